From an optimization exercise on the open Yosys and OpenROAD flow, aimed at small area, a short achievable clock period and few clock cycles per item; shortcuts taken in it are not production practice. Where RTL was checked, it was by simulation tests only, not by an equivalence proof against the original. Runs are listed by start time; runs that overlapped did not see each other's results, and the first one shown may already differ from the original design. Some runs may be left out. An edit can pass the tests and still lose a function that they never use. Only the layout flow was run in run 2; the RTL was not checked for function there.

File: flow/run.sh
#!/bin/bash
# synth_recipe.tcl (not shown) runs the flow's synth.tcl, then flattens the netlist and writes it again
# the make line also repeats each setting of config.mk as NAME=value (left out here)
make -C /OpenROAD-flow-scripts/flow DESIGN_CONFIG=/design/flow/config.mk WORK_HOME=/design/flow/orfs CLKGATE_MAP_FILE= SYNTH_SCRIPT=/design/flow/synth_recipe.tcl finish
File: flow/config.mk
export PLATFORM = sky130hd
export DESIGN_NAME = look_at_view_matrix
export DESIGN_NICKNAME = look_at_view_matrix
export VERILOG_FILES = /design/flow/design.v
export SDC_FILE = /design/flow/constraint.sdc
export NUM_CORES = 4
export LEC_CHECK = 0
export CAP_MARGIN = 20
export CORE_MARGIN = 2
export CORE_UTILIZATION = 40
export SLEW_MARGIN = 20
File: flow/constraint.sdc
create_clock -name core_clock -period 11.0 [get_ports {i_clk}]
set_input_delay 2.2000 -clock core_clock [delete_from_list [all_inputs] [get_ports {i_clk}]]
set_output_delay 2.2000 -clock core_clock [all_outputs]
set_load 0.01 [all_outputs]
File: flow/design.v
package lav_pkg;
    localparam int FRAC_BITS = 16;
    localparam int IN_W      = 32;
    localparam int D_W       = IN_W + 1;
    localparam int AX_W      = FRAC_BITS + 2;
    localparam int YA_W      = FRAC_BITS + 3;
    localparam int PR_W      = IN_W + YA_W;
    localparam int CR_W      = PR_W;
    localparam int ACC_W     = PR_W + 2;
    localparam int SQ_W      = 63;
    localparam int LEN_W     = 31;
    localparam int DC_W      = $clog2(FRAC_BITS + 1);
    localparam int Q_DEPTH   = 2;
    localparam int Q_PTR_W   = $clog2(Q_DEPTH);
    localparam int Q_CNT_W   = $clog2(Q_DEPTH + 1);
    localparam int K_W       = 5;
    localparam logic [K_W-1:0] K_CR_LAST = 5'd5;
    localparam logic [K_W-1:0] K_YT_LAST = 5'd20;
    localparam logic [1:0]     ROW_LAST  = 2'd3;
    localparam logic [16:0]    ONE_E3    = 17'((64'd1 << FRAC_BITS) & 64'h1FFFF);
    typedef struct packed {
        logic [2:0][IN_W-1:0] eye;
        logic [2:0][IN_W-1:0] up;
        logic [2:0][D_W-1:0]  d;
    } t_item;
    typedef enum logic [2:0] {
        N_IDLE,
        N_SHIFT,
        N_SQ,
        N_SQRT,
        N_DIV
    } t_nstate;
    typedef enum logic [3:0] {
        B_IDLE,
        B_NZ_WAIT,
        B_MAC_CR,
        B_CR_DRAIN,
        B_NX_START,
        B_NX_WAIT,
        B_MAC_YT,
        B_T_DRAIN,
        B_OUT
    } t_bstate;
endpackage
import lav_pkg::*;
module lav_front (
    input  logic                i_clk,
    input  logic                i_rst_n,
    input  logic                i_start,
    input  logic signed [31:0]  i_eye_x,
    input  logic signed [31:0]  i_eye_y,
    input  logic signed [31:0]  i_eye_z,
    input  logic signed [31:0]  i_target_x,
    input  logic signed [31:0]  i_target_y,
    input  logic signed [31:0]  i_target_z,
    input  logic signed [31:0]  i_up_x,
    input  logic signed [31:0]  i_up_y,
    input  logic signed [31:0]  i_up_z,
    input  logic                i_pop,
    output logic                o_busy,
    output logic                o_valid,
    output lav_pkg::t_item      o_item
);
    logic [6*IN_W+3*D_W-1:0] r_q [Q_DEPTH];
    logic [Q_PTR_W-1:0]   r_wr;
    logic [Q_PTR_W-1:0]   r_rd;
    logic [Q_CNT_W-1:0]   r_cnt;
    logic                 push;
    lav_pkg::t_item                n_item;
    assign o_busy  = (r_cnt == Q_CNT_W'(Q_DEPTH));
    assign o_valid = (r_cnt != '0);
    assign push    = i_start && !o_busy;
    assign o_item  = r_q[r_rd];
    always_comb begin
        n_item.eye = {i_eye_z, i_eye_y, i_eye_x};
        n_item.up  = {i_up_z, i_up_y, i_up_x};
        n_item.d[0] = D_W'(i_eye_x) - D_W'(i_target_x);
        n_item.d[1] = D_W'(i_eye_y) - D_W'(i_target_y);
        n_item.d[2] = D_W'(i_eye_z) - D_W'(i_target_z);
    end
    always_ff @(posedge i_clk) begin
        if (push) begin
            r_q[r_wr] <= n_item;
        end
    end
    always_ff @(posedge i_clk) begin
        if (!i_rst_n) begin
            r_wr  <= '0;
            r_rd  <= '0;
            r_cnt <= '0;
        end else begin
            if (push) begin
                r_wr <= r_wr + 1'b1;
            end
            if (i_pop) begin
                r_rd <= r_rd + 1'b1;
            end
            if (push && !i_pop) begin
                r_cnt <= r_cnt + 1'b1;
            end else if (!push && i_pop) begin
                r_cnt <= r_cnt - 1'b1;
            end
        end
    end
endmodule
import lav_pkg::*;
module lav_norm (
    input  logic                               i_clk,
    input  logic                               i_rst_n,
    input  logic                               i_start,
    input  logic [2:0][lav_pkg::CR_W-1:0]      i_vec,
    output logic                               o_done,
    output logic                               o_zero,
    output logic [2:0][lav_pkg::AX_W-1:0]      o_res
);
    lav_pkg::t_nstate                r_state;
    lav_pkg::t_nstate                n_state;
    logic [CR_W-1:0]        r_m [3];
    logic                   r_s [3];
    logic [CR_W-1:0]        all_m;
    logic                   in_zero;
    logic [1:0]             r_cnt;
    logic [59:0]            r_sq;
    logic [61:0]            r_sum;
    logic [CR_W-1:0]        sq_sel;
    logic [SQ_W-1:0]        r_rn;
    logic [SQ_W-1:0]        r_rr;
    logic [SQ_W-1:0]        r_rbit;
    logic [SQ_W:0]          sq_t;
    logic                   sq_ge;
    logic [SQ_W-1:0]        rr_next;
    logic [LEN_W-1:0]       r_len;
    logic [1:0]             r_ci;
    logic [DC_W-1:0]        r_dc;
    logic [LEN_W-1:0]       r_rem;
    logic [FRAC_BITS:0]     r_q;
    logic [CR_W-1:0]        m_cur;
    logic [CR_W-1:0]        m_nxt;
    logic [LEN_W:0]         dv_t;
    logic                   dv_ge;
    logic [FRAC_BITS:0]     q_fin;
    logic signed [AX_W-1:0] q_pos;
    logic                   r_done;
    logic                   r_zero;
    logic signed [AX_W-1:0] r_res [3];
    assign all_m   = r_m[0] | r_m[1] | r_m[2];
    assign in_zero = (i_vec[0] == '0) && (i_vec[1] == '0) && (i_vec[2] == '0);
    always_comb begin
        unique case (r_cnt)
            2'd0:    sq_sel = r_m[0];
            2'd1:    sq_sel = r_m[1];
            2'd2:    sq_sel = r_m[2];
            default: sq_sel = '0;
        endcase
        unique case (r_ci)
            2'd0:    begin m_cur = r_m[0]; m_nxt = r_m[1]; end
            2'd1:    begin m_cur = r_m[1]; m_nxt = r_m[2]; end
            default: begin m_cur = r_m[2]; m_nxt = r_m[2]; end
        endcase
    end
    assign sq_t    = {1'b0, r_rr} + {1'b0, r_rbit};
    assign sq_ge   = ({1'b0, r_rn} >= sq_t);
    assign rr_next = sq_ge ? ((r_rr >> 1) + r_rbit) : (r_rr >> 1);
    assign dv_t  = {r_rem, (r_dc == '0) ? m_cur[0] : 1'b0};
    assign dv_ge = (dv_t >= {1'b0, r_len});
    assign q_fin = {r_q[FRAC_BITS-1:0], dv_ge};
    assign q_pos = AX_W'({1'b0, q_fin});
    always_ff @(posedge i_clk) begin
        if (!i_rst_n) begin
            r_state <= N_IDLE;
        end else begin
            r_state <= n_state;
        end
    end
    always_comb begin
        n_state = r_state;
        unique case (r_state)
            N_IDLE: begin
                if (i_start && !in_zero) begin
                    n_state = N_SHIFT;
                end
            end
            N_SHIFT: begin
                if (~|all_m[CR_W-1:30] && all_m[29]) begin
                    n_state = N_SQ;
                end
            end
            N_SQ: begin
                if (r_cnt == 2'd3) begin
                    n_state = N_SQRT;
                end
            end
            N_SQRT: begin
                if ((r_rbit >> 2) == '0) begin
                    n_state = N_DIV;
                end
            end
            N_DIV: begin
                if (r_dc == DC_W'(FRAC_BITS) && r_ci == 2'd2) begin
                    n_state = N_IDLE;
                end
            end
            default: n_state = N_IDLE;
        endcase
    end
    always_ff @(posedge i_clk) begin
        if (!i_rst_n) begin
            r_done <= 1'b0;
        end else begin
            r_done <= (r_state == N_IDLE && i_start && in_zero) ||
                      (r_state == N_DIV && r_dc == DC_W'(FRAC_BITS) && r_ci == 2'd2);
        end
    end
    always_ff @(posedge i_clk) begin
        unique case (r_state)
            N_IDLE: begin
                if (i_start) begin
                    r_zero <= in_zero;
                    for (int i = 0; i < 3; i++) begin
                        r_m[i] <= i_vec[i][CR_W-1] ? CR_W'(-i_vec[i]) : CR_W'(i_vec[i]);
                        r_s[i] <= i_vec[i][CR_W-1];
                        if (in_zero) begin
                            r_res[i] <= '0;
                        end
                    end
                end
            end
            N_SHIFT: begin
                for (int i = 0; i < 3; i++) begin
                    if (|all_m[CR_W-1:30]) begin
                        r_m[i] <= r_m[i] >> 1;
                    end else if (!all_m[29]) begin
                        r_m[i] <= r_m[i] << 1;
                    end
                end
                r_cnt <= '0;
                r_sum <= '0;
            end
            N_SQ: begin
                r_sq  <= sq_sel[29:0] * sq_sel[29:0];
                r_cnt <= r_cnt + 2'd1;
                if (r_cnt != 2'd0) begin
                    r_sum <= r_sum + 62'(r_sq);
                end
                r_rn   <= SQ_W'(r_sum) + SQ_W'(r_sq);
                r_rr   <= '0;
                r_rbit <= SQ_W'(1) << (SQ_W - 1);
            end
            N_SQRT: begin
                if (sq_ge) begin
                    r_rn <= r_rn - sq_t[SQ_W-1:0];
                end
                r_rr   <= rr_next;
                r_rbit <= r_rbit >> 2;
                r_len  <= rr_next[LEN_W-1:0];
                r_ci   <= '0;
                r_dc   <= '0;
                r_q    <= '0;
                r_rem  <= LEN_W'(r_m[0] >> 1);
            end
            N_DIV: begin
                if (r_dc == DC_W'(FRAC_BITS)) begin
                    r_res[r_ci] <= r_s[r_ci] ? -q_pos : q_pos;
                    r_ci  <= r_ci + 2'd1;
                    r_dc  <= '0;
                    r_q   <= '0;
                    r_rem <= LEN_W'(m_nxt >> 1);
                end else begin
                    r_dc  <= r_dc + 1'b1;
                    r_q   <= q_fin;
                    r_rem <= dv_ge ? LEN_W'(dv_t - {1'b0, r_len}) : dv_t[LEN_W-1:0];
                end
            end
            default: begin
            end
        endcase
    end
    assign o_done = r_done;
    assign o_zero = r_zero;
    assign o_res[0] = r_res[0];
    assign o_res[1] = r_res[1];
    assign o_res[2] = r_res[2];
endmodule
import lav_pkg::*;
module lav_back (
    input  logic                i_clk,
    input  logic                i_rst_n,
    input  logic                i_valid,
    input  lav_pkg::t_item      i_item,
    output logic                o_pop,
    output logic                o_valid,
    output logic [1:0]          o_row_index,
    output logic signed [31:0]  o_entry0,
    output logic signed [31:0]  o_entry1,
    output logic signed [31:0]  o_entry2,
    output logic [16:0]         o_entry3,
    output logic                o_last_row,
    output logic                o_degenerate
);
    lav_pkg::t_bstate                 r_state;
    lav_pkg::t_bstate                 n_state;
    logic signed [IN_W-1:0]  r_eye [3];
    logic signed [IN_W-1:0]  r_up [3];
    logic signed [AX_W-1:0]  r_zc [3];
    logic signed [AX_W-1:0]  r_xa [3];
    logic signed [YA_W-1:0]  r_ya [3];
    logic signed [CR_W-1:0]  r_cr [3];
    logic signed [31:0]      r_tr [3];
    logic                    r_degen;
    logic [K_W-1:0]          r_k;
    logic [1:0]              r_row;
    logic                    issue;
    logic signed [IN_W-1:0]  mul_a;
    logic signed [YA_W-1:0]  mul_b;
    logic signed [PR_W-1:0]  r_prod;
    logic                    r_pv;
    logic [K_W-1:0]          r_pk;
    logic                    acc_first;
    logic                    acc_neg;
    logic signed [ACC_W-1:0] r_acc;
    logic signed [ACC_W-1:0] prod_ext;
    logic signed [ACC_W-1:0] acc_new;
    logic signed [ACC_W-1:0] acc_sh;
    logic signed [31:0]      acc_sat;
    logic                    nrm_start;
    logic [2:0][CR_W-1:0]    nrm_in;
    logic                    nrm_done;
    logic                    nrm_zero;
    logic [2:0][AX_W-1:0]    nrm_res;
    assign issue     = (r_state == B_MAC_CR) || (r_state == B_MAC_YT);
    assign o_pop     = (r_state == B_IDLE) && i_valid;
    assign nrm_start = o_pop || (r_state == B_NX_START);
    always_comb begin
        for (int i = 0; i < 3; i++) begin
            nrm_in[i] = (r_state == B_IDLE) ? CR_W'($signed(i_item.d[i])) : r_cr[i];
        end
    end
    lav_norm u_norm (
        .i_clk   (i_clk),
        .i_rst_n (i_rst_n),
        .i_start (nrm_start),
        .i_vec   (nrm_in),
        .o_done  (nrm_done),
        .o_zero  (nrm_zero),
        .o_res   (nrm_res)
    );
    always_comb begin
        mul_a = '0;
        mul_b = '0;
        unique case (r_k)
            5'd0:  begin mul_a = r_up[1]; mul_b = YA_W'(r_zc[2]); end
            5'd1:  begin mul_a = r_up[2]; mul_b = YA_W'(r_zc[1]); end
            5'd2:  begin mul_a = r_up[2]; mul_b = YA_W'(r_zc[0]); end
            5'd3:  begin mul_a = r_up[0]; mul_b = YA_W'(r_zc[2]); end
            5'd4:  begin mul_a = r_up[0]; mul_b = YA_W'(r_zc[1]); end
            5'd5:  begin mul_a = r_up[1]; mul_b = YA_W'(r_zc[0]); end
            5'd6:  begin mul_a = IN_W'(r_zc[1]); mul_b = YA_W'(r_xa[2]); end
            5'd7:  begin mul_a = IN_W'(r_zc[2]); mul_b = YA_W'(r_xa[1]); end
            5'd8:  begin mul_a = IN_W'(r_zc[2]); mul_b = YA_W'(r_xa[0]); end
            5'd9:  begin mul_a = IN_W'(r_zc[0]); mul_b = YA_W'(r_xa[2]); end
            5'd10: begin mul_a = IN_W'(r_zc[0]); mul_b = YA_W'(r_xa[1]); end
            5'd11: begin mul_a = IN_W'(r_zc[1]); mul_b = YA_W'(r_xa[0]); end
            5'd12: begin mul_a = r_eye[0]; mul_b = YA_W'(r_xa[0]); end
            5'd13: begin mul_a = r_eye[1]; mul_b = YA_W'(r_xa[1]); end
            5'd14: begin mul_a = r_eye[2]; mul_b = YA_W'(r_xa[2]); end
            5'd15: begin mul_a = r_eye[0]; mul_b = r_ya[0]; end
            5'd16: begin mul_a = r_eye[1]; mul_b = r_ya[1]; end
            5'd17: begin mul_a = r_eye[2]; mul_b = r_ya[2]; end
            5'd18: begin mul_a = r_eye[0]; mul_b = YA_W'(r_zc[0]); end
            5'd19: begin mul_a = r_eye[1]; mul_b = YA_W'(r_zc[1]); end
            5'd20: begin mul_a = r_eye[2]; mul_b = YA_W'(r_zc[2]); end
            default: begin end
        endcase
    end
    always_comb begin
        acc_first = 1'b0;
        unique case (r_pk)
            5'd0, 5'd2, 5'd4, 5'd6, 5'd8, 5'd10, 5'd12, 5'd15, 5'd18: acc_first = 1'b1;
            default: acc_first = 1'b0;
        endcase
        acc_neg  = (r_pk >= 5'd12) || r_pk[0];
        prod_ext = ACC_W'(r_prod);
        acc_new  = (acc_first ? ACC_W'(0) : r_acc) + (acc_neg ? -prod_ext : prod_ext);
        acc_sh   = acc_new >>> FRAC_BITS;
        if (&acc_sh[ACC_W-1:31] || ~|acc_sh[ACC_W-1:31]) begin
            acc_sat = acc_sh[31:0];
        end else begin
            acc_sat = acc_sh[ACC_W-1] ? 32'sh8000_0000 : 32'sh7FFF_FFFF;
        end
    end
    always_ff @(posedge i_clk) begin
        if (!i_rst_n) begin
            r_state <= B_IDLE;
        end else begin
            r_state <= n_state;
        end
    end
    always_comb begin
        n_state = r_state;
        unique case (r_state)
            B_IDLE:     if (i_valid) n_state = B_NZ_WAIT;
            B_NZ_WAIT:  if (nrm_done) n_state = B_MAC_CR;
            B_MAC_CR:   if (r_k == K_CR_LAST) n_state = B_CR_DRAIN;
            B_CR_DRAIN: n_state = B_NX_START;
            B_NX_START: n_state = B_NX_WAIT;
            B_NX_WAIT:  if (nrm_done) n_state = B_MAC_YT;
            B_MAC_YT:   if (r_k == K_YT_LAST) n_state = B_T_DRAIN;
            B_T_DRAIN:  n_state = B_OUT;
            B_OUT:      if (r_row == ROW_LAST) n_state = B_IDLE;
            default:    n_state = B_IDLE;
        endcase
    end
    always_ff @(posedge i_clk) begin
        if (o_pop) begin
            for (int i = 0; i < 3; i++) begin
                r_eye[i] <= $signed(i_item.eye[i]);
                r_up[i]  <= $signed(i_item.up[i]);
            end
            r_k <= '0;
        end
        if (issue) begin
            r_k <= r_k + 1'b1;
        end
        if (nrm_done && r_state == B_NZ_WAIT) begin
            for (int i = 0; i < 3; i++) r_zc[i] <= $signed(nrm_res[i]);
            r_degen <= nrm_zero;
        end
        if (nrm_done && r_state == B_NX_WAIT) begin
            for (int i = 0; i < 3; i++) r_xa[i] <= $signed(nrm_res[i]);
            r_degen <= r_degen | nrm_zero;
        end
        r_prod <= mul_a * mul_b;
        r_pk   <= r_k;
        if (r_pv) begin
            r_acc <= acc_new;
            unique case (r_pk)
                5'd1:    r_cr[0] <= acc_new[CR_W-1:0];
                5'd3:    r_cr[1] <= acc_new[CR_W-1:0];
                5'd5:    r_cr[2] <= acc_new[CR_W-1:0];
                5'd7:    r_ya[0] <= acc_sh[YA_W-1:0];
                5'd9:    r_ya[1] <= acc_sh[YA_W-1:0];
                5'd11:   r_ya[2] <= acc_sh[YA_W-1:0];
                5'd14:   r_tr[0] <= acc_sat;
                5'd17:   r_tr[1] <= acc_sat;
                5'd20:   r_tr[2] <= acc_sat;
                default: begin end
            endcase
        end
        if (r_state == B_T_DRAIN) begin
            r_row <= '0;
        end else if (r_state == B_OUT) begin
            r_row <= r_row + 2'd1;
        end
        o_row_index  <= r_row;
        o_last_row   <= (r_row == ROW_LAST);
        o_entry3     <= (r_row == ROW_LAST) ? ONE_E3 : 17'd0;
        o_degenerate <= r_degen;
        unique case (r_row)
            2'd0: begin
                o_entry0 <= 32'(r_xa[0]); o_entry1 <= 32'(r_ya[0]); o_entry2 <= 32'(r_zc[0]);
            end
            2'd1: begin
                o_entry0 <= 32'(r_xa[1]); o_entry1 <= 32'(r_ya[1]); o_entry2 <= 32'(r_zc[1]);
            end
            2'd2: begin
                o_entry0 <= 32'(r_xa[2]); o_entry1 <= 32'(r_ya[2]); o_entry2 <= 32'(r_zc[2]);
            end
            default: begin
                o_entry0 <= r_tr[0]; o_entry1 <= r_tr[1]; o_entry2 <= r_tr[2];
            end
        endcase
    end
    always_ff @(posedge i_clk) begin
        if (!i_rst_n) begin
            r_pv    <= 1'b0;
            o_valid <= 1'b0;
        end else begin
            r_pv    <= issue;
            o_valid <= (r_state == B_OUT);
        end
    end
endmodule
import lav_pkg::*;
module look_at_view_matrix (
    input  logic                i_clk,
    input  logic                i_rst_n,
    input  logic                i_start,
    input  logic signed [31:0]  i_eye_x,
    input  logic signed [31:0]  i_eye_y,
    input  logic signed [31:0]  i_eye_z,
    input  logic signed [31:0]  i_target_x,
    input  logic signed [31:0]  i_target_y,
    input  logic signed [31:0]  i_target_z,
    input  logic signed [31:0]  i_up_x,
    input  logic signed [31:0]  i_up_y,
    input  logic signed [31:0]  i_up_z,
    output logic                o_busy,
    output logic                o_valid,
    output logic [1:0]          o_row_index,
    output logic signed [31:0]  o_entry0,
    output logic signed [31:0]  o_entry1,
    output logic signed [31:0]  o_entry2,
    output logic [16:0]         o_entry3,
    output logic                o_last_row,
    output logic                o_degenerate
);
    lav_pkg::t_item q_item;
    logic  q_valid;
    logic  q_pop;
    lav_front u_front (
        .i_clk      (i_clk),
        .i_rst_n    (i_rst_n),
        .i_start    (i_start),
        .i_eye_x    (i_eye_x),
        .i_eye_y    (i_eye_y),
        .i_eye_z    (i_eye_z),
        .i_target_x (i_target_x),
        .i_target_y (i_target_y),
        .i_target_z (i_target_z),
        .i_up_x     (i_up_x),
        .i_up_y     (i_up_y),
        .i_up_z     (i_up_z),
        .i_pop      (q_pop),
        .o_busy     (o_busy),
        .o_valid    (q_valid),
        .o_item     (q_item)
    );
    lav_back u_back (
        .i_clk        (i_clk),
        .i_rst_n      (i_rst_n),
        .i_valid      (q_valid),
        .i_item       (q_item),
        .o_pop        (q_pop),
        .o_valid      (o_valid),
        .o_row_index  (o_row_index),
        .o_entry0     (o_entry0),
        .o_entry1     (o_entry1),
        .o_entry2     (o_entry2),
        .o_entry3     (o_entry3),
        .o_last_row   (o_last_row),
        .o_degenerate (o_degenerate)
    );
endmodule
==> summary.txt, run 1 <==
CTS tree built; Reg2Reg Depth 32; DR vias 108,633; Routed Antenna Nets 0; Final Hold Viols 0; CTS buffer count 222; post-route setup TNS 0 ps; DRC viols 0; Max-Cap Viols 0; First-pass DRT Iterations 9; H-tree Lvls 4; FF-to-FF End u_back.u_norm.r_sq[58]; initial core utilization 40.2%; core box area 366,000 um2; Slew HR 11.2%; outcome timing/DRC/antenna clean; ys flop type edfxtp_1; Die Wd 610 um; Fmax 94.9 MHz; asr flop ratio synth 0%; Yosys reg bits 1,998; area grow syn2layout 12.5%; clk sinks 1,998; clk_skew 100 ps; Post-synth EDFFs 1,824; Crit Path Category register to register; sequential-to-total area share from yosys stat 39.6%; HPWL after DPL 403,000 um; Clock transition at path regs 60 ps; vias in the first global route 105,553; Root Buffer clkbuf_16; synth top area cells edfxtp_1 37%, fa_1 18%, ha_1 6.6%; Die ar. 372,000 um2; Critical Path Most Common Cell fa_1; reg-to-reg startpoint u_back.u_norm.r_cnt[0]; crit path from u_back.u_norm.r_cnt[0]; Required @ worst endpoint 11,650 ps; Cells after Synth 13,907; Clk Latency, worst-skew pair 980 ps; synth unique cells 104; fin. max-slew vios 0; Filler cells 34,525; DR iter-0 viols 13,214; Mapped Area 147,000 um2; critical path arrival 11,180 ps; num ports 410; Startpoint Class register; Nets 16,713; wire per inst 26.3 um; share of the synthesized area in the top cell type 37.3%; initial antenna violation count 41; cell accounting for the most synthesized area edfxtp_1; row count 222; Slew @ Worst Pin 1330 ps; largest net degree at the start of global routing 208; GRT Total Usage 26.9%; crit-path max cell delay 680 ps; fin crit period 10,540 ps; Tcrit/Tclk final 95.8%; Avg Cell Area, Syn 10.6 um2; port bufs 393; unrepaired setup endpoints after global routing no; Cell Area, Placed 158,000 um2; maximum clock insertion buffer count 4; r2r setup slk 460 ps; Post-Layout Inst Area 165,000 um2; CTS resizes 0; CP max-delay cell fa_1; total global routing overflow 0; CP endpoint u_back.u_norm.r_sq[58]; # setup viols final 0; Yosys warnings 12; WL final 509,000 um; Die Y 610 um; vias per cell 5.61; crit end category register; share of cells above drive strength 1 7.22%; HP Class register to register; global-route wire length before repair 734,000 um; gpl congestion 1.02; CP Max Fanout 12
## worst min-delay path by stage
stage	startpoint	endpoint	slack (ps)	cells past startpoint
CTS	u_back.u_norm.r_res[1][3]	u_back.r_zc[1][3]	380	0
floorplan	u_back.r_k[2]	u_back.r_pk[2]	350	0
detailed placement	u_back.u_norm.r_res[1][16]	u_back.r_xa[1][16]	430	0
global route	u_back.u_norm.r_res[1][3]	u_back.r_zc[1][3]	380	0
global placement	u_back.u_norm.r_res[1][1]	u_back.r_xa[1][1]	420	0
finish	u_back.u_norm.r_res[1][2]	u_back.r_xa[1][2]	370	0
## sequential cells by signal, summed over array words and instances (netlist names), 51 cells and up, named ones only
name                 count
u_back.u_norm.r_sum     62
u_back.r_tr             96
u_back.r_prod           51
u_back.r_cr            153
u_back.r_eye            96
u_back.r_acc            53
u_back.r_ya             57
u_back.u_norm.r_rr      63
u_back.u_norm.r_res     54
u_back.r_zc             54
u_back.u_norm.r_sq      59
u_back.u_norm.r_rn      63
u_back.r_xa             54
u_front.r_q            582
u_back.r_up             96
u_back.u_norm.r_m      153
## cells in the mapped netlist, types with 48 or more instances
library cell,number
a21o_1,244
nor2_1,1182
o21bai_1,70
a221oi_1,48
mux2_2,205
mux2i_1,211
o21ai_0,510
a222oi_1,108
or3_1,64
inv_1,1928
a31oi_1,174
nand3_1,173
fa_1,1302
xnor2_1,417
xor2_1,283
nand2b_1,91
o31ai_1,63
nand4_1,96
edfxtp_1,1824
and2_1,146
and3_1,96
dfxtp_1,174
nand2_1,1343
nor2b_1,115
clkbuf_1,472
a22oi_1,82
nor4_1,63
a211oi_1,80
o21a_1,61
ha_1,775
nor3_1,204
a21oi_1,740
## cells by family after synthesis
logic type      after synthesis  synth area share [%]
compound gates             2467                  10.8
xor+xnor                    700                  4.17
flops                      1998                  39.6
simple gates               3729                  11.5
fa+ha+maj                  2077                  24.3
mux                         416                  3.01
buf+inv                    2519                  6.55
other cells                   1               0.00255
## cell type report
type	instances	area [um2]	area share, %
Multi-Input combinational cell	9405	79400	48.0
Sequential cell	1998	58300	35.3
Inverter	1938	7280	4.41
Timing Repair Buffer	780	6980	4.22
Tap cell	4816	6030	3.65
Clock buffer	263	5800	3.51
Clock inverter	145	1460	0.883
Antenna cell	21	52.6	0.0318
## layer usage
layer / share of wire (%) / global-route usage [%] / wire length, um / vias to the layer above
met3: 11 / 6.71 / 55100 / 645
met5: 0.021 / 0 / 105 / -
li1: - / - / - / 48388
met4: 3.2 / 7.45 / 16100 / 16
met2: 42 / 39.6 / 215000 / 5213
met1: 44 / 39.0 / 222000 / 54371
## worst max-delay path, delay by kind of cell (launching register included)
family	cells	cell delay (ps)
adder cells (fa/ha/maj)	10	5030
AO/OA/AOI/OAI	9	2720
AND/OR/NAND/NOR	5	1150
buffers and inverters	7	820
flip-flops	1	440
XOR/XNOR	1	100
## layout by cell type, fill, tap and decap left out, types with 57 or more instances in the layout
cell type / Yosys / layout
a211oi_1: 80 / 76
a21o_1: 244 / 244
a21oi_1: 740 / 740
a222oi_1: 108 / 108
a22oi_1: 82 / 82
a31oi_1: 174 / 174
and2_1: 146 / 145
and3_1: 96 / 95
buf_4: 24 / 376
clkbuf_16: 0 / 223
clkdlybuf4s50_1: 0 / 393
dfxtp_1: 174 / 171
edfxtp_1: 1824 / 1824
fa_1: 1302 / 1302
ha_1: 775 / 770
inv_1: 1928 / 1925
mux2_2: 205 / 205
mux2i_1: 211 / 210
nand2_1: 1343 / 1339
nand2b_1: 91 / 90
nand3_1: 173 / 172
nand4_1: 96 / 96
nor2_1: 1182 / 1179
nor2b_1: 115 / 113
nor3_1: 204 / 197
nor4_1: 63 / 57
o21a_1: 61 / 61
o21ai_0: 510 / 507
o21bai_1: 70 / 70
o31ai_1: 63 / 63
or3_1: 64 / 63
xnor2_1: 417 / 414
xor2_1: 283 / 283
## per-stage QoR
stage / instances / hold slack (ps) / util [%] / setup slack [ps]
final: 19366 / 369 / 45.2 / 464
after global routing: 19350 / 384 / 45.2 / 8.34
after CTS: 19344 / 381 / 45.2 / 574
after detailed placement: 18936 / 430 / 43.2 / 605
after global placement: 18936 / 424 / 43.2 / 714
after floorplan: 13922 / 346 / - / 651
## repair_timing
item / in CTS / in global routing
setup endpoints to repair: 0 / 1
hold buffers: 0 / 0
setup buffers: 0 / 1
Testbench counts, summed over its fixed seeds: cycles 55,393, items 256.
Power of run 1 is left out: the tool's default activity adds up to more than one toggle a clock period on the data nets, which glitch-free logic cannot reach.
==> inputs of run 2 (changes only) <==
==> flow/design.v (replaced) <==
package lav_pkg;
    localparam int FRAC_BITS = 16;
    localparam int KS        = 3;
    localparam int KD        = 3;
    localparam int NSQ       = ((31 + KS - 1) / KS) * KS;
    localparam int SQC       = NSQ / KS;
    localparam int NDV       = 18;
    localparam int DVC       = NDV / KD;
    localparam int MW        = 50;
    localparam int AW        = (2 * NSQ > 64) ? 2 * NSQ : 64;
endpackage
import lav_pkg::*;
module look_at_view_matrix (
    input  logic                i_clk,
    input  logic                i_rst_n,
    input  logic                i_start,
    input  logic signed [31:0]  i_eye_x,
    input  logic signed [31:0]  i_eye_y,
    input  logic signed [31:0]  i_eye_z,
    input  logic signed [31:0]  i_target_x,
    input  logic signed [31:0]  i_target_y,
    input  logic signed [31:0]  i_target_z,
    input  logic signed [31:0]  i_up_x,
    input  logic signed [31:0]  i_up_y,
    input  logic signed [31:0]  i_up_z,
    output logic                o_busy,
    output logic                o_valid,
    output logic [1:0]          o_row_index,
    output logic signed [31:0]  o_entry0,
    output logic signed [31:0]  o_entry1,
    output logic signed [31:0]  o_entry2,
    output logic [16:0]         o_entry3,
    output logic                o_last_row,
    output logic                o_degenerate
);
    localparam logic [3:0] S_IDLE  = 4'd0;
    localparam logic [3:0] S_ABS   = 4'd1;
    localparam logic [3:0] S_SHIFT = 4'd2;
    localparam logic [3:0] S_SQ    = 4'd3;
    localparam logic [3:0] S_SQW   = 4'd4;
    localparam logic [3:0] S_SQRT  = 4'd5;
    localparam logic [3:0] S_DIV   = 4'd6;
    localparam logic [3:0] S_RES   = 4'd7;
    localparam logic [3:0] S_CR    = 4'd8;
    localparam logic [3:0] S_YT    = 4'd9;
    localparam logic [4:0] K_SQ_LAST = 5'd5;
    localparam logic [4:0] K_CR      = 5'd6;
    localparam logic [4:0] K_CR_LAST = 5'd14;
    localparam logic [4:0] K_YT      = 5'd15;
    localparam logic [4:0] K_YT_LAST = 5'd26;
    localparam logic [3:0] W_NONE = 4'd0;
    localparam logic [3:0] W_C0   = 4'd1;
    localparam logic [3:0] W_C1   = 4'd2;
    localparam logic [3:0] W_C2   = 4'd3;
    localparam logic [3:0] W_Y0   = 4'd4;
    localparam logic [3:0] W_Y1   = 4'd5;
    localparam logic [3:0] W_Y2   = 4'd6;
    localparam logic [3:0] W_TX   = 4'd7;
    localparam logic [3:0] W_TY   = 4'd8;
    localparam logic [3:0] W_TZ   = 4'd9;
    logic [3:0]              r_state;
    logic                    r_ph;         
    logic [4:0]              r_k;
    logic [3:0]              r_cnt;
    logic signed [31:0]      r_eye [3];
    logic signed [31:0]      r_up  [3];
    logic [MW-1:0]           r_m   [3];
    logic                    r_s   [3];
    logic signed [17:0]      r_z   [3];
    logic signed [17:0]      r_x   [3];
    logic signed [18:0]      r_y   [3];
    logic signed [31:0]      r_t   [3];
    logic                    r_deg;
    logic                    r_zf;         
    logic [31:0]             r_rr;         
    logic [30:0]             r_rq;         
    logic signed [50:0]      r_prod;
    logic                    r_v1;
    logic                    r_first1;
    logic                    r_neg1;
    logic                    r_sh1;
    logic [3:0]              r_wb1;
    logic [3:0]              r_wb2;
    logic signed [AW-1:0]    r_acc;
    logic                    r_oval;
    logic [1:0]              r_orow;
    logic                    r_odeg;
    logic cap_en;
    logic accept;
    logic issue;
    logic last_issue;
    logic [MW-1:0] all_m;
    logic m_zero;
    logic need_r;
    logic need_l;
    assign last_issue = (r_state == S_YT) && (r_k == K_YT_LAST);
    assign cap_en     = (r_state == S_IDLE) || last_issue;
    assign o_busy     = !cap_en;
    assign accept     = cap_en && i_start;
    assign issue      = (r_state == S_SQ) || (r_state == S_CR) || (r_state == S_YT);
    assign all_m  = r_m[0] | r_m[1] | r_m[2];
    assign m_zero = (all_m == '0);
    assign need_r = |all_m[MW-1:30];
    assign need_l = !all_m[29];
    always_ff @(posedge i_clk) begin
        if (!i_rst_n) begin
            r_state <= S_IDLE;
        end else begin
            unique case (r_state)
                S_IDLE:  if (accept) r_state <= S_ABS;
                S_ABS:   r_state <= S_SHIFT;
                S_SHIFT: if (r_zf || (!need_r && !need_l)) r_state <= S_SQ;
                S_SQ:    if (r_k == K_SQ_LAST) r_state <= S_SQW;
                S_SQW:   r_state <= S_SQRT;
                S_SQRT:  if (r_cnt == 4'(SQC - 1)) r_state <= S_DIV;
                S_DIV:   if (r_cnt == 4'(DVC - 1)) r_state <= S_RES;
                S_RES:   r_state <= r_ph ? S_YT : S_CR;
                S_CR:    if (r_k == K_CR_LAST) r_state <= S_ABS;
                S_YT:    if (r_k == K_YT_LAST) r_state <= accept ? S_ABS : S_IDLE;
                default: r_state <= S_IDLE;
            endcase
        end
    end
    always_ff @(posedge i_clk) begin
        if (accept) begin
            r_ph <= 1'b0;
        end else if (r_state == S_CR && r_k == K_CR_LAST) begin
            r_ph <= 1'b1;
        end
        if (accept || (r_state == S_SHIFT)) begin
            r_k <= '0;
        end else if (r_state == S_RES) begin
            r_k <= r_ph ? K_YT : K_CR;
        end else if (issue) begin
            r_k <= r_k + 5'd1;
        end
        if (r_state == S_SQW || (r_state == S_SQRT && r_cnt == 4'(SQC - 1))) begin
            r_cnt <= '0;
        end else begin
            r_cnt <= r_cnt + 4'd1;
        end
    end
    logic [31:0] sq_r [KS+1];
    logic [30:0] sq_q [KS+1];
    logic [33:0] sq_rp [KS];
    logic [34:0] sq_df [KS];
    always_comb begin
        sq_r[0] = r_rr;
        sq_q[0] = r_rq;
        for (int j = 0; j < KS; j++) begin
            sq_rp[j] = {sq_r[j], r_acc[2*NSQ-1-2*j -: 2]};
            sq_df[j] = {1'b0, sq_rp[j]} - {2'b0, sq_q[j], 2'b01};
            if (!sq_df[j][34]) begin
                sq_r[j+1] = sq_df[j][31:0];
                sq_q[j+1] = {sq_q[j][29:0], 1'b1};
            end else begin
                sq_r[j+1] = sq_rp[j][31:0];
                sq_q[j+1] = {sq_q[j][29:0], 1'b0};
            end
        end
    end
    always_ff @(posedge i_clk) begin
        if (r_state == S_SQW) begin
            r_rr <= '0;
            r_rq <= '0;
        end else if (r_state == S_SQRT) begin
            r_rr <= sq_r[KS];
            r_rq <= sq_q[KS];
        end
    end
    logic [48:0] dv_x [3][KD+1];
    logic [31:0] dv_t [3][KD];
    logic [32:0] dv_d [3][KD];
    always_comb begin
        for (int i = 0; i < 3; i++) begin
            dv_x[i][0] = r_m[i][48:0];
            for (int j = 0; j < KD; j++) begin
                dv_t[i][j] = {dv_x[i][j][48:18], dv_x[i][j][17]};
                dv_d[i][j] = {1'b0, dv_t[i][j]} - {2'b0, r_rq};
                if (!dv_d[i][j][32]) begin
                    dv_x[i][j+1] = {dv_d[i][j][30:0], dv_x[i][j][16:0], 1'b1};
                end else begin
                    dv_x[i][j+1] = {dv_t[i][j][30:0], dv_x[i][j][16:0], 1'b0};
                end
            end
        end
    end
    logic signed [31:0] mul_a;
    logic signed [18:0] mul_b;
    logic               op_first;
    logic               op_neg;
    logic               op_sh;
    logic [3:0]         op_wb;
    always_comb begin
        mul_a    = '0;
        mul_b    = '0;
        op_first = 1'b0;
        op_neg   = 1'b0;
        op_sh    = 1'b0;
        op_wb    = W_NONE;
        unique case (r_k)
            5'd0:  begin mul_a = {2'b0, r_m[0][29:0]}; mul_b = {4'b0, r_m[0][14:0]};  op_first = 1'b1; end
            5'd1:  begin mul_a = {2'b0, r_m[0][29:0]}; mul_b = {4'b0, r_m[0][29:15]}; op_sh = 1'b1; end
            5'd2:  begin mul_a = {2'b0, r_m[1][29:0]}; mul_b = {4'b0, r_m[1][14:0]};  end
            5'd3:  begin mul_a = {2'b0, r_m[1][29:0]}; mul_b = {4'b0, r_m[1][29:15]}; op_sh = 1'b1; end
            5'd4:  begin mul_a = {2'b0, r_m[2][29:0]}; mul_b = {4'b0, r_m[2][14:0]};  end
            5'd5:  begin mul_a = {2'b0, r_m[2][29:0]}; mul_b = {4'b0, r_m[2][29:15]}; op_sh = 1'b1; end
            5'd6:  begin mul_a = r_up[1]; mul_b = 19'(r_z[2]); op_first = 1'b1; end
            5'd7:  begin mul_a = r_up[2]; mul_b = 19'(r_z[1]); op_neg = 1'b1; op_wb = W_C0; end
            5'd8:  begin mul_a = r_up[2]; mul_b = 19'(r_z[0]); op_first = 1'b1; end
            5'd9:  begin mul_a = r_up[0]; mul_b = 19'(r_z[2]); op_neg = 1'b1; op_wb = W_C1; end
            5'd10: begin mul_a = r_up[0]; mul_b = 19'(r_z[1]); op_first = 1'b1; end
            5'd11: begin mul_a = r_up[1]; mul_b = 19'(r_z[0]); op_neg = 1'b1; op_wb = W_C2; end
            5'd12: begin mul_a = r_eye[0]; mul_b = 19'(r_z[0]); op_first = 1'b1; op_neg = 1'b1; end
            5'd13: begin mul_a = r_eye[1]; mul_b = 19'(r_z[1]); op_neg = 1'b1; end
            5'd14: begin mul_a = r_eye[2]; mul_b = 19'(r_z[2]); op_neg = 1'b1; op_wb = W_TZ; end
            5'd15: begin mul_a = 32'(r_z[1]); mul_b = 19'(r_x[2]); op_first = 1'b1; end
            5'd16: begin mul_a = 32'(r_z[2]); mul_b = 19'(r_x[1]); op_neg = 1'b1; op_wb = W_Y0; end
            5'd17: begin mul_a = 32'(r_z[2]); mul_b = 19'(r_x[0]); op_first = 1'b1; end
            5'd18: begin mul_a = 32'(r_z[0]); mul_b = 19'(r_x[2]); op_neg = 1'b1; op_wb = W_Y1; end
            5'd19: begin mul_a = 32'(r_z[0]); mul_b = 19'(r_x[1]); op_first = 1'b1; end
            5'd20: begin mul_a = 32'(r_z[1]); mul_b = 19'(r_x[0]); op_neg = 1'b1; op_wb = W_Y2; end
            5'd21: begin mul_a = r_eye[0]; mul_b = 19'(r_x[0]); op_first = 1'b1; op_neg = 1'b1; end
            5'd22: begin mul_a = r_eye[1]; mul_b = 19'(r_x[1]); op_neg = 1'b1; end
            5'd23: begin mul_a = r_eye[2]; mul_b = 19'(r_x[2]); op_neg = 1'b1; op_wb = W_TX; end
            5'd24: begin mul_a = r_eye[0]; mul_b = r_y[0]; op_first = 1'b1; op_neg = 1'b1; end
            5'd25: begin mul_a = r_eye[1]; mul_b = r_y[1]; op_neg = 1'b1; end
            5'd26: begin mul_a = r_eye[2]; mul_b = r_y[2]; op_neg = 1'b1; op_wb = W_TY; end
            default: begin end
        endcase
    end
    logic signed [63:0] acc_p;
    logic signed [63:0] acc_new;
    logic signed [47:0] acc_sh;
    logic signed [31:0] acc_sat;
    always_comb begin
        acc_p   = r_sh1 ? (64'(r_prod) <<< 15) : 64'(r_prod);
        acc_new = (r_first1 ? 64'sd0 : r_acc[63:0]) + (r_neg1 ? -acc_p : acc_p);
        acc_sh  = r_acc[63:16];
        if (&acc_sh[47:31] || ~|acc_sh[47:31]) begin
            acc_sat = acc_sh[31:0];
        end else begin
            acc_sat = acc_sh[47] ? 32'sh8000_0000 : 32'sh7FFF_FFFF;
        end
    end
    always_ff @(posedge i_clk) begin
        r_prod   <= mul_a * mul_b;
        r_first1 <= op_first;
        r_neg1   <= op_neg;
        r_sh1    <= op_sh;
        if (r_v1) begin
            r_acc <= AW'(acc_new);
        end else if (r_state == S_SQRT) begin
            r_acc <= r_acc << (2 * KS);
        end
    end
    always_ff @(posedge i_clk) begin
        if (!i_rst_n) begin
            r_v1  <= 1'b0;
            r_wb1 <= W_NONE;
            r_wb2 <= W_NONE;
        end else begin
            r_v1  <= issue;
            r_wb1 <= issue ? op_wb : W_NONE;
            r_wb2 <= r_wb1;
        end
    end
    logic [32:0] in_d [3];
    assign in_d[0] = 33'(i_eye_x) - 33'(i_target_x);
    assign in_d[1] = 33'(i_eye_y) - 33'(i_target_y);
    assign in_d[2] = 33'(i_eye_z) - 33'(i_target_z);
    always_ff @(posedge i_clk) begin
        if (cap_en) begin
            r_eye[0] <= i_eye_x;
            r_eye[1] <= i_eye_y;
            r_eye[2] <= i_eye_z;
            r_up[0]  <= i_up_x;
            r_up[1]  <= i_up_y;
            r_up[2]  <= i_up_z;
            r_deg    <= 1'b0;
        end else if (r_state == S_ABS && m_zero) begin
            r_deg    <= 1'b1;
        end
        if (r_state == S_ABS) begin
            r_zf <= m_zero;
        end
        for (int i = 0; i < 3; i++) begin
            if (cap_en) begin
                r_m[i] <= MW'($signed(in_d[i]));
            end else if (r_state == S_ABS) begin
                r_m[i] <= r_m[i][MW-1] ? -r_m[i] : r_m[i];
                r_s[i] <= r_m[i][MW-1];
            end else if (r_state == S_SHIFT && !r_zf) begin
                if (need_r) begin
                    r_m[i] <= r_m[i] >> 1;
                end else if (need_l) begin
                    r_m[i] <= r_m[i] << 1;
                end
            end else if (r_state == S_SQW) begin
                r_m[i] <= MW'({r_m[i][29:0], 16'b0});
            end else if (r_state == S_DIV) begin
                r_m[i] <= MW'(dv_x[i][KD]);
            end else if (r_wb2 == W_C0 + 4'(i)) begin
                r_m[i] <= r_acc[MW-1:0];
            end
        end
    end
    logic signed [17:0] q_res [3];
    always_comb begin
        for (int i = 0; i < 3; i++) begin
            q_res[i] = r_s[i] ? -$signed({1'b0, r_m[i][16:0]}) : $signed({1'b0, r_m[i][16:0]});
        end
    end
    always_ff @(posedge i_clk) begin
        for (int i = 0; i < 3; i++) begin
            if (r_state == S_RES && !r_ph) begin
                r_z[i] <= r_zf ? 18'sd0 : q_res[i];
            end
            if (r_state == S_RES && r_ph) begin
                r_x[i] <= r_zf ? 18'sd0 : q_res[i];
            end
            if (r_wb2 == W_Y0 + 4'(i)) begin
                r_y[i] <= acc_sh[18:0];
            end
        end
        if (r_wb2 == W_TX) r_t[0] <= acc_sat;
        if (r_wb2 == W_TY) r_t[1] <= acc_sat;
        if (r_wb2 == W_TZ) r_t[2] <= acc_sat;
    end
    always_ff @(posedge i_clk) begin
        if (!i_rst_n) begin
            r_oval <= 1'b0;
        end else if (last_issue) begin
            r_oval <= 1'b1;
        end else if (r_orow == 2'd3) begin
            r_oval <= 1'b0;
        end
        if (last_issue) begin
            r_orow <= 2'd0;
            r_odeg <= r_deg;
        end else begin
            r_orow <= r_orow + 2'd1;
        end
    end
    assign o_valid      = r_oval;
    assign o_row_index  = r_orow;
    assign o_last_row   = (r_orow == 2'd3);
    assign o_entry3     = (r_orow == 2'd3) ? 17'h10000 : 17'h0;
    assign o_degenerate = r_odeg;
    always_comb begin
        unique case (r_orow)
            2'd0: begin o_entry0 = 32'(r_x[0]); o_entry1 = 32'(r_y[0]); o_entry2 = 32'(r_z[0]); end
            2'd1: begin o_entry0 = 32'(r_x[1]); o_entry1 = 32'(r_y[1]); o_entry2 = 32'(r_z[1]); end
            2'd2: begin o_entry0 = 32'(r_x[2]); o_entry1 = 32'(r_y[2]); o_entry2 = 32'(r_z[2]); end
            default: begin o_entry0 = r_t[0]; o_entry1 = r_t[1]; o_entry2 = r_t[2]; end
        endcase
    end
endmodule
==> run 2 against run 1 <==
Count of clock-buffer cells in the layout down 125. Worst setup slack got worse by 110 ps. Clock skew fell by 19 ps. Design area is 35% lower. Maximum frequency fell by 1.0%. Via count shrank 17%. Non-clock buffer count is 70 higher. Utilization grew 0.80 points. Hold slack better by 60 ps. Critical path type unchanged. Largest cell class unchanged. Highest routed layer unchanged.
==> summary.txt, run 2 <==
DR vias 89,637 (-17%); Tcrit/Tclk final 96.8% (+0.97 points); outcome timing/DRC/antenna clean; crit-path max cell delay 770 ps (+90 ps); CP Max Fanout 30 (+18); Mapped Area 93,600 um2 (-36%); Slew @ Worst Pin 1270 ps (-57.2 ps); maximum clock insertion buffer count 3 (-1); critical path arrival 11,290 ps (+110 ps); synth top area cells edfxtp_1 22%, fa_1 13%, ha_1 9.2%; fin. max-slew vios 0 (unchanged); unrepaired setup endpoints after global routing no; crit end category register; HPWL after DPL 376,000 um (-6.6%); max reg flops 150 (-74%); HP Class register to register; core box area 233,000 um2 (-36%); FF+latch area 23,100 um2 (-60%); clk sinks 818 (-59%); CP endpoint r_prod[47]; Avg Cell Area, Syn 8.74 um2 (-17%); Commonest cells post-synth 1,038 x inv_1, 1,032 x nand2_1, 778 x nor2_1, 752 x a21oi_1, 689 x ha_1; share of the synthesized area in the top cell type 21.6% (-16 points); Required @ worst endpoint 11,650 ps (about the same); Min Hold Slack 429 ps (+59.9 ps); Nets 12,665 (-24%); DRC viols 0 (unchanged); most frequent cells in the layout 1,036 x inv_1, 1,026 x nand2_1, 766 x nor2_1, 734 x a21oi_1, 685 x ha_1; WL final 469,000 um (-7.8%); synth unique cells 98 (-5.8%); Final Hold Viols 0 (unchanged); port bufs 393 (unchanged); largest net degree at the start of global routing 79 (-62%); Die ar. 238,000 um2 (-36%); wire per inst 32.8 um (+25%); Multi-input gate area 64,600 um2 (-19%); num ports 410 (unchanged); Clk Latency, worst-skew pair 820 ps (-160 ps); most common cell in the synthesized netlist inv_1; Biggest register r_m; Reg2Reg Depth 30 (-6.3%); Routed Antenna Nets 0 (unchanged); Filler cells 22,531 (-35%); DR iter-0 viols 11,084 (-16%); Critical Path Most Common Cell fa_1; most common cell after layout, fill and taps aside inv_1; CP max-delay cell a22oi_1; clk_skew 80.9 ps (-19.1 ps); Crit Path Category register to register; global-route wire length before repair 651,000 um (-11%); initial core utilization 40.2% (+0.047 points); ys flop type edfxtp_1; Die Y 488 um (-20%); cell accounting for the most synthesized area edfxtp_1; reg-to-reg startpoint r_k[0]; Slew HR 14.7% (+3.5 points); crit path from r_k[0]; hold buffers post-CTS 0 (unchanged); Post-synth EDFFs 674 (-63%); fin crit period 10,640 ps (+107 ps); vias per cell 6.28 (+12%); FF-to-FF End r_prod[47]; H-tree Lvls 3 (-1); Max-Cap Viols 0 (unchanged); r2r setup slk 360 ps (-110 ps); Yosys warnings 18 (+6); Setup Fix Bufs, Post-CTS 0 (unchanged); Yosys reg bits 818 (-59%); CTS buffer count 104 (-53%); Root Buffer clkbuf_16; gpl congestion 1.04 (+1.4%); CTS tree built; total global routing overflow 0 (unchanged); sequential-to-total area share from yosys stat 24.7% (-15 points); row count 177 (-20%); share of cells above drive strength 1 8.56% (+1.3 points); # setup viols final 0 (unchanged); vias in the first global route 86,126 (-18%); Fmax 94.0 MHz (-1.0%); Startpoint Class register; area grow syn2layout 14.3%; Clock transition at path regs 60 ps (about the same); asr flop ratio synth 0% (unchanged); Cells after Synth 10,707 (-23%); GRT Total Usage 38.2% (+11 points); Die Wd 488 um (-20%); First-pass DRT Iterations 11 (+2); initial antenna violation count 38 (-7.3%)
==> run 2: final cells by class <==
class	count	area share, %
antenna	52	0.122
clock buffer	138	2.75
clock inverter	59	0.845
inverter	1043	3.66
multi-input combinational	8265	60.4
sequential	818	21.6
tap	3043	3.56
timing repair buffer	850	7.04
==> run 2: how the worst min path moves through the flow <==
stage,cells after the start,slack (ps),from,to
CTS,1,440,r_wb1[0],r_wb2[0]
finish,1,430,r_wb1[0],r_wb2[0]
global route,1,470,r_wb1[3],r_wb2[3]
global placement,1,430,r_wb1[3],r_wb2[3]
detailed placement,1,430,r_wb1[0],r_wb2[0]
floorplan,0,410,r_deg,r_odeg
==> run 2: timing repair <==
| item | 4_1_cts | 5_1_grt |
|---|---|---|
| pin swaps | 0 | 1 |
| endpoints found under the setup margin | 5 | 81 |
| gates cloned | 0 | 0 |
| resized for setup | 1 | 12 |
==> run 2: critical path: cells and delay by family (launching register included) <==
| kind | cells | cell delay (ps) |
|---|---|---|
| xor+xnor | 1 | 170 |
| simple gates | 7 | 2190 |
| compound gates | 11 | 3470 |
| flops | 1 | 350 |
| buf+inv | 2 | 130 |
| fa+ha+maj | 9 | 4150 |
==> run 2: logic make-up (layout without fill, tap and decap cells) <==
family                   count (synthesis)  count (layout)  share of synthesized area (%)
AO/OA/AOI/OAI                         2890            2890                           20.7
XOR/XNOR                               709             709                           6.64
adder cells (fa/ha/maj)               1292            1292                           22.1
buffers and inverters                 1639            2090                           6.70
flip-flops                             818             818                           24.7
multiplexers                           382             382                           4.30
other                                    1              68                        0.00401
AND/OR/NAND/NOR                       2976            2976                           14.9
==> run 2: metal layers <==
| layer | share of wire [%] | GRT usage, % | vias to the layer above |
|---|---|---|---|
| li1 | - | - | 38968 |
| met1 | 38 | 47.7 | 44173 |
| met2 | 43 | 57.3 | 5098 |
| met3 | 9.5 | 8.51 | 1382 |
| met4 | 9.5 | 29.6 | 16 |
| met5 | 0.024 | 0 | - |
==> run 2: per-stage QoR <==
stage / worst slack [ps] / utilization [%] / TNS, ps / cell area (um2) / std cells
after detailed placement: -135 / 44.3 / -374 / 103000 / 14016
final: 356 / 46.0 / 0 / 107000 / 14268
after floorplan: 602 / - / 0 / 93600 / 10722
after global routing: 9.55 / 46.0 / 0 / 107000 / 14257
after CTS: 59.8 / 45.9 / 0 / 107000 / 14213
after global placement: -159 / 44.3 / -376 / 103000 / 14015
Power of run 2 is left out for the same reason.
==> inputs of run 3 (changes only) <==
==> flow/design.v (replaced) <==
package lav_pkg;
    localparam int FRAC_BITS = 16;
    localparam int SQ_CYC    = 16;
    localparam int DV_CYC    = 17;
    localparam int MW        = 50;
    localparam int AW        = 64;
endpackage
module lav_booth (
    input  logic signed [18:0] i_b,
    input  logic               i_neg,
    output logic [29:0]        o_d
);
    logic [19:0] bx;
    logic        hi;
    assign bx = {i_b, 1'b0};
    always_comb begin
        for (int j = 0; j < 10; j++) begin
            hi = (j == 9) ? bx[19] : bx[2*j+2];
            o_d[3*j]   = bx[2*j+1] ^ bx[2*j];
            o_d[3*j+1] = (hi & ~bx[2*j+1] & ~bx[2*j]) | (~hi & bx[2*j+1] & bx[2*j]);
            o_d[3*j+2] = hi ^ i_neg;
        end
    end
endmodule
module lav_mul (
    input  logic signed [31:0] i_a,
    input  logic [29:0]        i_d,
    output logic [63:0]        o_s,
    output logic [63:0]        o_c
);
    localparam logic [63:0] K_FIX = 64'hFFF5_5556_0000_0000;
    logic [63:0] row [11];
    logic [33:0] mag [10];
    logic [33:0] v   [10];
    logic [63:0] nrow;
    always_comb begin
        nrow = K_FIX;
        for (int j = 0; j < 10; j++) begin
            mag[j] = i_d[3*j] ? {{2{i_a[31]}}, i_a} : (i_d[3*j+1] ? {i_a[31], i_a, 1'b0} : 34'd0);
            v[j]   = i_d[3*j+2] ? ~mag[j] : mag[j];
            row[j] = 64'({~v[j][33], v[j][32:0]}) << (2 * j);
            nrow   = nrow | (64'(i_d[3*j+2]) << (2 * j));
        end
        row[10] = nrow;
    end
    function automatic logic [127:0] csa(input logic [63:0] x, input logic [63:0] y,
                                         input logic [63:0] z);
        csa = {((x & y) | (x & z) | (y & z)) << 1, x ^ y ^ z};
    endfunction
    logic [63:0] l1 [8];
    logic [63:0] l2 [6];
    logic [63:0] l3 [4];
    logic [63:0] l4 [3];
    always_comb begin
        {l1[1], l1[0]} = csa(row[0], row[1], row[2]);
        {l1[3], l1[2]} = csa(row[3], row[4], row[5]);
        {l1[5], l1[4]} = csa(row[6], row[7], row[8]);
        l1[6] = row[9];
        l1[7] = row[10];
        {l2[1], l2[0]} = csa(l1[0], l1[1], l1[2]);
        {l2[3], l2[2]} = csa(l1[3], l1[4], l1[5]);
        l2[4] = l1[6];
        l2[5] = l1[7];
        {l3[1], l3[0]} = csa(l2[0], l2[1], l2[2]);
        {l3[3], l3[2]} = csa(l2[3], l2[4], l2[5]);
        {l4[1], l4[0]} = csa(l3[0], l3[1], l3[2]);
        l4[2] = l3[3];
        {o_c, o_s} = csa(l4[0], l4[1], l4[2]);
    end
endmodule
import lav_pkg::*;
module look_at_view_matrix (
    input  logic                i_clk,
    input  logic                i_rst_n,
    input  logic                i_start,
    input  logic signed [31:0]  i_eye_x,
    input  logic signed [31:0]  i_eye_y,
    input  logic signed [31:0]  i_eye_z,
    input  logic signed [31:0]  i_target_x,
    input  logic signed [31:0]  i_target_y,
    input  logic signed [31:0]  i_target_z,
    input  logic signed [31:0]  i_up_x,
    input  logic signed [31:0]  i_up_y,
    input  logic signed [31:0]  i_up_z,
    output logic                o_busy,
    output logic                o_valid,
    output logic [1:0]          o_row_index,
    output logic signed [31:0]  o_entry0,
    output logic signed [31:0]  o_entry1,
    output logic signed [31:0]  o_entry2,
    output logic [16:0]         o_entry3,
    output logic                o_last_row,
    output logic                o_degenerate
);
    localparam logic [3:0] S_IDLE  = 4'd0;
    localparam logic [3:0] S_ABS   = 4'd1;
    localparam logic [3:0] S_SHIFT = 4'd2;
    localparam logic [3:0] S_SQ    = 4'd3;
    localparam logic [3:0] S_SQW   = 4'd4;
    localparam logic [3:0] S_SQRT  = 4'd5;
    localparam logic [3:0] S_DIV   = 4'd6;
    localparam logic [3:0] S_CR    = 4'd7;
    localparam logic [3:0] S_YT    = 4'd8;
    localparam logic [3:0] S_SUB   = 4'd9;
    localparam logic [4:0] K_SQ_LAST = 5'd5;
    localparam logic [4:0] K_CR      = 5'd6;
    localparam logic [4:0] K_CR_LAST = 5'd14;
    localparam logic [4:0] K_YT      = 5'd15;
    localparam logic [4:0] K_YT_LAST = 5'd26;
    localparam logic [3:0] W_NONE = 4'd0;
    localparam logic [3:0] W_C0   = 4'd1;
    localparam logic [3:0] W_C1   = 4'd2;
    localparam logic [3:0] W_C2   = 4'd3;
    localparam logic [3:0] W_Y0   = 4'd4;
    localparam logic [3:0] W_Y1   = 4'd5;
    localparam logic [3:0] W_Y2   = 4'd6;
    localparam logic [3:0] W_TX   = 4'd7;
    localparam logic [3:0] W_TY   = 4'd8;
    localparam logic [3:0] W_TZ   = 4'd9;
    localparam logic [1:0] A_ZERO = 2'd0;
    localparam logic [1:0] A_ACC  = 2'd1;
    localparam logic [1:0] A_SH15 = 2'd2;
    logic [3:0]              r_state;
    logic [9:0]              r_f;          
    logic                    r_ph;         
    logic [4:0]              r_k;
    logic [4:0]              r_cnt;
    logic signed [31:0]      r_eye [3];
    logic signed [31:0]      r_up  [3];
    logic [MW-1:0]           r_m   [3];
    logic                    r_s   [3];
    logic signed [17:0]      r_z   [3];
    logic signed [17:0]      r_x   [3];
    logic signed [18:0]      r_y   [3];
    logic signed [31:0]      r_t   [3];
    logic                    r_deg;
    logic                    r_zf;         
    logic [31:0]             r_rr;         
    logic [30:0]             r_rq;         
    logic signed [31:0]      r_ma;
    logic [29:0]             r_md;         
    logic                    r_v0;
    logic [1:0]              r_ain0;
    logic [3:0]              r_wb0;
    logic [63:0]             r_ps;
    logic [63:0]             r_pc;
    logic                    r_v1;
    logic [1:0]              r_ain1;
    logic [3:0]              r_wb1;
    logic [3:0]              r_wb2;
    logic [AW-1:0]           r_acc;
    logic                    r_oval;
    logic [1:0]              r_orow;
    logic                    r_odeg;
    logic                    r_cap;        
    logic                    r_busy;       
    logic [3:0]              r_osel;       
    logic cap_en;
    logic accept;
    logic issue;
    logic last_issue;
    logic [MW-1:0] all_m;
    logic m_zero;
    logic need_r;
    logic need_l;
    logic need_l4;
    logic [3:0] n_state;
    logic [4:0] n_k;
    assign last_issue = (r_state == S_YT) && (r_k == K_YT_LAST);
    assign cap_en     = r_cap;
    assign o_busy     = r_busy;
    assign accept     = r_cap && i_start;
    assign issue      = (r_state == S_SQ) || (r_state == S_CR) || (r_state == S_YT);
    assign all_m   = r_m[0] | r_m[1] | r_m[2];
    assign m_zero  = (all_m == '0);
    assign need_r  = |all_m[MW-1:30];
    assign need_l  = !all_m[29];
    assign need_l4 = ~|all_m[29:26];
    logic shift_done;
    assign shift_done = need_r ? ~|all_m[MW-1:31] :
                        need_l4 ? all_m[25] :
                        need_l ? all_m[28] : 1'b1;
    always_comb begin
        n_state = r_state;
        unique case (r_state)
            S_IDLE:  if (accept) n_state = S_SUB;
            S_SUB:   n_state = S_ABS;
            S_ABS:   n_state = S_SHIFT;
            S_SHIFT: if (r_zf || shift_done) n_state = S_SQ;
            S_SQ:    if (r_k == K_SQ_LAST) n_state = S_SQW;
            S_SQW:   if (r_cnt[0]) n_state = S_SQRT;
            S_SQRT:  if (r_cnt == 5'(SQ_CYC - 1)) n_state = S_DIV;
            S_DIV:   if (r_cnt == 5'(DV_CYC - 1)) n_state = r_ph ? S_YT : S_CR;
            S_CR:    if (r_k == K_CR_LAST) n_state = S_ABS;
            S_YT:    if (r_k == K_YT_LAST) n_state = accept ? S_SUB : S_IDLE;
            default: n_state = S_IDLE;
        endcase
        if (accept || (r_state == S_SHIFT)) begin
            n_k = '0;
        end else if (r_state == S_DIV) begin
            n_k = r_ph ? K_YT : K_CR;
        end else if (issue) begin
            n_k = r_k + 5'd1;
        end else begin
            n_k = r_k;
        end
    end
    always_ff @(posedge i_clk) begin
        if (!i_rst_n) begin
            r_state <= S_IDLE;
            r_f     <= 10'(1) << S_IDLE;
            r_cap   <= 1'b1;
            r_busy  <= 1'b0;
        end else begin
            r_state <= n_state;
            r_f     <= 10'(1) << n_state;
            r_cap   <= (n_state == S_IDLE) || (n_state == S_YT && n_k == K_YT_LAST);
            r_busy  <= !((n_state == S_IDLE) || (n_state == S_YT && n_k == K_YT_LAST));
        end
    end
    always_ff @(posedge i_clk) begin
        if (accept) begin
            r_ph <= 1'b0;
        end else if (r_state == S_CR && r_k == K_CR_LAST) begin
            r_ph <= 1'b1;
        end
        r_k <= n_k;
        if (r_state == S_SQ || (r_state == S_SQW && r_cnt[0]) ||
            (r_state == S_SQRT && r_cnt == 5'(SQ_CYC - 1))) begin
            r_cnt <= '0;
        end else begin
            r_cnt <= r_cnt + 5'd1;
        end
    end
    logic [3:0]  r_chunk;
    logic        r_sqf;        
    logic [3:0]  sq_c;
    logic [35:0] sq_x;
    logic [36:0] sq_e1;
    logic [36:0] sq_e2;
    logic [36:0] sq_e3;
    always_comb begin
        sq_c  = r_sqf ? r_acc[63:60] : r_chunk;
        sq_x  = {r_rr, sq_c};
        sq_e1 = {1'b0, sq_x} - {3'b0, r_rq, 3'b001};
        sq_e2 = {1'b0, sq_x} - {2'b0, r_rq, 4'b0100};
        sq_e3 = {1'b0, sq_x} - {2'b0, r_rq, 4'b0000} - {3'b0, r_rq, 3'b000} - 37'd9;
    end
    always_ff @(posedge i_clk) begin
        r_chunk <= r_acc[59 - 4 * r_cnt[3:0] -: 4];
        r_sqf   <= r_f[S_SQW] && r_cnt[0];
        if (r_f[S_SQW]) begin
            r_rr <= '0;
            r_rq <= '0;
        end else if (r_f[S_SQRT]) begin
            if (!sq_e3[36]) begin
                r_rr <= sq_e3[31:0];
                r_rq <= {r_rq[28:0], 2'd3};
            end else if (!sq_e2[36]) begin
                r_rr <= sq_e2[31:0];
                r_rq <= {r_rq[28:0], 2'd2};
            end else if (!sq_e1[36]) begin
                r_rr <= sq_e1[31:0];
                r_rq <= {r_rq[28:0], 2'd1};
            end else begin
                r_rr <= sq_x[31:0];
                r_rq <= {r_rq[28:0], 2'd0};
            end
        end
    end
    logic [47:0] dv_x [3];
    logic [31:0] dv_t [3];
    logic [32:0] dv_d [3];
    always_comb begin
        for (int i = 0; i < 3; i++) begin
            dv_t[i] = {r_m[i][47:17], r_m[i][16]};
            dv_d[i] = {1'b0, dv_t[i]} - {2'b0, r_rq};
            if (!dv_d[i][32]) begin
                dv_x[i] = {dv_d[i][30:0], r_m[i][15:0], 1'b1};
            end else begin
                dv_x[i] = {dv_t[i][30:0], r_m[i][15:0], 1'b0};
            end
        end
    end
    logic signed [31:0] op_a;
    logic signed [18:0] q2_b;       
    assign q2_b = r_zf ? 19'd0 : {2'b0, r_m[2][16:0]};
    logic signed [18:0] op_b;
    logic               op_neg;
    logic [1:0]         op_ain;
    logic [3:0]         op_wb;
    always_comb begin
        op_a   = '0;
        op_b   = '0;
        op_neg = 1'b0;
        op_ain = A_ACC;
        op_wb  = W_NONE;
        unique case (r_k)
            5'd0:  begin op_a = {2'b0, r_m[0][29:0]}; op_b = {4'b0, r_m[0][29:15]}; op_ain = A_ZERO; end
            5'd1:  begin op_a = {2'b0, r_m[1][29:0]}; op_b = {4'b0, r_m[1][29:15]}; end
            5'd2:  begin op_a = {2'b0, r_m[2][29:0]}; op_b = {4'b0, r_m[2][29:15]}; end
            5'd3:  begin op_a = {2'b0, r_m[0][29:0]}; op_b = {4'b0, r_m[0][14:0]};  op_ain = A_SH15; end
            5'd4:  begin op_a = {2'b0, r_m[1][29:0]}; op_b = {4'b0, r_m[1][14:0]};  end
            5'd5:  begin op_a = {2'b0, r_m[2][29:0]}; op_b = {4'b0, r_m[2][14:0]};  end
            5'd6:  begin op_a = r_up[1]; op_b = q2_b; op_neg = r_s[2]; op_ain = A_ZERO; end
            5'd7:  begin op_a = r_up[2]; op_b = 19'(r_z[1]); op_neg = 1'b1; op_wb = W_C0; end
            5'd8:  begin op_a = r_up[2]; op_b = 19'(r_z[0]); op_ain = A_ZERO; end
            5'd9:  begin op_a = r_up[0]; op_b = 19'(r_z[2]); op_neg = 1'b1; op_wb = W_C1; end
            5'd10: begin op_a = r_up[0]; op_b = 19'(r_z[1]); op_ain = A_ZERO; end
            5'd11: begin op_a = r_up[1]; op_b = 19'(r_z[0]); op_neg = 1'b1; op_wb = W_C2; end
            5'd12: begin op_a = r_eye[0]; op_b = 19'(r_z[0]); op_ain = A_ZERO; op_neg = 1'b1; end
            5'd13: begin op_a = r_eye[1]; op_b = 19'(r_z[1]); op_neg = 1'b1; end
            5'd14: begin op_a = r_eye[2]; op_b = 19'(r_z[2]); op_neg = 1'b1; op_wb = W_TZ; end
            5'd15: begin op_a = 32'(r_z[1]); op_b = q2_b; op_neg = r_s[2]; op_ain = A_ZERO; end
            5'd16: begin op_a = 32'(r_z[2]); op_b = 19'(r_x[1]); op_neg = 1'b1; op_wb = W_Y0; end
            5'd17: begin op_a = 32'(r_z[2]); op_b = 19'(r_x[0]); op_ain = A_ZERO; end
            5'd18: begin op_a = 32'(r_z[0]); op_b = 19'(r_x[2]); op_neg = 1'b1; op_wb = W_Y1; end
            5'd19: begin op_a = 32'(r_z[0]); op_b = 19'(r_x[1]); op_ain = A_ZERO; end
            5'd20: begin op_a = 32'(r_z[1]); op_b = 19'(r_x[0]); op_neg = 1'b1; op_wb = W_Y2; end
            5'd21: begin op_a = r_eye[0]; op_b = 19'(r_x[0]); op_ain = A_ZERO; op_neg = 1'b1; end
            5'd22: begin op_a = r_eye[1]; op_b = 19'(r_x[1]); op_neg = 1'b1; end
            5'd23: begin op_a = r_eye[2]; op_b = 19'(r_x[2]); op_neg = 1'b1; op_wb = W_TX; end
            5'd24: begin op_a = r_eye[0]; op_b = r_y[0]; op_ain = A_ZERO; op_neg = 1'b1; end
            5'd25: begin op_a = r_eye[1]; op_b = r_y[1]; op_neg = 1'b1; end
            5'd26: begin op_a = r_eye[2]; op_b = r_y[2]; op_neg = 1'b1; op_wb = W_TY; end
            default: begin end
        endcase
    end
    logic [63:0] mul_s;
    logic [63:0] mul_c;
    logic [29:0] op_d;
    lav_booth u_booth (
        .i_b   (op_b),
        .i_neg (op_neg),
        .o_d   (op_d)
    );
    lav_mul u_mul (
        .i_a   (r_ma),
        .i_d   (r_md),
        .o_s   (mul_s),
        .o_c   (mul_c)
    );
    logic [63:0]        acc_in;
    logic [63:0]        acc_new;
    logic signed [47:0] acc_sh;
    logic signed [31:0] acc_sat;
    always_comb begin
        unique case (r_ain1)
            A_ZERO:  acc_in = 64'd0;
            A_SH15:  acc_in = r_acc << 15;
            default: acc_in = r_acc;
        endcase
        acc_new = acc_in + r_ps + r_pc;
        acc_sh  = r_acc[63:16];
        if (&acc_sh[47:31] || ~|acc_sh[47:31]) begin
            acc_sat = acc_sh[31:0];
        end else begin
            acc_sat = acc_sh[47] ? 32'sh8000_0000 : 32'sh7FFF_FFFF;
        end
    end
    always_ff @(posedge i_clk) begin
        r_ma   <= op_a;
        r_md   <= op_d;
        r_ain0 <= op_ain;
        r_ps   <= mul_s;
        r_pc   <= mul_c;
        r_ain1 <= r_ain0;
        if (r_v1) begin
            r_acc <= acc_new;
        end
    end
    always_ff @(posedge i_clk) begin
        if (!i_rst_n) begin
            r_v0  <= 1'b0;
            r_v1  <= 1'b0;
            r_wb0 <= W_NONE;
            r_wb1 <= W_NONE;
            r_wb2 <= W_NONE;
        end else begin
            r_v0  <= issue;
            r_v1  <= r_v0;
            r_wb0 <= issue ? op_wb : W_NONE;
            r_wb1 <= r_wb0;
            r_wb2 <= r_wb1;
        end
    end
    always_ff @(posedge i_clk) begin
        if (cap_en) begin
            r_eye[0] <= i_eye_x;
            r_eye[1] <= i_eye_y;
            r_eye[2] <= i_eye_z;
            r_up[0]  <= i_up_x;
            r_up[1]  <= i_up_y;
            r_up[2]  <= i_up_z;
            r_deg    <= 1'b0;
        end else if (r_f[S_ABS] && m_zero) begin
            r_deg    <= 1'b1;
        end
        if (r_f[S_ABS]) begin
            r_zf <= m_zero;
        end
        for (int i = 0; i < 3; i++) begin
            if (r_f[S_DIV]) begin
                r_m[i] <= MW'(dv_x[i]);
            end else if (cap_en) begin
                r_m[i] <= MW'(i == 0 ? i_target_x : i == 1 ? i_target_y : i_target_z);
            end else if (r_f[S_SUB]) begin
                r_m[i] <= MW'($signed({r_eye[i][31], r_eye[i]}) - $signed({r_m[i][31], r_m[i][31:0]}));
            end else if (r_f[S_ABS]) begin
                r_m[i] <= r_m[i][MW-1] ? -r_m[i] : r_m[i];
                r_s[i] <= r_m[i][MW-1];
            end else if (r_f[S_SHIFT] && !r_zf) begin
                if (need_r) begin
                    r_m[i] <= r_m[i] >> 1;
                end else if (need_l4) begin
                    r_m[i] <= r_m[i] << 4;
                end else if (need_l) begin
                    r_m[i] <= r_m[i] << 1;
                end
            end else if (r_f[S_SQW] && !r_cnt[0]) begin
                r_m[i] <= MW'({r_m[i][29:0], 16'b0});
            end else if (r_wb2 == W_C0 + 4'(i)) begin
                r_m[i] <= r_acc[MW-1:0];
            end
        end
    end
    logic signed [17:0] q_res [3];
    always_comb begin
        for (int i = 0; i < 3; i++) begin
            q_res[i] = r_s[i] ? -$signed({1'b0, r_m[i][16:0]}) : $signed({1'b0, r_m[i][16:0]});
        end
    end
    always_ff @(posedge i_clk) begin
        for (int i = 0; i < 3; i++) begin
            if (r_f[S_CR] && r_k == K_CR) begin
                r_z[i] <= r_zf ? 18'sd0 : q_res[i];
            end
            if (r_f[S_YT] && r_k == K_YT) begin
                r_x[i] <= r_zf ? 18'sd0 : q_res[i];
            end
            if (r_wb2 == W_Y0 + 4'(i)) begin
                r_y[i] <= acc_sh[18:0];
            end
        end
        if (r_wb2 == W_TX) r_t[0] <= acc_sat;
        if (r_wb2 == W_TY) r_t[1] <= acc_sat;
        if (r_wb2 == W_TZ) r_t[2] <= acc_sat;
    end
    always_ff @(posedge i_clk) begin
        if (!i_rst_n) begin
            r_oval <= 1'b0;
        end else if (last_issue) begin
            r_oval <= 1'b1;
        end else if (r_orow == 2'd3) begin
            r_oval <= 1'b0;
        end
        if (last_issue) begin
            r_orow <= 2'd0;
            r_osel <= 4'b0001;
            r_odeg <= r_deg;
        end else begin
            r_orow <= r_orow + 2'd1;
            r_osel <= {r_osel[2:0], r_osel[3]};
        end
    end
    assign o_valid      = r_oval;
    assign o_row_index  = r_orow;
    assign o_last_row   = r_osel[3];
    assign o_entry3     = {r_osel[3], 16'h0};
    assign o_degenerate = r_odeg;
    always_comb begin
        o_entry0 = ({32{r_osel[0]}} & 32'(r_x[0])) | ({32{r_osel[1]}} & 32'(r_x[1])) |
                   ({32{r_osel[2]}} & 32'(r_x[2])) | ({32{r_osel[3]}} & r_t[0]);
        o_entry1 = ({32{r_osel[0]}} & 32'(r_y[0])) | ({32{r_osel[1]}} & 32'(r_y[1])) |
                   ({32{r_osel[2]}} & 32'(r_y[2])) | ({32{r_osel[3]}} & r_t[1]);
        o_entry2 = ({32{r_osel[0]}} & 32'(r_z[0])) | ({32{r_osel[1]}} & 32'(r_z[1])) |
                   ({32{r_osel[2]}} & 32'(r_z[2])) | ({32{r_osel[3]}} & r_t[2]);
    end
endmodule
==> run 3 against run 2 <==
Utilization shrank 0.45 points. Count of clock-buffer cells in the layout rose by 1. Still clean. Clock skew up 35 ps. Routed wire length down 15%. Global-route usage is 1.0 points lower.
==> summary.txt, run 3 <==
outcome timing/DRC/antenna clean; Crit Path Category register to register; critical path arrival 6340 ps (-4950 ps); wire per inst 33.0 um (+0.47%); row count 165 (-6.8%); hold buffers post-CTS 0 (unchanged); fin. max-slew vios 0 (unchanged); hold_sp r_ain0[0]; Startpoint Class register; GR Util met3 8.27% (-0.24 points); total global routing overflow 0 (unchanged); First-pass DRT Iterations 14 (+3); clk_skew 116 ps (+34.6 ps); most common cell in the synthesized netlist nand2_1; Cells after Synth 9,157 (-14%); initial antenna violation count 37 (-2.6%); crit end category register; crit path from r_ain1[0]; synth top area cells edfxtp_1 25%, fa_1 8.2%, ha_1 7.6%; gpl congestion 1.04 (+0.39%); Post-synth EDFFs 666 (-1.2%); Slew @ Worst Pin 1330 ps (+59.9 ps); synth unique cells 97 (-1.0%); WL final 398,000 um (-15%); clk sinks 951 (+16%); Commonest cells post-synth 1,028 x nand2_1, 666 x edfxtp_1, 621 x inv_1, 607 x o21ai_0, 581 x xnor2_1; Tcrit/Tclk final 53.2% (-44 points); CP max-delay cell dfxtp_2; Yosys reg bits 951 (+16%); reg-to-reg startpoint r_ain1[0]; cell accounting for the most synthesized area edfxtp_1; # setup viols final 0 (unchanged); unrepaired setup endpoints after global routing no; Avg Cell Area, Syn 8.90 um2 (+1.8%); Root Buffer clkbuf_16; CP Max Fanout 41 (+37%); vias per cell 6.51 (+3.7%); share of the synthesized area in the top cell type 24.5% (+2.9 points); HPWL after DPL 295,000 um (-22%); Required @ worst endpoint 11,490 ps (-160 ps); Clock transition at path regs 60 ps (about the same); Final Hold Viols 0 (unchanged); vias in the first global route 73,685 (-14%); met1 usage 46.8% (-0.92 points); area grow syn2layout 13.1%; crit-path max cell delay 690 ps (-80 ps); maximum clock insertion buffer count 3 (unchanged); fin crit period 5850 ps (-4790 ps); HP Class register to register; post-route setup TNS 0 ps (unchanged); Nets 10,330 (-18%); post-layout util 45.6% (-0.45 points); most common cell after layout, fill and taps aside nand2_1; H-tree Lvls 3 (unchanged); most frequent cells in the layout 1,027 x nand2_1, 666 x edfxtp_1, 620 x inv_1, 606 x o21ai_0, 581 x xnor2_1; crit-path cells buf_4 > a22o_1 > fa_1 > ha_1 > nand4_1 > nor3_1 > o211ai_1 > nand3b_1 > nand3_1 > a41oi_1 > o21ai_0 > o31a_1 > o211a_1 > o41ai_1 > xor2_1; Routed Antenna Nets 0 (unchanged); DR vias 78,490 (-12%); DR iter-0 viols 12,293 (+11%); ys flop type edfxtp_1; Max-Cap Viols 0 (unchanged); Yosys warnings 22 (+4); asr flop ratio synth 0% (unchanged); Biggest register r_m; Die Wd 455 um (-6.6%); sequential-to-total area share from yosys stat 31.5% (+6.8 points); met2 Use GR 54.7% (-2.6 points); Clk Latency, worst-skew pair 860 ps (+40 ps); DRC viols 0 (unchanged); global-route wire length before repair 553,000 um (-15%); Filler cells 19,499 (-13%); Slew HR 10.5% (-4.2 points); CTS tree built; initial core utilization 40.3% (about the same); max reg flops 150 (unchanged); port bufs 393 (unchanged); gr busiest metal met2; Die ar. 207,000 um2 (-13%); CP bufs+invs 1 (-1); core box area 202,000 um2 (-13%); num ports 410 (unchanged); CTS buffer count 110 (+5.8%); share of cells above drive strength 1 5.82% (-2.7 points); Fmax 171 MHz (+82%); largest net degree at the start of global routing 155 (+96%); family with the most delay on the worst path compound AO/OA/AOI/OAI gates; Setup Fix Bufs, Post-CTS 0 (unchanged); Die Y 455 um (-6.6%); CTS resizes 0 (-1); GRT Total Usage 37.2% (-1.0 points); Mapped Area 81,500 um2 (-13%)
## run 3: cells by family (layout without fill, tap and decap cells)
kind of cell / count (synthesis) / count (layout) / share of synthesized area, %
AO/OA/AOI/OAI: 2789 / 2789 / 23.3
XOR/XNOR: 787 / 787 / 8.46
adder cells (fa/ha/maj): 828 / 828 / 15.8
buffers and inverters: 1313 / 1447 / 6.17
flip-flops: 951 / 951 / 31.5
multiplexers: 86 / 86 / 1.32
other: 1 / 86 / 0.00460
AND/OR/NAND/NOR: 2402 / 2402 / 13.5
## run 3: final cells by class
class                      count  area (um2)  area share (%)
antenna                       70         175           0.190
clock buffer                 139        3060            3.31
clock inverter                68         845           0.916
inverter                     631        2370            2.57
multi-input combinational   6908       51100            55.4
sequential                   951       25700            27.9
tap                         2672        3340            3.63
timing repair buffer         609        5590            6.07
## run 3: worst paths after layout
path,end,slack [ps],cells past startpoint
worst min register to register,r_ain1[0],340,0
worst max register to register,r_acc[60],5150,15
worst max-delay path,r_acc[60],5150,15
worst min-delay path,r_ain1[0],340,0
## run 3: per-stage QoR
| stage | worst slack [ps] | std cells | hold WS (ps) | instance area [um2] |
|---|---|---|---|---|
| after floorplan | 1670 | 9172 | 310 | 81600 |
| after global placement | 5340 | 11768 | 319 | 88100 |
| after detailed placement | 5470 | 11770 | 334 | 88100 |
| after CTS | 5380 | 11977 | 344 | 92000 |
| after global routing | 4970 | 12030 | 351 | 92100 |
| final | 5150 | 12048 | 341 | 92200 |
## run 3: layer usage
metal	part of all wire (%)	wire length [um]	vias to the layer above
met5	0.071	283	-
met4	9.9	39200	28
met3	11	43800	1321
met2	42	167000	5588
met1	37	147000	38084
li1	-	-	33469
Testbench counts for the RTL of run 3, summed over its fixed seeds: cycles 28,608, items 256.
Power of run 3 is left out for the same reason.
==> inputs of run 4 (changes only) <==
--- a/flow/design.v
+++ b/flow/design.v
@@ -1,21 +1,21 @@
 package lav_pkg;
     localparam int FRAC_BITS = 16;
-    localparam int SQ_CYC    = 16;
+    localparam int SQ_CYC    = 15;
     localparam int DV_CYC    = 17;
     localparam int MW        = 50;
     localparam int AW        = 64;
 endpackage
 module lav_booth (
-    input  logic signed [18:0] i_b,
+    input  logic signed [17:0] i_b,
     input  logic               i_neg,
-    output logic [29:0]        o_d
+    output logic [26:0]        o_d
 );
-    logic [19:0] bx;
+    logic [18:0] bx;
     logic        hi;
     assign bx = {i_b, 1'b0};
     always_comb begin
-        for (int j = 0; j < 10; j++) begin
-            hi = (j == 9) ? bx[19] : bx[2*j+2];
+        for (int j = 0; j < 9; j++) begin
+            hi = bx[2*j+2];
             o_d[3*j]   = bx[2*j+1] ^ bx[2*j];
             o_d[3*j+1] = (hi & ~bx[2*j+1] & ~bx[2*j]) | (~hi & bx[2*j+1] & bx[2*j]);
             o_d[3*j+2] = hi ^ i_neg;
@@ -24,31 +24,31 @@
 endmodule
 module lav_mul (
     input  logic signed [31:0] i_a,
-    input  logic [29:0]        i_d,
+    input  logic [26:0]        i_d,
     output logic [63:0]        o_s,
     output logic [63:0]        o_c
 );
-    localparam logic [63:0] K_FIX = 64'hFFF5_5556_0000_0000;
-    logic [63:0] row [11];
-    logic [33:0] mag [10];
-    logic [33:0] v   [10];
+    localparam logic [63:0] K_FIX = 64'hFFFD_5556_0000_0000;
+    logic [63:0] row [10];
+    logic [33:0] mag [9];
+    logic [33:0] v   [9];
     logic [63:0] nrow;
     always_comb begin
         nrow = K_FIX;
-        for (int j = 0; j < 10; j++) begin
+        for (int j = 0; j < 9; j++) begin
             mag[j] = i_d[3*j] ? {{2{i_a[31]}}, i_a} : (i_d[3*j+1] ? {i_a[31], i_a, 1'b0} : 34'd0);
             v[j]   = i_d[3*j+2] ? ~mag[j] : mag[j];
             row[j] = 64'({~v[j][33], v[j][32:0]}) << (2 * j);
             nrow   = nrow | (64'(i_d[3*j+2]) << (2 * j));
         end
-        row[10] = nrow;
+        row[9] = nrow;
     end
     function automatic logic [127:0] csa(input logic [63:0] x, input logic [63:0] y,
                                          input logic [63:0] z);
         csa = {((x & y) | (x & z) | (y & z)) << 1, x ^ y ^ z};
     endfunction
-    logic [63:0] l1 [8];
-    logic [63:0] l2 [6];
+    logic [63:0] l1 [7];
+    logic [63:0] l2 [5];
     logic [63:0] l3 [4];
     logic [63:0] l4 [3];
     always_comb begin
@@ -56,13 +56,12 @@
         {l1[3], l1[2]} = csa(row[3], row[4], row[5]);
         {l1[5], l1[4]} = csa(row[6], row[7], row[8]);
         l1[6] = row[9];
-        l1[7] = row[10];
         {l2[1], l2[0]} = csa(l1[0], l1[1], l1[2]);
         {l2[3], l2[2]} = csa(l1[3], l1[4], l1[5]);
         l2[4] = l1[6];
-        l2[5] = l1[7];
         {l3[1], l3[0]} = csa(l2[0], l2[1], l2[2]);
-        {l3[3], l3[2]} = csa(l2[3], l2[4], l2[5]);
+        l3[2] = l2[3];
+        l3[3] = l2[4];
         {l4[1], l4[0]} = csa(l3[0], l3[1], l3[2]);
         l4[2] = l3[3];
         {o_c, o_s} = csa(l4[0], l4[1], l4[2]);
@@ -138,7 +137,7 @@
     logic [31:0]             r_rr;         
     logic [30:0]             r_rq;         
     logic signed [31:0]      r_ma;
-    logic [29:0]             r_md;         
+    logic [26:0]             r_md;         
     logic                    r_v0;
     logic [1:0]              r_ain0;
     logic [3:0]              r_wb0;
@@ -233,27 +232,42 @@
         end
     end
     logic [3:0]  r_chunk;
-    logic        r_sqf;        
-    logic [3:0]  sq_c;
     logic [35:0] sq_x;
     logic [36:0] sq_e1;
     logic [36:0] sq_e2;
     logic [36:0] sq_e3;
+    function automatic logic [12:0] sqrt4_head(input logic [6:0] r, input logic [5:0] q,
+                                               input logic [3:0] c);
+        logic [10:0] x;
+        logic [11:0] e1;
+        logic [11:0] e2;
+        logic [11:0] e3;
+        x  = {r, c};
+        e1 = {1'b0, x} - {3'b0, q, 3'b001};
+        e2 = {1'b0, x} - {2'b0, q, 4'b0100};
+        e3 = {1'b0, x} - {2'b0, q, 4'b0000} - {3'b0, q, 3'b000} - 12'd9;
+        if (!e3[11])      sqrt4_head = {e3[6:0], q[3:0], 2'd3};
+        else if (!e2[11]) sqrt4_head = {e2[6:0], q[3:0], 2'd2};
+        else if (!e1[11]) sqrt4_head = {e1[6:0], q[3:0], 2'd1};
+        else              sqrt4_head = {x[6:0], q[3:0], 2'd0};
+    endfunction
+    logic [12:0] sq_h1;
+    logic [12:0] sq_h2;
     always_comb begin
-        sq_c  = r_sqf ? r_acc[63:60] : r_chunk;
-        sq_x  = {r_rr, sq_c};
+        sq_h1 = sqrt4_head(7'd0, 6'd0, r_acc[63:60]);
+        sq_h2 = sqrt4_head(sq_h1[12:6], sq_h1[5:0], r_acc[59:56]);
+        sq_x  = {r_rr, r_chunk};
         sq_e1 = {1'b0, sq_x} - {3'b0, r_rq, 3'b001};
         sq_e2 = {1'b0, sq_x} - {2'b0, r_rq, 4'b0100};
         sq_e3 = {1'b0, sq_x} - {2'b0, r_rq, 4'b0000} - {3'b0, r_rq, 3'b000} - 37'd9;
     end
     always_ff @(posedge i_clk) begin
-        r_chunk <= r_acc[59 - 4 * r_cnt[3:0] -: 4];
-        r_sqf   <= r_f[S_SQW] && r_cnt[0];
-        if (r_f[S_SQW]) begin
-            r_rr <= '0;
-            r_rq <= '0;
-        end else if (r_f[S_SQRT]) begin
-            if (!sq_e3[36]) begin
+        r_chunk <= r_acc[55 - 4 * r_cnt[3:0] -: 4];
+        if (r_f[S_SQRT]) begin
+            if (r_cnt == 5'd0) begin
+                r_rr <= 32'(sq_h2[12:6]);
+                r_rq <= 31'(sq_h2[5:0]);
+            end else if (!sq_e3[36]) begin
                 r_rr <= sq_e3[31:0];
                 r_rq <= {r_rq[28:0], 2'd3};
             end else if (!sq_e2[36]) begin
@@ -283,9 +297,9 @@
         end
     end
     logic signed [31:0] op_a;
-    logic signed [18:0] q2_b;       
-    assign q2_b = r_zf ? 19'd0 : {2'b0, r_m[2][16:0]};
-    logic signed [18:0] op_b;
+    logic signed [17:0] q2_b;       
+    assign q2_b = r_zf ? 18'd0 : {1'b0, r_m[2][16:0]};
+    logic signed [17:0] op_b;
     logic               op_neg;
     logic [1:0]         op_ain;
     logic [3:0]         op_wb;
@@ -296,39 +310,39 @@
         op_ain = A_ACC;
         op_wb  = W_NONE;
         unique case (r_k)
-            5'd0:  begin op_a = {2'b0, r_m[0][29:0]}; op_b = {4'b0, r_m[0][29:15]}; op_ain = A_ZERO; end
-            5'd1:  begin op_a = {2'b0, r_m[1][29:0]}; op_b = {4'b0, r_m[1][29:15]}; end
-            5'd2:  begin op_a = {2'b0, r_m[2][29:0]}; op_b = {4'b0, r_m[2][29:15]}; end
-            5'd3:  begin op_a = {2'b0, r_m[0][29:0]}; op_b = {4'b0, r_m[0][14:0]};  op_ain = A_SH15; end
-            5'd4:  begin op_a = {2'b0, r_m[1][29:0]}; op_b = {4'b0, r_m[1][14:0]};  end
-            5'd5:  begin op_a = {2'b0, r_m[2][29:0]}; op_b = {4'b0, r_m[2][14:0]};  end
+            5'd0:  begin op_a = {2'b0, r_m[0][29:0]}; op_b = {3'b0, r_m[0][29:15]}; op_ain = A_ZERO; end
+            5'd1:  begin op_a = {2'b0, r_m[1][29:0]}; op_b = {3'b0, r_m[1][29:15]}; end
+            5'd2:  begin op_a = {2'b0, r_m[2][29:0]}; op_b = {3'b0, r_m[2][29:15]}; end
+            5'd3:  begin op_a = {2'b0, r_m[0][29:0]}; op_b = {3'b0, r_m[0][14:0]};  op_ain = A_SH15; end
+            5'd4:  begin op_a = {2'b0, r_m[1][29:0]}; op_b = {3'b0, r_m[1][14:0]};  end
+            5'd5:  begin op_a = {2'b0, r_m[2][29:0]}; op_b = {3'b0, r_m[2][14:0]};  end
             5'd6:  begin op_a = r_up[1]; op_b = q2_b; op_neg = r_s[2]; op_ain = A_ZERO; end
-            5'd7:  begin op_a = r_up[2]; op_b = 19'(r_z[1]); op_neg = 1'b1; op_wb = W_C0; end
-            5'd8:  begin op_a = r_up[2]; op_b = 19'(r_z[0]); op_ain = A_ZERO; end
-            5'd9:  begin op_a = r_up[0]; op_b = 19'(r_z[2]); op_neg = 1'b1; op_wb = W_C1; end
-            5'd10: begin op_a = r_up[0]; op_b = 19'(r_z[1]); op_ain = A_ZERO; end
-            5'd11: begin op_a = r_up[1]; op_b = 19'(r_z[0]); op_neg = 1'b1; op_wb = W_C2; end
-            5'd12: begin op_a = r_eye[0]; op_b = 19'(r_z[0]); op_ain = A_ZERO; op_neg = 1'b1; end
-            5'd13: begin op_a = r_eye[1]; op_b = 19'(r_z[1]); op_neg = 1'b1; end
-            5'd14: begin op_a = r_eye[2]; op_b = 19'(r_z[2]); op_neg = 1'b1; op_wb = W_TZ; end
+            5'd7:  begin op_a = r_up[2]; op_b = 18'(r_z[1]); op_neg = 1'b1; op_wb = W_C0; end
+            5'd8:  begin op_a = r_up[2]; op_b = 18'(r_z[0]); op_ain = A_ZERO; end
+            5'd9:  begin op_a = r_up[0]; op_b = 18'(r_z[2]); op_neg = 1'b1; op_wb = W_C1; end
+            5'd10: begin op_a = r_up[0]; op_b = 18'(r_z[1]); op_ain = A_ZERO; end
+            5'd11: begin op_a = r_up[1]; op_b = 18'(r_z[0]); op_neg = 1'b1; op_wb = W_C2; end
+            5'd12: begin op_a = r_eye[0]; op_b = 18'(r_z[0]); op_ain = A_ZERO; op_neg = 1'b1; end
+            5'd13: begin op_a = r_eye[1]; op_b = 18'(r_z[1]); op_neg = 1'b1; end
+            5'd14: begin op_a = r_eye[2]; op_b = 18'(r_z[2]); op_neg = 1'b1; op_wb = W_TZ; end
             5'd15: begin op_a = 32'(r_z[1]); op_b = q2_b; op_neg = r_s[2]; op_ain = A_ZERO; end
-            5'd16: begin op_a = 32'(r_z[2]); op_b = 19'(r_x[1]); op_neg = 1'b1; op_wb = W_Y0; end
-            5'd17: begin op_a = 32'(r_z[2]); op_b = 19'(r_x[0]); op_ain = A_ZERO; end
-            5'd18: begin op_a = 32'(r_z[0]); op_b = 19'(r_x[2]); op_neg = 1'b1; op_wb = W_Y1; end
-            5'd19: begin op_a = 32'(r_z[0]); op_b = 19'(r_x[1]); op_ain = A_ZERO; end
-            5'd20: begin op_a = 32'(r_z[1]); op_b = 19'(r_x[0]); op_neg = 1'b1; op_wb = W_Y2; end
-            5'd21: begin op_a = r_eye[0]; op_b = 19'(r_x[0]); op_ain = A_ZERO; op_neg = 1'b1; end
-            5'd22: begin op_a = r_eye[1]; op_b = 19'(r_x[1]); op_neg = 1'b1; end
-            5'd23: begin op_a = r_eye[2]; op_b = 19'(r_x[2]); op_neg = 1'b1; op_wb = W_TX; end
-            5'd24: begin op_a = r_eye[0]; op_b = r_y[0]; op_ain = A_ZERO; op_neg = 1'b1; end
-            5'd25: begin op_a = r_eye[1]; op_b = r_y[1]; op_neg = 1'b1; end
-            5'd26: begin op_a = r_eye[2]; op_b = r_y[2]; op_neg = 1'b1; op_wb = W_TY; end
+            5'd16: begin op_a = 32'(r_z[2]); op_b = 18'(r_x[1]); op_neg = 1'b1; op_wb = W_Y0; end
+            5'd17: begin op_a = 32'(r_z[2]); op_b = 18'(r_x[0]); op_ain = A_ZERO; end
+            5'd18: begin op_a = 32'(r_z[0]); op_b = 18'(r_x[2]); op_neg = 1'b1; op_wb = W_Y1; end
+            5'd19: begin op_a = 32'(r_z[0]); op_b = 18'(r_x[1]); op_ain = A_ZERO; end
+            5'd20: begin op_a = 32'(r_z[1]); op_b = 18'(r_x[0]); op_neg = 1'b1; op_wb = W_Y2; end
+            5'd21: begin op_a = r_eye[0]; op_b = 18'(r_x[0]); op_ain = A_ZERO; op_neg = 1'b1; end
+            5'd22: begin op_a = r_eye[1]; op_b = 18'(r_x[1]); op_neg = 1'b1; end
+            5'd23: begin op_a = r_eye[2]; op_b = 18'(r_x[2]); op_neg = 1'b1; op_wb = W_TX; end
+            5'd24: begin op_a = r_eye[0]; op_b = 18'(r_y[0]); op_ain = A_ZERO; op_neg = 1'b1; end
+            5'd25: begin op_a = r_eye[1]; op_b = 18'(r_y[1]); op_neg = 1'b1; end
+            5'd26: begin op_a = r_eye[2]; op_b = 18'(r_y[2]); op_neg = 1'b1; op_wb = W_TY; end
             default: begin end
         endcase
     end
     logic [63:0] mul_s;
     logic [63:0] mul_c;
-    logic [29:0] op_d;
+    logic [26:0] op_d;
     lav_booth u_booth (
         .i_b   (op_b),
         .i_neg (op_neg),
==> run 4 against run 3 <==
Hold slack got worse by 26 ps. Synthesized cell count rose by 2.5%. Via count fell by 0.49%. Flip-flop and latch count fell by 3. First-iteration DRC count fell by 8.6%. Critical path type is now register to output port. Still clean on timing, DRC and antenna. Critical path depth fell by 10. Cell count rose by 1.6%. Global-route usage fell by 1.8 points. Sequential share of layout area rose by 0.42 points. Count of clock-buffer cells in the layout rose by 1.
==> summary.txt, run 4 <==
placed insts 12,019 (+2.1%); initial antenna violation count 32 (-14%); Finished Layout Cells 12,246 (+1.6%); clk sinks 948 (-0.32%); First-pass DRT Iterations 10 (-4); clk_skew 90.9 ps (-24.7 ps); Startpoint Class register; row count 166 (+0.61%); Die Wd 457 um (+0.44%); Max-Cap Viols 0 (unchanged); wire per inst 31.5 um (-4.5%); Yosys warnings 22 (unchanged); WL final 386,000 um (-2.9%); vias per cell 6.38 (-2.1%); Clock transition at path regs 70 ps (about the same); outcome timing/DRC/antenna clean; port bufs 393 (unchanged); vias in the first global route 73,284 (-0.54%); number of cells on the worst hold path 0 (unchanged); max reg flops 150 (unchanged); most common cell in the synthesized netlist nand2_1; gpl congestion 1.05 (+0.65%); Post-synth EDFFs 729 (+9.5%); Commonest cells post-synth 1,136 x nand2_1, 729 x edfxtp_1, 667 x inv_1, 651 x a21oi_1, 575 x xnor2_1; DR iter-0 viols 11,236 (-8.6%); hold buffers post-CTS 0 (unchanged); sequential-to-total area share from yosys stat 32.0% (+0.42 points); Cells after Synth 9,384 (+2.5%); Setup Fix Bufs, Post-CTS 0 (unchanged); CTS buffer count 113 (+2.7%); H-tree Lvls 3 (unchanged); Routed Antenna Nets 0 (unchanged); core box area 204,000 um2 (+1.0%); Nets 10,561 (+2.2%); most common cell after layout, fill and taps aside nand2_1; CTS resizes 0 (unchanged); DRC viols 0 (unchanged); Root Buffer clkbuf_16; CTS tree built; maximum clock insertion buffer count 3 (unchanged); Clk Latency, worst-skew pair 860 ps (about the same); total global routing overflow 0 (unchanged); Die Y 457 um (+0.44%); Min Hold Slack 315 ps (-26.0 ps); largest net degree at the start of global routing 114 (-26%); crit end category output port; most frequent cells in the layout 1,136 x nand2_1, 729 x edfxtp_1, 666 x inv_1, 651 x a21oi_1, 573 x xnor2_1; num ports 410 (unchanged); Required @ worst endpoint 8800 ps (-2690 ps); ys flop type edfxtp_1; Yosys reg bits 948 (-0.32%); synth top area cells edfxtp_1 27%, ha_1 7.9%, fa_1 7.4%; unrepaired setup endpoints after global routing no; HPWL after DPL 293,000 um (-0.43%); post-route setup TNS 0 ps (unchanged); Avg Cell Area, Syn 8.76 um2 (-1.6%); global-route wire length before repair 540,000 um (-2.3%); Filler cells 19,771 (+1.4%); HP Class register to register; Mapped Area 82,200 um2 (+0.89%); fin. max-slew vios 0 (unchanged); asr flop ratio synth 0% (unchanged); initial core utilization 40.2% (-0.051 points); share of cells above drive strength 1 5.83% (+0.011 points); critical path arrival 3580 ps (-2760 ps); Biggest register r_m; area grow syn2layout 12.9%; fin crit period 5780 ps (-71.4 ps); DR vias 78,106 (-0.49%); # setup viols final 0 (unchanged); Crit Path Category register to output port; share of the synthesized area in the top cell type 26.6% (+2.1 points); Slew @ Worst Pin 1240 ps (-87.8 ps); Final Hold Viols 0 (unchanged); synth unique cells 99 (+2.1%); Die ar. 209,000 um2 (+0.88%); Fmax 173 MHz (+1.2%); cell accounting for the most synthesized area edfxtp_1; Tcrit/Tclk final 52.5% (-0.65 points); Reg2Reg Depth 15 (unchanged); FF+latch area 26,300 um2 (+2.2%); Slew HR 16.3% (+5.8 points); GRT Total Usage 35.4% (-1.8 points); Multi-input gate area 51,000 um2 (about the same); CP Max Fanout 34 (-17%)
run 4: cell types whose count changed in the layout (fill, tap and decap cells not counted), moves of 35 or more:
cell,delta
a21oi_1,+156
a222oi_1,-112
nand3_1,+111
nand2_1,+109
edfxtp_1,+63
dfxtp_1,-58
diode_2,-58
o21ai_0,-54
inv_1,+46
and3_1,-42
a211oi_1,-35
run 4: kinds of logic after synthesis:
group	Yosys count	synth area share, %
flip-flops	948	32.0
XOR/XNOR	785	8.36
other	1	0.00456
adder cells (fa/ha/maj)	822	15.3
AO/OA/AOI/OAI	2828	22.7
buffers and inverters	1356	6.34
AND/OR/NAND/NOR	2570	14.3
multiplexers	74	1.09
run 4: cell type report:
class | count | share of cell area [%]
Sequential cell | 948 | 28.3
Clock inverter | 73 | 0.924
Timing Repair Buffer | 615 | 6.04
Inverter | 675 | 2.73
Multi-Input combinational cell | 7095 | 55.0
Antenna cell | 12 | 0.0324
Clock buffer | 140 | 3.31
Tap cell | 2688 | 3.62
run 4: path summary, 6_finish.rpt:
check,start,endpoint,slack [ps]
setup / recovery,r_osel[0],o_entry2[29],5220
hold reg to reg,r_ain0[1],r_ain1[1],320
hold / removal,r_ain0[1],r_ain1[1],320
setup reg to reg,r_rq[0],r_rr[22],5350
run 4: routing by layer:
| metal | track usage (%) | vias to the layer above | part of all wire [%] |
|---|---|---|---|
| met5 | 0 | - | 0.036 |
| met4 | 19.1 | 20 | 6.4 |
| met3 | 11.1 | 942 | 12 |
| met2 | 52.1 | 5068 | 42 |
| met1 | 46.2 | 38160 | 39 |
| li1 | - | 33916 | - |
run 4: stage by stage:
stage / setup WS, ps / util (%) / cell area [um2]
after global placement: 5620 / 43.4 / 88800
after CTS: 5250 / 45.4 / 92700
after detailed placement: 5600 / 43.5 / 88800
after floorplan: 3840 / - / 82300
after global routing: 5230 / 45.4 / 92800
final: 5220 / 45.4 / 92800
run 4: worst max-delay path: stages (launching register included):
cell	delay, ps
dfxtp_2	490
buf_4	360
a222oi_1	920
buf_4	360
nand2_1	110
clkdlybuf4s50_1	490
Testbench counts for the RTL of run 4, summed over its fixed seeds: cycles 28,096, items 256.
Power of run 4 is left out for the same reason.
==> inputs of run 5 (changes only) <==
--- a/flow/design.v
+++ b/flow/design.v
@@ -477,17 +477,21 @@
             r_osel <= {r_osel[2:0], r_osel[3]};
         end
     end
-    assign o_valid      = r_oval;
-    assign o_row_index  = r_orow;
-    assign o_last_row   = r_osel[3];
-    assign o_entry3     = {r_osel[3], 16'h0};
-    assign o_degenerate = r_odeg;
-    always_comb begin
-        o_entry0 = ({32{r_osel[0]}} & 32'(r_x[0])) | ({32{r_osel[1]}} & 32'(r_x[1])) |
-                   ({32{r_osel[2]}} & 32'(r_x[2])) | ({32{r_osel[3]}} & r_t[0]);
-        o_entry1 = ({32{r_osel[0]}} & 32'(r_y[0])) | ({32{r_osel[1]}} & 32'(r_y[1])) |
-                   ({32{r_osel[2]}} & 32'(r_y[2])) | ({32{r_osel[3]}} & r_t[1]);
-        o_entry2 = ({32{r_osel[0]}} & 32'(r_z[0])) | ({32{r_osel[1]}} & 32'(r_z[1])) |
-                   ({32{r_osel[2]}} & 32'(r_z[2])) | ({32{r_osel[3]}} & r_t[2]);
+    always_ff @(posedge i_clk) begin
+        if (!i_rst_n) begin
+            o_valid <= 1'b0;
+        end else begin
+            o_valid <= r_oval;
+        end
+        o_row_index  <= r_orow;
+        o_last_row   <= r_osel[3];
+        o_entry3     <= {r_osel[3], 16'h0};
+        o_degenerate <= r_odeg;
+        o_entry0 <= ({32{r_osel[0]}} & 32'(r_x[0])) | ({32{r_osel[1]}} & 32'(r_x[1])) |
+                    ({32{r_osel[2]}} & 32'(r_x[2])) | ({32{r_osel[3]}} & r_t[0]);
+        o_entry1 <= ({32{r_osel[0]}} & 32'(r_y[0])) | ({32{r_osel[1]}} & 32'(r_y[1])) |
+                    ({32{r_osel[2]}} & 32'(r_y[2])) | ({32{r_osel[3]}} & r_t[1]);
+        o_entry2 <= ({32{r_osel[0]}} & 32'(r_z[0])) | ({32{r_osel[1]}} & 32'(r_z[1])) |
+                    ({32{r_osel[2]}} & 32'(r_z[2])) | ({32{r_osel[3]}} & r_t[2]);
     end
 endmodule
==> flow/flow/run.sh (new file) <==
#!/bin/bash
cd "$(dirname "$0")/.." || exit 1
cp standard.sh flow_standard_sh.log 2>/dev/null
export SETUP_SLACK_MARGIN=6.6
bash standard.sh > flow_standard.log 2>&1
status=$?
grep -h "setup_margin\|repair_timing" orfs/logs/*/*/*/*.log > flow_repair_summary.log 2>/dev/null
exit $status
==> flow/standard.sh (new file) <==
#!/bin/bash
# synth_recipe.tcl (not shown) runs the flow's synth.tcl, then flattens the netlist and writes it again
# the make line also repeats each setting of config.mk as NAME=value (left out here)
make -C /OpenROAD-flow-scripts/flow DESIGN_CONFIG=/design/flow/config.mk WORK_HOME=/design/flow/orfs CLKGATE_MAP_FILE= SYNTH_SCRIPT=/design/flow/synth_recipe.tcl "${@:-finish}"
removed: flow/run.sh
==> run 5 against run 4 <==
First-iteration DRC count is 11% higher. Cell count is 2.4% higher. Design area increased by 5.1%. Highest routed layer unchanged. Critical endpoint is now r_ma[8]. Global-route usage rose by 2.7 points. Via count is 3.2% higher. Non-clock buffer count is 150 higher. Hold slack improved by 12 ps. Synthesized cell count shrank 0.15%. Critical path depth grew 5.
==> summary.txt, run 5 <==
outcome timing/DRC/antenna clean; H-tree Lvls 4 (+1); most common cell in the synthesized netlist nand2_1; cell accounting for the most synthesized area edfxtp_1; clk_skew 51.9 ps (-39.0 ps); Root Buffer clkbuf_16; WL final 427,000 um (+11%); Die Y 463 um (+1.2%); share of the synthesized area in the top cell type 26.0% (-0.62 points); hold buffers post-CTS 0 (unchanged); Max-Cap Viols 0 (unchanged); row count 168 (+1.2%); num ports 410 (unchanged); HPWL after DPL 321,000 um (+9.6%); post-layout util 46.6% (+1.2 points); Tcrit/Tclk final 41.9% (-11 points); post-route setup TNS 0 ps (unchanged); global-route wire length before repair 584,000 um (+8.1%); synth top area cells edfxtp_1 26%, ha_1 7.7%, dfxtp_1 7.6%; Avg Cell Area, Syn 8.98 um2 (+2.5%); HP Class register to register; DRC viols 0 (unchanged); Yosys reg bits 1,049 (+11%); Slew @ Worst Pin 1250 ps (+8.30 ps); Commonest cells post-synth 1,072 x nand2_1, 729 x edfxtp_1, 674 x inv_1, 582 x xnor2_1, 575 x a21oi_1; crit-path cells inv_1 > ha_1 > nor2b_1 > and2_1 > buf_4 > or2_2 > a22oi_1 > nand3_1 > a221oi_1 > nand3_1; crit end category register; wire per inst 34.0 um (+8.0%); share of cells above drive strength 1 8.82% (+3.0 points); Cell Area, Placed 91,000 um2 (+2.5%); asr flop ratio synth 0% (unchanged); Finished Layout Cells 12,546 (+2.4%); First-pass DRT Iterations 14 (+4); gpl congestion 1.08 (+2.7%); maximum clock insertion buffer count 3 (unchanged); CTS buffer count 131 (+16%); placed insts 12,129 (+0.92%); total global routing overflow 0 (unchanged); Post-Layout Inst Area 97,500 um2 (+5.1%); Biggest register r_m; clk sinks 1,049 (+11%); Critical Path Most Common Cell nand3_1; Clock transition at path regs 60 ps (about the same); initial antenna violation count 36 (+13%); ys flop type edfxtp_1; unrepaired setup endpoints after global routing yes; vias per cell 6.43 (+0.77%); Mapped Area 84,200 um2 (+2.4%); Clk Latency, worst-skew pair 820 ps (-40 ps); GRT Total Usage 38.1% (+2.7 points); core box area 209,000 um2 (+2.4%); sequential-to-total area share from yosys stat 33.6% (+1.7 points); # setup viols final 0 (unchanged); Routed Antenna Nets 0 (unchanged); CP bufs+invs 2 (-1); Required @ worst endpoint 11,490 ps (+2690 ps); initial core utilization 40.2% (about the same); Post-synth EDFFs 729 (unchanged); port bufs 393 (unchanged); DR vias 80,633 (+3.2%); CP max-delay cell or2_2; vias in the first global route 74,687 (+1.9%); Die Wd 463 um (+1.2%); area grow syn2layout 15.8%; most common cell after layout, fill and taps aside nand2_1; Filler cells 20,159 (+2.0%); Yosys warnings 22 (unchanged); most frequent cells in the layout 1,065 x nand2_1, 729 x edfxtp_1, 655 x inv_1, 580 x xnor2_1, 560 x a21oi_1; crit-path max cell delay 710 ps (-210 ps); Crit Path Category register to register; critical path arrival 5110 ps (+1530 ps); Fmax 217 MHz (+25%); fin crit period 4610 ps (-1170 ps); Cells after Synth 9,370 (-0.15%); synth unique cells 100 (+1.0%); DR iter-0 viols 12,472 (+11%); family with the most delay on the worst path simple AND/OR/NAND/NOR gates; Slew HR 16.6% (+0.32 points); max reg flops 150 (unchanged); largest net degree at the start of global routing 73 (-36%); Die ar. 214,000 um2 (+2.4%); Nets 10,718 (+1.5%); Startpoint Class register; CTS tree built; CP Max Fanout 30 (-12%); fin. max-slew vios 0 (unchanged); Final Hold Viols 0 (unchanged)
run 5: changes by cell type after synthesis, moves of 22 or more:
cell,before,now
dfxtp_1,219,320
a21oi_1,651,575
nor2_1,535,466
nand2_1,1136,1072
o211ai_1,70,133
nand3_1,229,183
a222oi_1,25,66
a21o_1,189,223
a22o_1,39,13
and3_1,42,65
mux2i_1,56,78
run 5: timing repair:
action,in CTS,in global routing
gates cloned,5,3
setup endpoints to repair,355,265
gates resized for setup,81,115
pin swaps,7,8
setup buffers,65,71
hold endpoints to repair,0,0
run 5: path summary, 6_finish.rpt:
kind | start | endpoint | slack [ps] | depth (start not counted)
worst max register to register | r_k[0] | r_ma[8] | 6390 | 10
worst min-delay path | r_ain0[1] | r_ain1[1] | 330 | 0
worst min register to register | r_ain0[1] | r_ain1[1] | 330 | 0
worst max-delay path | r_k[0] | r_ma[8] | 6390 | 10
run 5: layout make-up:
cell class	instances	area, um2	area share (%)
Sequential cell	1049	28400	29.1
Tap cell	2805	3510	3.60
Antenna cell	29	72.6	0.0744
Inverter	684	2640	2.70
Clock inverter	59	646	0.662
Multi-Input combinational cell	6974	51500	52.8
Timing Repair Buffer	765	7050	7.23
Clock buffer	181	3740	3.84
run 5: worst reg2reg max path, delay by kind of cell (launching register included):
family          cells  cell delay, ps
buf+inv             2             330
compound gates      2            1110
simple gates        5            2120
flops               1             390
fa+ha+maj           1             360
run 5: metal layers:
layer  track usage, %  wire (um)  share of wire, %
met5            0.334        701              0.16
met4             21.2      29600               6.9
met3             13.5      55400                13
met2             55.2     177000                41
met1             49.1     164000                39
run 5: through the flow:
stage,hold WS [ps],setup slack (ps)
after floorplan,310,6750
after global placement,314,5580
after detailed placement,322,5570
after CTS,330,6510
after global routing,340,6510
final,327,6390
run 5: kinds of logic after synthesis:
| group | synth area share, % |
|---|---|
| multiplexers | 1.37 |
| AO/OA/AOI/OAI | 22.3 |
| XOR/XNOR | 8.02 |
| buffers and inverters | 6.28 |
| adder cells (fa/ha/maj) | 14.9 |
| AND/OR/NAND/NOR | 13.4 |
| other | 0.00445 |
| flip-flops | 33.6 |
Testbench counts for the RTL of run 5, summed over its fixed seeds: cycles 28,104, items 256.
Power of run 5 is not shown: the default activity estimate is doubtful for this run.
==> inputs of run 6 (changes only) <==
--- a/flow/design.v
+++ b/flow/design.v
@@ -169,7 +169,7 @@
     assign cap_en     = r_cap;
     assign o_busy     = r_busy;
     assign accept     = r_cap && i_start;
-    assign issue      = (r_state == S_SQ) || (r_state == S_CR) || (r_state == S_YT);
+    assign issue      = (r_state == S_SQ) || (r_state == S_CR) || (r_state == S_YT) || issue_sh;
     assign all_m   = r_m[0] | r_m[1] | r_m[2];
     assign m_zero  = (all_m == '0);
     assign need_r  = |all_m[MW-1:30];
@@ -179,6 +179,11 @@
     assign shift_done = need_r ? ~|all_m[MW-1:31] :
                         need_l4 ? all_m[25] :
                         need_l ? all_m[28] : 1'b1;
+    logic issue_sh;
+    logic [MW-1:0] m0_sh;
+    assign issue_sh = (r_state == S_SHIFT) && (r_zf || shift_done);
+    assign m0_sh    = need_r ? (r_m[0] >> 1) : need_l4 ? (r_m[0] << 4) :
+                      need_l ? (r_m[0] << 1) : r_m[0];
     always_comb begin
         n_state = r_state;
         unique case (r_state)
@@ -194,8 +199,10 @@
             S_YT:    if (r_k == K_YT_LAST) n_state = accept ? S_SUB : S_IDLE;
             default: n_state = S_IDLE;
         endcase
-        if (accept || (r_state == S_SHIFT)) begin
+        if (accept || (r_state == S_ABS)) begin
             n_k = '0;
+        end else if (r_state == S_SHIFT) begin
+            n_k = issue_sh ? 5'd1 : 5'd0;
         end else if (r_state == S_DIV) begin
             n_k = r_ph ? K_YT : K_CR;
         end else if (issue) begin
@@ -310,7 +317,7 @@
         op_ain = A_ACC;
         op_wb  = W_NONE;
         unique case (r_k)
-            5'd0:  begin op_a = {2'b0, r_m[0][29:0]}; op_b = {3'b0, r_m[0][29:15]}; op_ain = A_ZERO; end
+            5'd0:  begin op_a = {2'b0, m0_sh[29:0]}; op_b = {3'b0, m0_sh[29:15]}; op_ain = A_ZERO; end
             5'd1:  begin op_a = {2'b0, r_m[1][29:0]}; op_b = {3'b0, r_m[1][29:15]}; end
             5'd2:  begin op_a = {2'b0, r_m[2][29:0]}; op_b = {3'b0, r_m[2][29:15]}; end
             5'd3:  begin op_a = {2'b0, r_m[0][29:0]}; op_b = {3'b0, r_m[0][14:0]};  op_ain = A_SH15; end
==> run 6 against run 5 <==
Synthesized area increased by 0.10%. Design area is 1.8% higher. Global-route usage increased by 0.87 points. Die area grew 0.10%. Largest cell class unchanged. Utilization rose by 0.80 points. Maximum frequency up 1.5%.
==> summary.txt, run 6 <==
outcome timing/DRC/antenna clean; global-route wire length before repair 599,000 um (+2.6%); crit path from r_ain1[0]; synth unique cells 102 (+2.0%); fin crit period 4540 ps (-70.0 ps); row count 168 (unchanged); Max-Cap Viols 0 (unchanged); critical path arrival 5130 ps (+20 ps); Nets 10,808 (+0.84%); most frequent cells in the layout 1,148 x nand2_1, 729 x edfxtp_1, 657 x inv_1, 593 x a21oi_1, 562 x xnor2_1; HPWL after DPL 323,000 um (+0.56%); Simple-Gate Fraction of Synth Area 13.4% (about the same); initial antenna violation count 59 (+64%); core box area 210,000 um2 (+0.10%); asr flop ratio synth 0% (unchanged); largest net degree at the start of global routing 145 (+99%); most common cell in the synthesized netlist nand2_1; # setup viols final 0 (unchanged); initial core utilization 40.2% (about the same); hold buffers post-CTS 0 (unchanged); Adder-Cell Fraction of Synth Area 14.9% (-0.015 points); main combinational cell family by area after synthesis compound AO/OA/AOI/OAI gates; Required @ worst endpoint 11,590 ps (+100 ps); Crit Path Category register to register; Reg2Reg Depth 17 (+7); xor/xnor share of the synthesized area 8.08% (+0.054 points); crit end category register; unrepaired setup endpoints after global routing yes; Routed Antenna Nets 0 (unchanged); FF-to-FF End r_acc[60]; HP Class register to register; gpl congestion 1.06 (-1.3%); Slew @ Worst Pin 1280 ps (+32.9 ps); max reg flops 150 (unchanged); Final Hold Viols 0 (unchanged); Root Buffer clkbuf_16; First-pass DRT Iterations 8 (-6); area grow syn2layout 17.8%; num ports 410 (unchanged); post-synthesis compound-gate area fraction 22.6% (+0.30 points); ys flop type edfxtp_1; CP Max Fanout 5 (-83%); DR iter-0 viols 12,860 (+3.1%); total global routing overflow 0 (unchanged); Yosys warnings 22 (unchanged); Yosys reg bits 1,049 (unchanged); r2r setup slk 6460 ps (+70 ps); FF+latch area 28,300 um2 (about the same); wire per inst 34.4 um (+1.2%); Filler cells 19,958 (-1.0%); Avg Cell Area, Syn 8.93 um2 (-0.64%); Die Wd 463 um (about the same); Clock transition at path regs 70 ps (about the same); synth top area cells edfxtp_1 26%, ha_1 7.7%, dfxtp_1 7.6%; Mapped Area 84,300 um2 (+0.10%); Slew HR 14.4% (-2.2 points); Biggest register r_m; Die ar. 214,000 um2 (+0.10%); Multi-input gate area 52,900 um2 (+2.7%); share of the synthesized area in the top cell type 26.0% (-0.027 points); post-route setup TNS 0 ps (unchanged); most common cell after layout, fill and taps aside nand2_1; maximum clock insertion buffer count 3 (unchanged); CTS buffer count 120 (-8.4%); H-tree Lvls 3 (-1); Clk Latency, worst-skew pair 850 ps (+30 ps); vias in the first global route 76,654 (+2.6%); DR vias 81,916 (+1.6%); Fmax 220 MHz (+1.5%); reg-to-reg startpoint r_ain1[0]; proportion of synthesized area in mux cells 1.13% (-0.24 points); Post-synth EDFFs 729 (unchanged); share of cells above drive strength 1 10.4% (+1.5 points); cell accounting for the most synthesized area edfxtp_1; Startpoint Class register; CP endpoint r_acc[60]; WL final 436,000 um (+2.1%); Die Y 463 um (about the same); port bufs 393 (unchanged); vias per cell 6.47 (+0.68%); GRT Total Usage 39.0% (+0.87 points); CTS tree built; fin. max-slew vios 0 (unchanged); Cells after Synth 9,440 (+0.75%); sequential-to-total area share from yosys stat 33.6% (-0.034 points); clk sinks 1,049 (unchanged); Commonest cells post-synth 1,160 x nand2_1, 729 x edfxtp_1, 672 x inv_1, 635 x a21oi_1, 590 x o21ai_0; DRC viols 0 (unchanged); clk_skew 80.5 ps (+28.6 ps); Tcrit/Tclk final 41.3% (-0.64 points)
-- run 6: changes by cell type after synthesis, moves of 32 or more --
cell / delta
nand2_1: +88
nand3_1: -51
a21oi_1: +60
a221oi_1: -32
a21o_1: -35
o21ai_0: +42
nor2_1: +72
-- run 6: critical path, cell delays in order, from the launching register on --
cell      delay [ps]
dfxtp_4          410
buf_16           170
buf_6            120
and2_1           150
fa_1             490
ha_4             330
o211ai_1         140
nor4b_2          360
a21oi_2          150
or4b_4           600
a221oi_4         360
o21ai_4          110
a21boi_2         210
buf_4            170
nor2_4            40
o31ai_2          240
a21oi_2           80
xnor2_1          130
-- run 6: kinds of logic (layout without fill, tap and decap cells) --
logic type | Yosys count | count (layout)
adders and majority gates | 822 | 822
other | 1 | 70
AOI/OAI and AO/OA | 2859 | 2862
DFF | 1049 | 1049
and+or+nand+nor | 2500 | 2501
buffers and inverters | 1353 | 1694
muxes | 79 | 79
xor gates and xnor gates | 777 | 777
-- run 6: routing by layer --
layer | global-route usage (%) | up-vias | share of wire (%)
met3 | 12.9 | 1480 | 12
met4 | 25.2 | 40 | 8.2
met1 | 48.9 | 39993 | 38
li1 | - | 34515 | -
met2 | 57.2 | 5888 | 42
met5 | 0 | - | 0.072
-- run 6: how the worst min path moves through the flow --
stage	startpoint	end	slack, ps	cells after the start
after floorplan	r_ain0[0]	r_ain1[0]	310	0
after global placement	r_ain0[1]	r_ain1[1]	320	0
after detailed placement	r_ain0[1]	r_ain1[1]	340	0
after CTS	r_ain0[1]	r_ain1[1]	350	0
after global routing	r_ain0[1]	r_ain1[1]	350	0
final	r_ain0[1]	r_ain1[1]	350	0
-- run 6: final cells by class --
| type | count | share of cell area, % |
|---|---|---|
| Clock buffer | 152 | 3.33 |
| Tap cell | 2805 | 3.53 |
| Sequential cell | 1049 | 28.6 |
| Inverter | 677 | 2.60 |
| Clock inverter | 75 | 0.832 |
| Antenna cell | 54 | 0.136 |
| Timing Repair Buffer | 790 | 7.73 |
| Multi-Input combinational cell | 7057 | 53.3 |
-- run 6: metrics by stage --
step | instances | utilization, % | hold WS, ps | setup WS, ps | area [um2]
2_1_floorplan | 9455 | - | 310 | 6600 | 84400
3_3_place_gp | 12208 | 43.5 | 316 | 5380 | 91200
3_5_place_dp | 12211 | 43.5 | 336 | 5360 | 91200
4_1_cts | 12549 | 46.6 | 351 | 6400 | 97700
5_1_grt | 12624 | 47.3 | 353 | 6360 | 99200
6_report | 12659 | 47.4 | 353 | 6460 | 99300
-- run 6: repair_timing --
| action | CTS | global route |
|---|---|---|
| gates resized for setup | 264 | 213 |
| endpoints found under the setup margin | 362 | 265 |
| hold endpoints to repair | 0 | 0 |
| setup buffers | 94 | 52 |
| gates cloned | 17 | 2 |
| pin swaps | 58 | 80 |
Testbench counts for the RTL of run 6, summed over its fixed seeds: cycles 27,592, items 256.
Power of run 6 is not shown: default switching activity piles up to over one toggle a cycle in this logic, so the estimate is an artifact.
==> inputs of run 7 (changes only) <==
--- a/flow/design.v
+++ b/flow/design.v
@@ -123,6 +123,7 @@
     logic [9:0]              r_f;          
     logic                    r_ph;         
     logic [4:0]              r_k;
+    logic [26:0]             r_kh;         
     logic [4:0]              r_cnt;
     logic signed [31:0]      r_eye [3];
     logic signed [31:0]      r_up  [3];
@@ -231,6 +232,7 @@
             r_ph <= 1'b1;
         end
         r_k <= n_k;
+        r_kh <= (n_k <= 5'd26) ? (27'(1) << n_k) : 27'd0;
         if (r_state == S_SQ || (r_state == S_SQW && r_cnt[0]) ||
             (r_state == S_SQRT && r_cnt == 5'(SQ_CYC - 1))) begin
             r_cnt <= '0;
@@ -311,39 +313,69 @@
     logic [1:0]         op_ain;
     logic [3:0]         op_wb;
     always_comb begin
-        op_a   = '0;
-        op_b   = '0;
-        op_neg = 1'b0;
+        op_a   = ({32{r_kh[0]}} & {2'b0, m0_sh[29:0]}) |
+                 ({32{r_kh[1] | r_kh[4]}} & {2'b0, r_m[1][29:0]}) |
+                 ({32{r_kh[2] | r_kh[5]}} & {2'b0, r_m[2][29:0]}) |
+                 ({32{r_kh[3]}} & {2'b0, r_m[0][29:0]}) |
+                 ({32{r_kh[6] | r_kh[11]}} & r_up[1]) |
+                 ({32{r_kh[7] | r_kh[8]}} & r_up[2]) |
+                 ({32{r_kh[9] | r_kh[10]}} & r_up[0]) |
+                 ({32{r_kh[12] | r_kh[21] | r_kh[24]}} & r_eye[0]) |
+                 ({32{r_kh[13] | r_kh[22] | r_kh[25]}} & r_eye[1]) |
+                 ({32{r_kh[14] | r_kh[23] | r_kh[26]}} & r_eye[2]) |
+                 ({32{r_kh[15] | r_kh[20]}} & 32'(r_z[1])) |
+                 ({32{r_kh[16] | r_kh[17]}} & 32'(r_z[2])) |
+                 ({32{r_kh[18] | r_kh[19]}} & 32'(r_z[0]));
+        op_b   = ({18{r_kh[0]}} & {3'b0, m0_sh[29:15]}) |
+                 ({18{r_kh[1]}} & {3'b0, r_m[1][29:15]}) |
+                 ({18{r_kh[2]}} & {3'b0, r_m[2][29:15]}) |
+                 ({18{r_kh[3]}} & {3'b0, r_m[0][14:0]}) |
+                 ({18{r_kh[4]}} & {3'b0, r_m[1][14:0]}) |
+                 ({18{r_kh[5]}} & {3'b0, r_m[2][14:0]}) |
+                 ({18{r_kh[6] | r_kh[15]}} & q2_b) |
+                 ({18{r_kh[7] | r_kh[10] | r_kh[13]}} & 18'(r_z[1])) |
+                 ({18{r_kh[8] | r_kh[11] | r_kh[12]}} & 18'(r_z[0])) |
+                 ({18{r_kh[9] | r_kh[14]}} & 18'(r_z[2])) |
+                 ({18{r_kh[16] | r_kh[19] | r_kh[22]}} & 18'(r_x[1])) |
+                 ({18{r_kh[17] | r_kh[20] | r_kh[21]}} & 18'(r_x[0])) |
+                 ({18{r_kh[18] | r_kh[23]}} & 18'(r_x[2])) |
+                 ({18{r_kh[24]}} & 18'(r_y[0])) |
+                 ({18{r_kh[25]}} & 18'(r_y[1])) |
+                 ({18{r_kh[26]}} & 18'(r_y[2]));
+        op_neg = r_kh[7] | r_kh[9] | r_kh[11] | r_kh[12] | r_kh[13] | r_kh[14] | r_kh[16] | r_kh[18] | r_kh[20] | r_kh[21] | r_kh[22] | r_kh[23] | r_kh[24] | r_kh[25] | r_kh[26] |
+                 ((r_kh[6] | r_kh[15]) & r_s[2]);
+    end
+    always_comb begin
         op_ain = A_ACC;
         op_wb  = W_NONE;
         unique case (r_k)
-            5'd0:  begin op_a = {2'b0, m0_sh[29:0]}; op_b = {3'b0, m0_sh[29:15]}; op_ain = A_ZERO; end
-            5'd1:  begin op_a = {2'b0, r_m[1][29:0]}; op_b = {3'b0, r_m[1][29:15]}; end
-            5'd2:  begin op_a = {2'b0, r_m[2][29:0]}; op_b = {3'b0, r_m[2][29:15]}; end
-            5'd3:  begin op_a = {2'b0, r_m[0][29:0]}; op_b = {3'b0, r_m[0][14:0]};  op_ain = A_SH15; end
-            5'd4:  begin op_a = {2'b0, r_m[1][29:0]}; op_b = {3'b0, r_m[1][14:0]};  end
-            5'd5:  begin op_a = {2'b0, r_m[2][29:0]}; op_b = {3'b0, r_m[2][14:0]};  end
-            5'd6:  begin op_a = r_up[1]; op_b = q2_b; op_neg = r_s[2]; op_ain = A_ZERO; end
-            5'd7:  begin op_a = r_up[2]; op_b = 18'(r_z[1]); op_neg = 1'b1; op_wb = W_C0; end
-            5'd8:  begin op_a = r_up[2]; op_b = 18'(r_z[0]); op_ain = A_ZERO; end
-            5'd9:  begin op_a = r_up[0]; op_b = 18'(r_z[2]); op_neg = 1'b1; op_wb = W_C1; end
-            5'd10: begin op_a = r_up[0]; op_b = 18'(r_z[1]); op_ain = A_ZERO; end
-            5'd11: begin op_a = r_up[1]; op_b = 18'(r_z[0]); op_neg = 1'b1; op_wb = W_C2; end
-            5'd12: begin op_a = r_eye[0]; op_b = 18'(r_z[0]); op_ain = A_ZERO; op_neg = 1'b1; end
-            5'd13: begin op_a = r_eye[1]; op_b = 18'(r_z[1]); op_neg = 1'b1; end
-            5'd14: begin op_a = r_eye[2]; op_b = 18'(r_z[2]); op_neg = 1'b1; op_wb = W_TZ; end
-            5'd15: begin op_a = 32'(r_z[1]); op_b = q2_b; op_neg = r_s[2]; op_ain = A_ZERO; end
-            5'd16: begin op_a = 32'(r_z[2]); op_b = 18'(r_x[1]); op_neg = 1'b1; op_wb = W_Y0; end
-            5'd17: begin op_a = 32'(r_z[2]); op_b = 18'(r_x[0]); op_ain = A_ZERO; end
-            5'd18: begin op_a = 32'(r_z[0]); op_b = 18'(r_x[2]); op_neg = 1'b1; op_wb = W_Y1; end
-            5'd19: begin op_a = 32'(r_z[0]); op_b = 18'(r_x[1]); op_ain = A_ZERO; end
-            5'd20: begin op_a = 32'(r_z[1]); op_b = 18'(r_x[0]); op_neg = 1'b1; op_wb = W_Y2; end
-            5'd21: begin op_a = r_eye[0]; op_b = 18'(r_x[0]); op_ain = A_ZERO; op_neg = 1'b1; end
-            5'd22: begin op_a = r_eye[1]; op_b = 18'(r_x[1]); op_neg = 1'b1; end
-            5'd23: begin op_a = r_eye[2]; op_b = 18'(r_x[2]); op_neg = 1'b1; op_wb = W_TX; end
-            5'd24: begin op_a = r_eye[0]; op_b = 18'(r_y[0]); op_ain = A_ZERO; op_neg = 1'b1; end
-            5'd25: begin op_a = r_eye[1]; op_b = 18'(r_y[1]); op_neg = 1'b1; end
-            5'd26: begin op_a = r_eye[2]; op_b = 18'(r_y[2]); op_neg = 1'b1; op_wb = W_TY; end
+            5'd0:  begin op_ain = A_ZERO; end
+            5'd1:  begin end
+            5'd2:  begin end
+            5'd3:  begin op_ain = A_SH15; end
+            5'd4:  begin end
+            5'd5:  begin end
+            5'd6:  begin op_ain = A_ZERO; end
+            5'd7:  begin op_wb = W_C0; end
+            5'd8:  begin op_ain = A_ZERO; end
+            5'd9:  begin op_wb = W_C1; end
+            5'd10: begin op_ain = A_ZERO; end
+            5'd11: begin op_wb = W_C2; end
+            5'd12: begin op_ain = A_ZERO; end
+            5'd13: begin end
+            5'd14: begin op_wb = W_TZ; end
+            5'd15: begin op_ain = A_ZERO; end
+            5'd16: begin op_wb = W_Y0; end
+            5'd17: begin op_ain = A_ZERO; end
+            5'd18: begin op_wb = W_Y1; end
+            5'd19: begin op_ain = A_ZERO; end
+            5'd20: begin op_wb = W_Y2; end
+            5'd21: begin op_ain = A_ZERO; end
+            5'd22: begin end
+            5'd23: begin op_wb = W_TX; end
+            5'd24: begin op_ain = A_ZERO; end
+            5'd25: begin end
+            5'd26: begin op_wb = W_TY; end
             default: begin end
         endcase
     end
==> run 7 against run 6 <==
Critical endpoint is now r_m[0][24]. Maximum frequency grew 2.1%. Cell count shrank 0.51%. Register-to-register slack gained 90 ps. Still clean on timing, DRC and antenna. Via count shrank 0.93%.
==> summary.txt, run 7 <==
Slew HR 4.47% (-9.9 points); Die ar. 216,000 um2 (+0.66%); proportion of synthesized area in mux cells 1.15% (+0.016 points); Slew @ Worst Pin 1430 ps (+149 ps); DR iter-0 viols 11,971 (-6.9%); ys flop type edfxtp_1; xor/xnor share of the synthesized area 7.94% (-0.14 points); post-route setup TNS 0 ps (unchanged); wire per inst 32.7 um (-5.1%); Die Wd 465 um (+0.33%); First-pass DRT Iterations 10 (+2); Fmax 225 MHz (+2.1%); share of cells above drive strength 1 8.92% (-1.4 points); Cells after Synth 9,402 (-0.40%); outcome timing/DRC/antenna clean; gpl congestion 1.06 (+0.17%); Final Hold Viols 0 (unchanged); asr flop ratio synth 0% (unchanged); DP Worst Slack 5270 ps (-94.8 ps); CTS buffer count 130 (+8.3%); Yosys reg bits 1,082 (+3.1%); most frequent cells in the layout 984 x nand2_1, 729 x edfxtp_1, 634 x inv_1, 570 x a21oi_1, 564 x o21ai_0; Routed Antenna Nets 0 (unchanged); Clock transition at path regs 70 ps (about the same); vias per cell 6.44 (-0.41%); maximum clock insertion buffer count 3 (unchanged); row count 169 (+0.60%); Yosys warnings 22 (unchanged); Biggest register r_m; CTS tree built; crit end category register; Root Buffer clkbuf_16; initial core utilization 40.1% (-0.090 points); HPWL after DPL 301,000 um (-6.8%); Mapped Area 84,800 um2 (+0.67%); vias in the first global route 75,822 (-1.1%); Adder-Cell Fraction of Synth Area 14.9% (-0.055 points); max reg flops 150 (unchanged); unrepaired setup endpoints after global routing yes; CP Max Fanout 9 (+4); num ports 410 (unchanged); post-synthesis compound-gate area fraction 22.3% (-0.33 points); WL final 412,000 um (-5.6%); most common cell after layout, fill and taps aside nand2_1; clk_skew 67.2 ps (-13.3 ps); initial antenna violation count 35 (-41%); largest net degree at the start of global routing 79 (-46%); main combinational cell family by area after synthesis compound AO/OA/AOI/OAI gates; Commonest cells post-synth 991 x nand2_1, 729 x edfxtp_1, 652 x inv_1, 595 x o21ai_0, 582 x a21oi_1; Simple-Gate Fraction of Synth Area 13.6% (+0.12 points); GRT Total Usage 36.5% (-2.4 points); fin. max-slew vios 0 (unchanged); synth top area cells edfxtp_1 26%, dfxtp_1 8.3%, ha_1 7.7%; DR vias 81,158 (-0.93%); Max-Cap Viols 0 (unchanged); clk sinks 1,082 (+3.1%); Clk Latency, worst-skew pair 840 ps (about the same); most common cell in the synthesized netlist nand2_1; Min Hold Slack 326 ps (-26.8 ps); port bufs 393 (unchanged); Required @ worst endpoint 11,570 ps (-20 ps); hold buffers post-CTS 0 (unchanged); DRC viols 0 (unchanged); H-tree Lvls 4 (+1); Avg Cell Area, Syn 9.02 um2 (+1.1%); fin crit period 4450 ps (-94.5 ps); Die Y 465 um (+0.33%); Startpoint Class register; sequential-to-total area share from yosys stat 34.1% (+0.55 points); core box area 211,000 um2 (+0.90%); critical path arrival 5020 ps (-110 ps); # setup viols final 0 (unchanged); cell accounting for the most synthesized area edfxtp_1; global-route wire length before repair 568,000 um (-5.1%); HP Class register to register; total global routing overflow 0 (unchanged); Crit Path Category register to register; Tcrit/Tclk final 40.4% (-0.86 points); slack of the critical path 6550 ps (+94.5 ps); Post-synth EDFFs 729 (unchanged); share of the synthesized area in the top cell type 25.8% (-0.17 points); synth unique cells 101 (-0.98%); Nets 10,761 (-0.43%); area grow syn2layout 16.2%
==> run 7: cell types whose count changed after synthesis, sizes merged, moves of 26 or more <==
cell,delta
nand2,-167
a21oi,-55
a222oi,+43
dfxtp,+33
o22ai,-30
or2,+29
a22oi,-28
nand3,+27
and3,+26
o21a,+26
==> run 7: critical path, stage by stage, from the launching register on <==
cell and delay (ps):
edfxtp_1 370, buf_4 250, clkinvlp_4 260, ha_1 410, nor3b_4 370, nand3_1 280
nor2_1 290, nand3_1 240, or3_1 450, nor4_1 310, xnor2_1 180, o221ai_1 200
mux2i_1 390, o221ai_1 160
==> run 7: worst paths after layout <==
path	from	slack [ps]	cells after the start	to
worst max-delay path	r_m[0][0]	6550	13	r_m[0][24]
worst min-delay path	r_ain0[1]	330	0	r_ain1[1]
worst min register to register	r_ain0[1]	330	0	r_ain1[1]
worst max register to register	r_m[0][0]	6550	13	r_m[0][24]
==> run 7: layout make-up <==
type | instances | area (um2)
inverters | 665 | 2560
repair buffers | 767 | 7170
well taps | 2821 | 3530
flip-flops and latches | 1082 | 29000
diodes | 25 | 62.6
clock inverters | 68 | 927
multi-input cells | 6999 | 51800
clock buffers | 167 | 3530
fillers | 20320 | 113000
==> run 7: routing by layer <==
| metal | GRT usage (%) | share of wire, % |
|---|---|---|
| met5 | 0 | 0.048 |
| met3 | 12.3 | 13 |
| met2 | 52.7 | 41 |
| met1 | 46.8 | 38 |
| met4 | 22.6 | 7.3 |
==> run 7: cell families after synthesis <==
kind of cell | count (synthesis)
adders and majority gates | 825
DFF | 1082
other | 1
AOI/OAI and AO/OA | 2824
xor gates and xnor gates | 769
buffers and inverters | 1340
muxes | 80
and+or+nand+nor | 2481
==> run 7: repair_timing <==
item | in CTS | in global routing
gates resized for setup | 109 | 128
setup buffers | 70 | 99
pin swaps | 16 | 17
cloned | 6 | 4
setup endpoints to repair | 400 | 227
==> run 7: per-stage QoR <==
step	instances	utilization [%]	cell area (um2)
6_report	12594	46.6	98600
5_1_grt	12575	46.6	98600
4_1_cts	12464	45.9	97100
3_5_place_dp	12153	43.3	91500
3_3_place_gp	12153	43.3	91500
2_1_floorplan	9417	-	84900
Testbench counts for the RTL of run 7, summed over its fixed seeds: cycles 27,592, items 256.
Power of run 7 is not shown: the default activity estimate is doubtful for this run.

==> separate check: timing with driven ports <==
In the flow no input, the clock included, has a driving cell. The finished layouts below were timed again as built, in two steps. Step 1 assumes that a clkbuf_16 drives the clock port and a buf_2 every other input. Step 2, shift: input delay + t, output delay - t, t = (earliest + latest rising clock arrival at the registers) / 2. This alone moves slack from input paths to output paths. a / b / c = no drivers / after step 1 / after step 2; a / b = the first two.
run | t (ns) | setup slack, ns | hold slack, ns | slew at the worst register clock pin (ns)
run 1 | 1.039 | 0.464 / 0.464 / 0.464 | 0.369 / 0.369 / 0.369 | 0.07 / 0.07
run 2 | 0.872 | 0.356 / 0.356 / 0.356 | 0.429 / 0.429 / 0.429 | 0.08 / 0.08
run 3 | 0.914 | 5.151 / 5.151 / 5.151 | 0.341 / 0.341 / 0.341 | 0.07 / 0.07
run 4 | 0.904 | 5.222 / 5.136 / 5.353 | 0.315 / 0.315 / 0.315 | 0.07 / 0.07
run 5 | 0.879 | 6.388 / 6.388 / 6.388 | 0.327 / 0.327 / 0.327 | 0.07 / 0.07
run 6 | 0.913 | 6.458 / 6.458 / 6.385 | 0.353 / 0.353 / 0.353 | 0.07 / 0.07
run 7 | 0.909 | 6.552 / 6.552 / 5.999 | 0.326 / 0.326 / 0.326 | 0.07 / 0.07
After both steps every run listed still meets setup and hold. The setup slack of run 7, which loses most, moves by 0.000 ns with the drivers and by -0.553 ns with both steps.
